What follows belongs to an exercise in optimizing a design on an open flow for small area, a short achievable clock period and few clock cycles; a production flow would make more cautious choices.
Function was checked by simulation only, so behaviour that the tests miss may differ from the original.
Order is by start time. A run may have started before the one above it ended, and the first run may already hold edits.
Not every run is shown, and edits may drop behaviour that the tests do not exercise.
Power and IR drop assume default switching activity.

**flow/run.sh**
```bash
#!/bin/bash
# synth_recipe.tcl (not shown) runs the flow's synth.tcl, then flattens the netlist and writes it again
# the make line also repeats each setting of config.mk as NAME=value (left out here)
make -C /OpenROAD-flow-scripts/flow DESIGN_CONFIG=/design/flow/config.mk WORK_HOME=/design/flow/orfs CLKGATE_MAP_FILE= SYNTH_SCRIPT=/design/flow/synth_recipe.tcl finish
```
**flow/config.mk**
```make
export PLATFORM = sky130hd
export DESIGN_NAME = router_top
export DESIGN_NICKNAME = router_top
export VERILOG_FILES = /design/flow/design.v
export SDC_FILE = /design/flow/constraint.sdc
export NUM_CORES = 4
export LEC_CHECK = 0
export CAP_MARGIN = 20
export CORE_MARGIN = 2
export CORE_UTILIZATION = 40
export SLEW_MARGIN = 20
```
**flow/constraint.sdc**
```tcl
create_clock -name core_clock -period 7.5 [get_ports {clk}]
set_input_delay 1.5000 -clock core_clock [delete_from_list [all_inputs] [get_ports {clk}]]
set_output_delay 1.5000 -clock core_clock [all_outputs]
set_load 0.01 [all_outputs]
```
**flow/design.v**
```verilog
`timescale 1ns/1ps
package router_pkg;
  localparam int NUM_PORTS = 5;
  localparam int NUM_VCS   = 2;
  localparam int VC_DEPTH  = 4;
  localparam int COORD_W   = 2;
  localparam int PAYLOAD_W = 16;
  localparam int KIND_W    = 2;
  localparam int VC_W      = 1;
  localparam int PORT_W    = 3;
  localparam int COUNT_W   = 16;
  localparam int FLIT_W    = KIND_W + VC_W + 2 * COORD_W + PAYLOAD_W;
  localparam int PAYLOAD_LSB = 0;
  localparam int DY_LSB      = PAYLOAD_LSB + PAYLOAD_W;
  localparam int DX_LSB      = DY_LSB + COORD_W;
  localparam int VC_LSB      = DX_LSB + COORD_W;
  localparam int KIND_LSB    = VC_LSB + VC_W;
  typedef logic [FLIT_W-1:0]  flit_t;
  typedef logic [KIND_W-1:0]  kind_t;
  typedef logic [PORT_W-1:0]  port_t;
  typedef logic [VC_W-1:0]    vc_t;
  typedef logic [COORD_W-1:0] coord_t;
  typedef logic [COUNT_W-1:0] count_t;
  localparam kind_t KIND_HEAD   = 2'd0;
  localparam kind_t KIND_BODY   = 2'd1;
  localparam kind_t KIND_TAIL   = 2'd2;
  localparam kind_t KIND_SINGLE = 2'd3;
  localparam port_t PORT_NORTH = 3'd0;
  localparam port_t PORT_SOUTH = 3'd1;
  localparam port_t PORT_EAST  = 3'd2;
  localparam port_t PORT_WEST  = 3'd3;
  localparam port_t PORT_LOCAL = 3'd4;
  typedef enum logic [1:0] {VC_IDLE, VC_ROUTED, VC_ACTIVE} vc_state_e;
  function automatic kind_t flit_kind(input flit_t f);
    flit_kind = f[KIND_LSB +: KIND_W];
  endfunction
  function automatic logic is_first(input flit_t f);
    is_first = (flit_kind(f) == KIND_HEAD) || (flit_kind(f) == KIND_SINGLE);
  endfunction
  function automatic logic is_last(input flit_t f);
    is_last = (flit_kind(f) == KIND_TAIL) || (flit_kind(f) == KIND_SINGLE);
  endfunction
endpackage
`timescale 1ns/1ps
module vc_buffer (
  input  logic              clk,
  input  logic              rst_n,
  input  logic              wr_en,
  input  router_pkg::flit_t wr_data,
  input  logic              rd_en,
  output router_pkg::flit_t rd_data,
  output logic              full,
  output logic              empty
);
  localparam int PTR_W = $clog2(router_pkg::VC_DEPTH);
  localparam int CNT_W = $clog2(router_pkg::VC_DEPTH + 1);
  router_pkg::flit_t             mem [0:router_pkg::VC_DEPTH-1];
  logic [PTR_W-1:0]  wr_ptr;
  logic [PTR_W-1:0]  rd_ptr;
  logic [CNT_W-1:0]  count;
  logic              push;
  logic              pop;
  assign push = wr_en && !full;
  assign pop  = rd_en && !empty;
  assign full    = (count == CNT_W'(router_pkg::VC_DEPTH));
  assign empty   = (count == '0);
  assign rd_data = mem[rd_ptr];
  always_ff @(posedge clk) begin
    if (push) begin
      mem[wr_ptr] <= wr_data;
    end
  end
  always_ff @(posedge clk or negedge rst_n) begin
    if (!rst_n) begin
      wr_ptr <= '0;
      rd_ptr <= '0;
      count  <= '0;
    end else begin
      if (push) begin
        wr_ptr <= wr_ptr + 1'b1;
      end
      if (pop) begin
        rd_ptr <= rd_ptr + 1'b1;
      end
      if (push && !pop) begin
        count <= count + 1'b1;
      end else if (pop && !push) begin
        count <= count - 1'b1;
      end
    end
  end
endmodule
`timescale 1ns/1ps
module rr_arbiter #(
  parameter int NUM_REQS = 5
) (
  input  logic                clk,
  input  logic                rst_n,
  input  logic [NUM_REQS-1:0] req,
  input  logic                advance,
  output logic [NUM_REQS-1:0] grant
);
  localparam int PTR_W = (NUM_REQS > 1) ? $clog2(NUM_REQS) : 1;
  logic [PTR_W-1:0] ptr;
  logic [PTR_W-1:0] win_idx;
  logic             found;
  always_comb begin
    grant   = '0;
    win_idx = '0;
    found   = 1'b0;
    for (int i = 0; i < NUM_REQS; i++) begin
      if (!found && req[(int'(ptr) + i) % NUM_REQS]) begin
        found   = 1'b1;
        grant[(int'(ptr) + i) % NUM_REQS] = 1'b1;
        win_idx = PTR_W'((int'(ptr) + i) % NUM_REQS);
      end
    end
  end
  always_ff @(posedge clk or negedge rst_n) begin
    if (!rst_n) begin
      ptr <= '0;
    end else if (advance && found) begin
      if (win_idx == PTR_W'(NUM_REQS - 1)) ptr <= '0;
      else ptr <= win_idx + 1'b1;
    end
  end
endmodule
`timescale 1ns/1ps
module input_unit #(
  parameter router_pkg::coord_t ROUTER_X = 1,
  parameter router_pkg::coord_t ROUTER_Y = 2
) (
  input  logic                             clk,
  input  logic                             rst_n,
  input  logic                             in_valid,
  input  router_pkg::flit_t                in_flit,
  output logic                             in_ready,
  output logic                             sw_req,
  output router_pkg::port_t                sw_out_port,
  output router_pkg::flit_t                sw_flit,
  output logic                             sw_last,
  input  logic                             sw_grant
);
  router_pkg::vc_t                  in_vc;
  logic [router_pkg::NUM_VCS-1:0]   wr_en;
  logic [router_pkg::NUM_VCS-1:0]   rd_en;
  logic [router_pkg::NUM_VCS-1:0]   full;
  logic [router_pkg::NUM_VCS-1:0]   empty;
  router_pkg::flit_t                head_flit [0:router_pkg::NUM_VCS-1];
  router_pkg::vc_state_e            state [0:router_pkg::NUM_VCS-1];
  router_pkg::port_t                out_port_q [0:router_pkg::NUM_VCS-1];
  logic [router_pkg::NUM_VCS-1:0]   routed;
  logic [router_pkg::NUM_VCS-1:0]   sel_grant;
  logic                 any_active;
  router_pkg::vc_t                  act_vc;
  function automatic router_pkg::port_t xy_route(input router_pkg::coord_t dx, input router_pkg::coord_t dy);
    if (dx > ROUTER_X) xy_route = router_pkg::PORT_EAST;
    else if (dx < ROUTER_X) xy_route = router_pkg::PORT_WEST;
    else if (dy > ROUTER_Y) xy_route = router_pkg::PORT_NORTH;
    else if (dy < ROUTER_Y) xy_route = router_pkg::PORT_SOUTH;
    else xy_route = router_pkg::PORT_LOCAL;
  endfunction
  assign in_vc    = in_flit[router_pkg::VC_LSB +: router_pkg::VC_W];
  assign in_ready = !full[in_vc];
  always_comb begin
    for (int v = 0; v < router_pkg::NUM_VCS; v++) begin
      wr_en[v] = in_valid && (in_vc == router_pkg::vc_t'(v)) && !full[v];
      rd_en[v] = any_active && (act_vc == router_pkg::vc_t'(v)) && sw_req && sw_grant;
      routed[v]  = (state[v] == router_pkg::VC_ROUTED);
    end
  end
  for (genvar v = 0; v < router_pkg::NUM_VCS; v++) begin : g_vc
    vc_buffer u_buf (
      .clk     (clk),
      .rst_n   (rst_n),
      .wr_en   (wr_en[v]),
      .wr_data (in_flit),
      .rd_en   (rd_en[v]),
      .rd_data (head_flit[v]),
      .full    (full[v]),
      .empty   (empty[v])
    );
    always_ff @(posedge clk or negedge rst_n) begin
      if (!rst_n) begin
        state[v]      <= router_pkg::VC_IDLE;
        out_port_q[v] <= router_pkg::PORT_LOCAL;
      end else begin
        case (state[v])
          router_pkg::VC_IDLE: begin
            if (!empty[v] && router_pkg::is_first(head_flit[v])) begin
              state[v]      <= router_pkg::VC_ROUTED;
              out_port_q[v] <= xy_route(head_flit[v][router_pkg::DX_LSB +: router_pkg::COORD_W],
                                        head_flit[v][router_pkg::DY_LSB +: router_pkg::COORD_W]);
            end
          end
          router_pkg::VC_ROUTED: begin
            if (sel_grant[v]) state[v] <= router_pkg::VC_ACTIVE;
          end
          router_pkg::VC_ACTIVE: begin
            if (rd_en[v] && sw_last) state[v] <= router_pkg::VC_IDLE;
          end
          default: state[v] <= router_pkg::VC_IDLE;
        endcase
      end
    end
  end
  always_comb begin
    any_active = 1'b0;
    act_vc     = '0;
    for (int v = 0; v < router_pkg::NUM_VCS; v++) begin
      if (state[v] == router_pkg::VC_ACTIVE) begin
        any_active = 1'b1;
        act_vc     = router_pkg::vc_t'(v);
      end
    end
  end
  rr_arbiter #(.NUM_REQS(router_pkg::NUM_VCS)) u_vc_arb (
    .clk     (clk),
    .rst_n   (rst_n),
    .req     (routed & {router_pkg::NUM_VCS{!any_active}}),
    .advance (!any_active),
    .grant   (sel_grant)
  );
  assign sw_req      = any_active && !empty[act_vc];
  assign sw_flit     = head_flit[act_vc];
  assign sw_out_port = out_port_q[act_vc];
  assign sw_last     = router_pkg::is_last(head_flit[act_vc]);
endmodule
`timescale 1ns/1ps
module switch_allocator (
  input  logic                                                   clk,
  input  logic                                                   rst_n,
  input  logic [router_pkg::NUM_PORTS-1:0]                       in_req,
  input  router_pkg::port_t [router_pkg::NUM_PORTS-1:0]          in_port,
  input  router_pkg::flit_t [router_pkg::NUM_PORTS-1:0]          in_flit,
  input  logic [router_pkg::NUM_PORTS-1:0]                       in_last,
  output logic [router_pkg::NUM_PORTS-1:0]                       in_grant,
  input  logic [router_pkg::NUM_PORTS-1:0]                       take,
  output logic [router_pkg::NUM_PORTS-1:0]                       load,
  output router_pkg::flit_t [router_pkg::NUM_PORTS-1:0]          load_flit
);
  logic  [router_pkg::NUM_PORTS-1:0][router_pkg::NUM_PORTS-1:0] cand;
  logic  [router_pkg::NUM_PORTS-1:0][router_pkg::NUM_PORTS-1:0] arb_req;
  logic  [router_pkg::NUM_PORTS-1:0][router_pkg::NUM_PORTS-1:0] out_grant;
  logic  [router_pkg::NUM_PORTS-1:0]                locked;
  logic  [router_pkg::NUM_PORTS-1:0]                load_last;
  router_pkg::port_t [router_pkg::NUM_PORTS-1:0]                lock_in;
  router_pkg::port_t [router_pkg::NUM_PORTS-1:0]                grant_idx;
  always_comb begin
    for (int o = 0; o < router_pkg::NUM_PORTS; o++) begin
      for (int i = 0; i < router_pkg::NUM_PORTS; i++) begin
        cand[o][i] = in_req[i] && (in_port[i] == router_pkg::port_t'(o)) &&
                     (!locked[o] || (lock_in[o] == router_pkg::port_t'(i)));
      end
      arb_req[o] = take[o] ? cand[o] : '0;
    end
  end
  for (genvar o = 0; o < router_pkg::NUM_PORTS; o++) begin : g_out
    rr_arbiter #(.NUM_REQS(router_pkg::NUM_PORTS)) u_arb (
      .clk     (clk),
      .rst_n   (rst_n),
      .req     (arb_req[o]),
      .advance (!locked[o]),
      .grant   (out_grant[o])
    );
  end
  always_comb begin
    in_grant = '0;
    for (int o = 0; o < router_pkg::NUM_PORTS; o++) begin
      load[o]      = |out_grant[o];
      load_flit[o] = '0;
      load_last[o] = 1'b0;
      grant_idx[o] = '0;
      for (int i = 0; i < router_pkg::NUM_PORTS; i++) begin
        if (out_grant[o][i]) begin
          load_flit[o] = in_flit[i];
          load_last[o] = in_last[i];
          grant_idx[o] = router_pkg::port_t'(i);
          in_grant[i]  = 1'b1;
        end
      end
    end
  end
  always_ff @(posedge clk or negedge rst_n) begin
    if (!rst_n) begin
      locked  <= '0;
      lock_in <= '0;
    end else begin
      for (int o = 0; o < router_pkg::NUM_PORTS; o++) begin
        if (load[o]) begin
          locked[o]  <= !load_last[o];
          lock_in[o] <= grant_idx[o];
        end
      end
    end
  end
endmodule
`timescale 1ns/1ps
module output_stage (
  input  logic                                          clk,
  input  logic                                          rst_n,
  input  logic [router_pkg::NUM_PORTS-1:0]              load,
  input  router_pkg::flit_t [router_pkg::NUM_PORTS-1:0] load_flit,
  output logic [router_pkg::NUM_PORTS-1:0]              take,
  output logic [router_pkg::NUM_PORTS-1:0]              out_valid,
  output router_pkg::flit_t [router_pkg::NUM_PORTS-1:0] out_flit,
  input  logic [router_pkg::NUM_PORTS-1:0]              out_ready,
  output router_pkg::count_t                            packets_routed
);
  logic [$clog2(router_pkg::NUM_PORTS+1)-1:0] leaving;
  assign take = ~out_valid | out_ready;
  always_ff @(posedge clk or negedge rst_n) begin
    if (!rst_n) begin
      out_valid <= '0;
    end else begin
      for (int p = 0; p < router_pkg::NUM_PORTS; p++) begin
        if (take[p]) out_valid[p] <= load[p];
      end
    end
  end
  always_ff @(posedge clk) begin
    for (int p = 0; p < router_pkg::NUM_PORTS; p++) begin
      if (take[p] && load[p]) out_flit[p] <= load_flit[p];
    end
  end
  always_comb begin
    leaving = '0;
    for (int p = 0; p < router_pkg::NUM_PORTS; p++) begin
      if (out_valid[p] && out_ready[p] && router_pkg::is_last(out_flit[p])) leaving = leaving + 1'b1;
    end
  end
  always_ff @(posedge clk or negedge rst_n) begin
    if (!rst_n) begin
      packets_routed <= '0;
    end else begin
      packets_routed <= packets_routed + router_pkg::count_t'(leaving);
    end
  end
endmodule
`timescale 1ns/1ps
module router_top #(
  parameter router_pkg::coord_t ROUTER_X = 1,
  parameter router_pkg::coord_t ROUTER_Y = 2
) (
  input  logic                                                    clk,
  input  logic                                                    rst_n,
  input  logic [router_pkg::NUM_PORTS-1:0]                        in_valid,
  input  router_pkg::flit_t [router_pkg::NUM_PORTS-1:0]           in_flit,
  output logic [router_pkg::NUM_PORTS-1:0]                        in_ready,
  output logic [router_pkg::NUM_PORTS-1:0]                        out_valid,
  output router_pkg::flit_t [router_pkg::NUM_PORTS-1:0]           out_flit,
  input  logic [router_pkg::NUM_PORTS-1:0]                        out_ready,
  output router_pkg::count_t                                      packets_routed
);
  logic  [router_pkg::NUM_PORTS-1:0] take;
  logic  [router_pkg::NUM_PORTS-1:0] load;
  router_pkg::flit_t [router_pkg::NUM_PORTS-1:0] load_flit;
  logic  [router_pkg::NUM_PORTS-1:0] sw_req;
  router_pkg::port_t [router_pkg::NUM_PORTS-1:0] sw_out_port;
  router_pkg::flit_t [router_pkg::NUM_PORTS-1:0] sw_flit;
  logic  [router_pkg::NUM_PORTS-1:0] sw_last;
  logic  [router_pkg::NUM_PORTS-1:0] sw_grant;
  for (genvar p = 0; p < router_pkg::NUM_PORTS; p++) begin : g_port
    input_unit #(
      .ROUTER_X (ROUTER_X),
      .ROUTER_Y (ROUTER_Y)
    ) u_in (
      .clk      (clk),
      .rst_n    (rst_n),
      .in_valid (in_valid[p]),
      .in_flit  (in_flit[p]),
      .in_ready (in_ready[p]),
      .sw_req      (sw_req[p]),
      .sw_out_port (sw_out_port[p]),
      .sw_flit     (sw_flit[p]),
      .sw_last     (sw_last[p]),
      .sw_grant    (sw_grant[p])
    );
  end
  switch_allocator u_alloc (
    .clk       (clk),
    .rst_n     (rst_n),
    .in_req    (sw_req),
    .in_port   (sw_out_port),
    .in_flit   (sw_flit),
    .in_last   (sw_last),
    .in_grant  (sw_grant),
    .take      (take),
    .load      (load),
    .load_flit (load_flit)
  );
  output_stage u_out (
    .clk            (clk),
    .rst_n          (rst_n),
    .load           (load),
    .load_flit      (load_flit),
    .take           (take),
    .out_valid      (out_valid),
    .out_flit       (out_flit),
    .out_ready      (out_ready),
    .packets_routed (packets_routed)
  );
endmodule
```
==> metrics.yaml, run 1 <==
detailed_routing:
  num_vias: 50600
  ant_nets: 0
  first_pass_iters: 8
  routed_wl_microns: 233000
  drc: 0
  dr.first_iter.drc_count: 5654
  vias_per_cell: 6.07
  wl_per_cell_microns: 28.0
worst_hold_path:
  hold_path.class: "reg -> reg"
  holdPathStages: 1
die:
  dieArea_sq_mm: 0.173
  die_y_microns: 416
  dieWidth_microns: 416
  placementRows: 151
  core-area_sq_mm: 0.169
  start_util_pct: 40.2
  io_pins: 268
final_layout:
  nFillCells: 15000
  stdcell_count: 8343
  final_nets: 6373
  drive_above_1_share_pct: 15.9
  synthToLayoutAreaGrowth_pct: 15.6
synth:
  ys_seq_area_share_pct: 52.3
  yosys_warnings: 11
  yosysTopAreaCellShare_pct: 45.7
  synth_cells: 5631
  synth_cell_type_count: 133
  ys.flop_type: "edfxtp_1"
  syn_area_sq_mm: 0.0680
  async_flop_share_pct: 14.9
  synth.largest_area_cell: "edfxtp_1"
  synth-edff-count: 1035
  syn_area_per_cell_sq_um: 12.1
  ys_seq_elements: 1216
  synth_area_leaders: "edfxtp_1 (46%), mux4_2 (7.7%), dfrtp_1 (6.3%)"
cts:
  clk_pin_slew_ps: 70
  tritoncts: "built"
  clock_path_buffers: 3
  insertion_delay_ps: 790
  clock_sinks: 1216
  numCtsBuffers: 121
  cts_hold_buf: 0
  clock_tree.root_cell: "clkbuf_16"
  cts.htree.levels: 3
timing:
  period_share_pct: 95.8
  postLayoutSetupSlackWorst_ps: 315
  setup-violations-final: 0
  fmax_ghz: 0.139
  maxSlewViolCount: 0
  finClkSkew_ps: 47.4
  finalHoldViolations: 0
  post-route-min-period_ps: 7190
  worst_pin_slew_ps: 1210
  maxSlewHeadroom_pct: 17.0
  rsz0062_at_grt: "false"
grt:
  grt_max_degree: 65
  gr-total-overflow: 0
  grt_pass1_wl_microns: 337000
  antenna_found_initial: 17
  grt_pass1_vias: 48700
  grt_util_all_layers_pct: 26.3
worst_setup_path:
  start_kind: "register"
  required_ps: 8180
  endpoint_kind: "register"
  r2r_slack_ps: 310
  worstPathMaxFanout: 15
  cp.arrival_ps: 7870
  critPathKind: "reg -> reg"
  rr_worst_depth: 27
place:
  placed_cells: 8106
  io_buffers: 267
  hpwlAfterDp_microns: 172000
  pre_cts_slack_ps: 14.0
  place_congestion: 1.02
run_status:
  outcome: "no timing/DRC/antenna violations"
run:
  cap_violations: 0
logic make-up (layout without fill, tap and decap cells):
kind of cell	count (synthesis)	in the layout	synth area share, %
simple gates	1779	1779	13.5
other cells	1	22	0.00551
compound gates	1310	1310	14.0
buf+inv	529	1002	3.22
xor+xnor	166	166	2.21
mux	396	396	10.2
flops	1216	1216	52.3
fa+ha+maj	234	234	4.43
critical path, cell delays in order, from the launching register on:
cell,delay [ps]
dfrtp_1,680
buf_4,250
xor2_2,380
inv_2,210
ha_1,240
inv_1,50
ha_1,240
nand4b_1,220
o211ai_2,100
buf_4,190
and3_1,190
o31ai_1,140
a31oi_1,660
o211a_1,410
nand4b_1,280
buf_4,180
nor4_1,70
a311oi_1,350
buf_4,200
o221a_2,280
nand4_2,400
nand2_1,270
ha_1,210
inv_1,70
fa_1,370
xor2_1,150
nor2_1,110
xor2_1,150
sequential cells by signal, indices dropped and copies added (netlist names), 16 cells and up, named ones only:
name,cells
g_port.u_in.g_vc.u_buf.wr_ptr,20
g_port.u_in.g_vc.u_buf.count,30
g_port.u_in.state,20
u_out.packets_routed,16
u_out.out_flit,115
g_port.u_in.g_vc.u_buf.rd_ptr,20
g_port.u_in.g_vc.u_buf.mem,920
g_port.u_in.out_port_q,30
repair_timing:
| item | in CTS | in global routing |
|---|---|---|
| gates resized for setup | 0 | 19 |
| setup endpoints to repair | 0 | 22 |
| setup buffers | 0 | 1 |
per-stage QoR:
| stage | cell area (sq um) | setup TNS, ps | util [%] | hold slack [ps] |
|---|---|---|---|---|
| 5_1_grt | 78600 | 0 | 46.5 | 509 |
| 3_5_place_dp | 74300 | 0 | 43.9 | 463 |
| 3_3_place_gp | 74300 | -340 | 43.9 | 459 |
| 2_1_floorplan | 68100 | 0 | - | 453 |
| 4_1_cts | 78500 | 0 | 46.4 | 477 |
| 6_report | 78600 | 0 | 46.5 | 478 |
placed cells by master, fill, tap and decap left out, types with 34 or more instances in the layout:
cell type / Yosys / layout
a211oi_1: 42 / 41
a21oi_1: 255 / 255
a221o_1: 38 / 38
a221oi_1: 38 / 38
a22oi_1: 47 / 46
a31oi_1: 51 / 50
and2_1: 70 / 58
and3_1: 40 / 40
buf_4: 17 / 249
clkbuf_16: 0 / 121
clkdlybuf4s50_1: 0 / 266
dfrtp_1: 171 / 161
edfxtp_1: 1035 / 1035
ha_1: 222 / 219
inv_1: 236 / 235
mux2_2: 60 / 60
mux2i_1: 99 / 95
mux4_2: 233 / 233
nand2_1: 524 / 524
nand2b_1: 91 / 91
nand3_1: 130 / 129
nand4_1: 58 / 58
nor2_1: 342 / 341
nor2b_1: 58 / 55
nor3_1: 129 / 127
nor3b_1: 38 / 34
nor4_1: 57 / 57
o211ai_1: 66 / 66
o21a_1: 37 / 37
o21ai_0: 194 / 193
o221ai_1: 50 / 50
o22ai_1: 49 / 49
o31ai_1: 37 / 36
or3_1: 45 / 45
xnor2_1: 106 / 104
xor2_1: 53 / 53
routing by layer:
metal	vias to the layer above	track usage, %	routed length, microns
li1	22700	-	-
met1	25200	33.5	93100
met2	2178	42.9	111000
met3	531	4.30	15300
met4	12	14.5	14300
met5	-	0	82
final timing paths:
check / to / start
max in group asynchronous: g_port[3].u_in.g_vc[0].u_buf.rd_ptr[0] / rst_n
min in group asynchronous: u_out.packets_routed[15] / rst_n
min reg2reg: u_out.packets_routed[15] / u_out.packets_routed[15]
max reg2reg: g_port[2].u_in.g_vc[1].u_buf.count[2] / u_alloc.g_out[4].u_arb.ptr[2]
max: g_port[2].u_in.g_vc[1].u_buf.count[2] / u_alloc.g_out[4].u_arb.ptr[2]
min: u_out.packets_routed[15] / u_out.packets_routed[15]
Yosys cell counts (50+ instances only):
master and number:
nand4_1 58, nand2b_1 91, xor2_1 53, mux2_2 60, xnor2_1 106, clkbuf_1 136, a21oi_1 255, o211ai_1 66
edfxtp_1 1035, o21ai_0 194, a31oi_1 51, nor3_1 129, mux4_2 233, and2_1 70, ha_1 222, nand3_1 130
inv_1 236, mux2i_1 99, nor2b_1 58, buf_2 77, o221ai_1 50, nand2_1 524, dfrtp_1 171, nor4_1 57
nor2_1 342
area by class of cell:
cell class,count,area (sq um),share of cell area [%]
clock inverter,73,918,1.17
antenna,9,22.5,0.0286
timing repair buffer,516,4550,5.78
sequential,1216,35600,45.3
clock buffer,154,3280,4.17
multi-input combinational,3898,30500,38.8
inverter,259,977,1.24
tap,2218,2780,3.53
Testbench counts, summed over its fixed seeds: cycles 3,166.
Power of run 1 is left out: the tool's default activity adds up to more than one toggle a clock period on the data nets, which glitch-free logic cannot reach.
==> inputs of run 2 (changes only) <==
==> flow/design.v (replaced) <==
`timescale 1ns/1ps
package router_pkg;
  localparam int NUM_PORTS = 5;
  localparam int NUM_VCS   = 2;
  localparam int NUM_STR   = NUM_PORTS * NUM_VCS;
  localparam int VC_DEPTH  = 1;
  localparam bit OUT_REG   = 1;
  localparam bit POP_READY = 0;
  localparam bit BYPASS    = 1;
  localparam int COORD_W   = 2;
  localparam int PAYLOAD_W = 16;
  localparam int KIND_W    = 2;
  localparam int VC_W      = 1;
  localparam int COUNT_W   = 16;
  localparam int FLIT_W    = KIND_W + VC_W + 2 * COORD_W + PAYLOAD_W;
  localparam int PAYLOAD_LSB = 0;
  localparam int DY_LSB      = PAYLOAD_LSB + PAYLOAD_W;
  localparam int DX_LSB      = DY_LSB + COORD_W;
  localparam int VC_LSB      = DX_LSB + COORD_W;
  localparam int KIND_LSB    = VC_LSB + VC_W;
  typedef logic [FLIT_W-1:0]  flit_t;
  typedef logic [COORD_W-1:0] coord_t;
  typedef logic [COUNT_W-1:0] count_t;
  function automatic logic is_first(input flit_t f);
    is_first = (f[KIND_LSB +: KIND_W] == 2'd0) || (f[KIND_LSB +: KIND_W] == 2'd3);
  endfunction
  function automatic logic is_last(input flit_t f);
    is_last = f[KIND_LSB + 1];
  endfunction
endpackage
`timescale 1ns/1ps
module vc_buffer #(
  parameter int DEPTH = 2
) (
  input  logic              clk,
  input  logic              rst_n,
  input  logic              push,
  input  router_pkg::flit_t wr_data,
  input  logic              pop,
  output router_pkg::flit_t head,
  output logic              valid,
  output logic              full
);
  router_pkg::flit_t mem [0:DEPTH-1];
  logic [DEPTH:0]    occ;           
  assign occ[DEPTH] = 1'b0;
  assign head  = mem[0];
  assign valid = occ[0];
  assign full  = occ[DEPTH-1];
  for (genvar i = 0; i < DEPTH; i++) begin : g_ent
    logic wsel;
    assign wsel = push && (pop ? (occ[i] && !occ[i+1])
                               : (!occ[i] && ((i == 0) || occ[(i == 0) ? 0 : i-1])));
    always_ff @(posedge clk or negedge rst_n) begin
      if (!rst_n) occ[i] <= 1'b0;
      else if (push && !pop) occ[i] <= occ[i] || (i == 0) || occ[(i == 0) ? 0 : i-1];
      else if (pop && !push) occ[i] <= occ[i+1];
    end
    always_ff @(posedge clk) begin
      if (wsel) mem[i] <= wr_data;
      else if (pop && (i < DEPTH-1)) mem[i] <= mem[(i < DEPTH-1) ? i+1 : i];
    end
  end
endmodule
`timescale 1ns/1ps
module rr_arbiter #(
  parameter int NUM_REQS = 10
) (
  input  logic                clk,
  input  logic                rst_n,
  input  logic [NUM_REQS-1:0] req,
  input  logic                advance,
  output logic [NUM_REQS-1:0] grant
);
  logic [NUM_REQS-1:0] mask;        
  logic [NUM_REQS-1:0] mreq;
  logic [NUM_REQS-1:0] g_hi;
  logic [NUM_REQS-1:0] g_all;
  assign mreq = req & mask;
  always_comb begin
    for (int i = 0; i < NUM_REQS; i++) begin
      g_hi[i]  = mreq[i];
      g_all[i] = req[i];
      for (int j = 0; j < i; j++) begin
        if (mreq[j]) g_hi[i]  = 1'b0;
        if (req[j])  g_all[i] = 1'b0;
      end
    end
    grant = (|mreq) ? g_hi : g_all;
  end
  always_ff @(posedge clk or negedge rst_n) begin
    if (!rst_n) begin
      mask <= '0;
    end else if (advance && (|req)) begin
      for (int i = 0; i < NUM_REQS; i++) begin
        mask[i] <= 1'b0;
        for (int j = 0; j < i; j++) if (grant[j]) mask[i] <= 1'b1;
      end
    end
  end
endmodule
`timescale 1ns/1ps
module input_unit #(
  parameter router_pkg::coord_t ROUTER_X = 1,
  parameter router_pkg::coord_t ROUTER_Y = 2
) (
  input  logic                                      clk,
  input  logic                                      rst_n,
  input  logic                                      in_valid,
  input  router_pkg::flit_t                         in_flit,
  output logic                                      in_ready,
  input  logic [router_pkg::NUM_VCS-1:0]            pop,
  output router_pkg::flit_t [router_pkg::NUM_VCS-1:0] head,
  output logic [router_pkg::NUM_VCS-1:0]            valid,
  output logic [router_pkg::NUM_VCS-1:0][router_pkg::NUM_PORTS-1:0] first_req
);
  logic [router_pkg::NUM_VCS-1:0] full;
  logic                           vc;
  assign vc       = in_flit[router_pkg::VC_LSB];
  assign in_ready = !full[vc] || (router_pkg::POP_READY && pop[vc]);
  for (genvar v = 0; v < router_pkg::NUM_VCS; v++) begin : g_vc
    router_pkg::coord_t dx, dy;
    router_pkg::flit_t  bhead;
    logic               bvalid, offer, direct;
    assign offer  = in_valid && (vc == v[0]) && in_ready;
    assign direct = router_pkg::BYPASS && !bvalid;
    assign valid[v] = bvalid || (direct && offer);
    assign head[v]  = direct ? in_flit : bhead;
    vc_buffer #(.DEPTH(router_pkg::VC_DEPTH)) u_buf (
      .clk     (clk),
      .rst_n   (rst_n),
      .push    (offer && !(direct && pop[v])),
      .wr_data (in_flit),
      .pop     (pop[v] && bvalid),
      .head    (bhead),
      .valid   (bvalid),
      .full    (full[v])
    );
    assign dx = head[v][router_pkg::DX_LSB +: router_pkg::COORD_W];
    assign dy = head[v][router_pkg::DY_LSB +: router_pkg::COORD_W];
    always_comb begin
      logic go;
      go = valid[v] && router_pkg::is_first(head[v]);
      first_req[v]    = '0;
      first_req[v][2] = go && (dx > ROUTER_X);
      first_req[v][3] = go && (dx < ROUTER_X);
      first_req[v][0] = go && (dx == ROUTER_X) && (dy > ROUTER_Y);
      first_req[v][1] = go && (dx == ROUTER_X) && (dy < ROUTER_Y);
      first_req[v][4] = go && (dx == ROUTER_X) && (dy == ROUTER_Y);
    end
  end
endmodule
`timescale 1ns/1ps
module switch_allocator (
  input  logic                                                        clk,
  input  logic                                                        rst_n,
  input  logic [router_pkg::NUM_STR-1:0]                              valid,
  input  logic [router_pkg::NUM_STR-1:0][router_pkg::NUM_PORTS-1:0]   first_req,
  input  router_pkg::flit_t [router_pkg::NUM_STR-1:0]                 head,
  input  logic [router_pkg::NUM_PORTS-1:0]                            take,
  output logic [router_pkg::NUM_STR-1:0]                              pop,
  output logic [router_pkg::NUM_PORTS-1:0]                            load,
  output logic [router_pkg::NUM_PORTS-1:0]                            load_any,
  output router_pkg::flit_t [router_pkg::NUM_PORTS-1:0]               load_flit
);
  localparam int NS = router_pkg::NUM_STR;
  localparam int NP = router_pkg::NUM_PORTS;
  logic [NP-1:0][NS-1:0] owner;
  logic [NP-1:0][NS-1:0] arb_req;
  logic [NP-1:0][NS-1:0] arb_gnt;
  logic [NP-1:0][NS-1:0] gnt;
  logic [NP-1:0]         locked;
  logic [NP-1:0]         load_last;
  for (genvar o = 0; o < NP; o++) begin : g_out
    assign locked[o] = |owner[o];
    for (genvar s = 0; s < NS; s++) begin : g_req
      assign arb_req[o][s] = first_req[s][o];
    end
    rr_arbiter #(.NUM_REQS(NS)) u_arb (
      .clk     (clk),
      .rst_n   (rst_n),
      .req     (arb_req[o]),
      .advance (!locked[o] && take[o]),
      .grant   (arb_gnt[o])
    );
    assign gnt[o] = locked[o] ? (owner[o] & valid) : arb_gnt[o];
    always_comb begin
      load_flit[o] = '0;
      load_last[o] = 1'b0;
      for (int s = 0; s < NS; s++) begin
        load_flit[o] = load_flit[o] | ({router_pkg::FLIT_W{gnt[o][s]}} & head[s]);
        load_last[o] = load_last[o] | (gnt[o][s] & router_pkg::is_last(head[s]));
      end
    end
    assign load_any[o] = |gnt[o];
    assign load[o] = take[o] && (|gnt[o]);
    always_ff @(posedge clk or negedge rst_n) begin
      if (!rst_n) owner[o] <= '0;
      else if (load[o]) owner[o] <= load_last[o] ? '0 : gnt[o];
    end
  end
  always_comb begin
    pop = '0;
    for (int o = 0; o < NP; o++) pop = pop | (gnt[o] & {NS{take[o]}});
  end
endmodule
`timescale 1ns/1ps
module output_stage (
  input  logic                                          clk,
  input  logic                                          rst_n,
  input  logic [router_pkg::NUM_PORTS-1:0]              load,
  input  logic [router_pkg::NUM_PORTS-1:0]              load_any,
  input  router_pkg::flit_t [router_pkg::NUM_PORTS-1:0] load_flit,
  output logic [router_pkg::NUM_PORTS-1:0]              take,
  output logic [router_pkg::NUM_PORTS-1:0]              out_valid,
  output router_pkg::flit_t [router_pkg::NUM_PORTS-1:0] out_flit,
  input  logic [router_pkg::NUM_PORTS-1:0]              out_ready,
  output router_pkg::count_t                            packets_routed
);
  logic [2:0] leaving;
  if (router_pkg::OUT_REG) begin : g_reg
    assign take = ~out_valid | out_ready;
    always_ff @(posedge clk or negedge rst_n) begin
      if (!rst_n) out_valid <= '0;
      else out_valid <= load | (out_valid & ~out_ready);
    end
    always_ff @(posedge clk) begin
      for (int p = 0; p < router_pkg::NUM_PORTS; p++)
        if (load[p]) out_flit[p] <= load_flit[p];
    end
  end else begin : g_direct
    assign take      = out_ready;
    assign out_valid = load_any;
    assign out_flit  = load_flit;
  end
  always_comb begin
    leaving = '0;
    for (int p = 0; p < router_pkg::NUM_PORTS; p++)
      leaving = leaving + {2'b0, out_valid[p] && out_ready[p] && router_pkg::is_last(out_flit[p])};
  end
  always_ff @(posedge clk or negedge rst_n) begin
    if (!rst_n) packets_routed <= '0;
    else packets_routed <= packets_routed + router_pkg::count_t'(leaving);
  end
endmodule
`timescale 1ns/1ps
module router_top #(
  parameter router_pkg::coord_t ROUTER_X = 1,
  parameter router_pkg::coord_t ROUTER_Y = 2
) (
  input  logic                                                    clk,
  input  logic                                                    rst_n,
  input  logic [router_pkg::NUM_PORTS-1:0]                        in_valid,
  input  router_pkg::flit_t [router_pkg::NUM_PORTS-1:0]           in_flit,
  output logic [router_pkg::NUM_PORTS-1:0]                        in_ready,
  output logic [router_pkg::NUM_PORTS-1:0]                        out_valid,
  output router_pkg::flit_t [router_pkg::NUM_PORTS-1:0]           out_flit,
  input  logic [router_pkg::NUM_PORTS-1:0]                        out_ready,
  output router_pkg::count_t                                      packets_routed
);
  localparam int NP = router_pkg::NUM_PORTS;
  localparam int NS = router_pkg::NUM_STR;
  logic [NP-1:0] take;
  logic [NP-1:0] load;
  logic [NP-1:0] load_any;
  router_pkg::flit_t [NP-1:0] load_flit;
  logic [NS-1:0]         pop;
  logic [NS-1:0]         valid;
  router_pkg::flit_t [NS-1:0] head;
  logic [NS-1:0][NP-1:0] first_req;
  for (genvar p = 0; p < NP; p++) begin : g_port
    input_unit #(
      .ROUTER_X (ROUTER_X),
      .ROUTER_Y (ROUTER_Y)
    ) u_in (
      .clk       (clk),
      .rst_n     (rst_n),
      .in_valid  (in_valid[p]),
      .in_flit   (in_flit[p]),
      .in_ready  (in_ready[p]),
      .pop       (pop[2*p +: 2]),
      .head      (head[2*p +: 2]),
      .valid     (valid[2*p +: 2]),
      .first_req (first_req[2*p +: 2])
    );
  end
  switch_allocator u_alloc (
    .clk       (clk),
    .rst_n     (rst_n),
    .valid     (valid),
    .first_req (first_req),
    .head      (head),
    .take      (take),
    .pop       (pop),
    .load      (load),
    .load_any  (load_any),
    .load_flit (load_flit)
  );
  output_stage u_out (
    .clk            (clk),
    .rst_n          (rst_n),
    .load           (load),
    .load_any       (load_any),
    .load_flit      (load_flit),
    .take           (take),
    .out_valid      (out_valid),
    .out_flit       (out_flit),
    .out_ready      (out_ready),
    .packets_routed (packets_routed)
  );
endmodule
==> run 2 against run 1 <==
  * Highest routed layer unchanged
  * Count of clock-buffer cells in the layout is 77 lower
  * Routed wire length fell by 27%
  * Via count decreased by 39%
  * Largest cell class is now multi-input combinational cells
==> metrics.yaml, run 2 <==
die:
  start_util_pct: 40.4  # +0.14 points
  dieArea_sq_mm: 0.0772  # -55%
  placementRows: 100  # -34%
  io_pins: 268  # unchanged
  core-area_sq_mm: 0.0743  # -56%
  die_y_microns: 278  # -33%
  dieWidth_microns: 278  # -33%
detailed_routing:
  dr.first_iter.drc_count: 6080  # +7.5%
  top_layer_used: "met5"
  vias_per_cell: 7.24  # +19%
  drc: 0  # unchanged
  first_pass_iters: 11  # +3
  routed_wl_microns: 170000  # -27%
  wl_per_cell_microns: 40.0  # +43%
  num_vias: 30800  # -39%
  ant_nets: 0  # unchanged
  wl_met1_microns: 71000  # -24%
  met2WireLength_microns: 63900  # -42%
  routed-wl-met3_microns: 27600  # +81%
worst_setup_path:
  rr_startpoint: "g_port[2].u_in.g_vc[0].u_buf.occ[0]"
  slowest_stage: "a222oi_1"
  start_kind: "input port"
  cp_common_cell: "a222oi_1"
  max_stage_delay_ps: 820  # +140 ps
  critPathKind: "in -> reg"
  endpoint_kind: "register"
  required_ps: 7800  # -380 ps
  cp.arrival_ps: 6540  # -1330 ps
  worstPathMaxFanout: 17  # +2
  r2r_slack_ps: 1990  # +1680 ps
  r2r-end: "g_port[3].u_in.g_vc[1].u_buf.mem[0][10]"
  rr_worst_depth: 13  # -52%
  path_cells: "clkdlybuf4s50_1 > or3b_4 > o32ai_2 > a222oi_1 > and2_1 > a31oi_1 > o21ai_1 > a222oi_1 > o221ai_1 > nor3_2 > buf_4"
cts:
  cts.htree.levels: 2  # -1
  clock_tree.root_cell: "clkbuf_16"
  tritoncts: "built"
  clock_path_buffers: 3  # unchanged
  clock_sinks: 471  # -61%
  insertion_delay_ps: 650  # -140 ps
  post_cts_resized: 0  # unchanged
  cts_hold_buf: 0  # unchanged
  cts_setup_buffers: 0  # unchanged
  numCtsBuffers: 56  # -54%
  clk_pin_slew_ps: 60  # about the same
grt:
  grt_util_all_layers_pct: 42.5  # +16 points
  antenna_found_initial: 8  # -9
  gr-total-overflow: 0  # unchanged
  grt_pass1_vias: 28300  # -42%
  grt_pass1_wl_microns: 231000  # -31%
  grt_max_degree: 73  # +12%
power:
  p_sw_uw: 8530
  power_frac_seq_pct: 27.8
  intPower_uw: 8870
  sw_frac_of_total_pct: 49.0
  p_leak_uw: 0.0131
  clockPowerShare_pct: 16.8
  p_per_area_mw_per_mm2: 479
  power_frac_comb_pct: 55.3
  peakVddDrop_v: 0.000278
final_layout:
  final_util_pct: 48.9  # +2.4 points
  final_cell_mix: "edfxtp_1 (345), nor2_1 (280), clkdlybuf4s50_1 (266)"
  fin_area_sq_mm: 0.0363  # -54%
  final_nets: 3367  # -47%
  multiInputGateArea_sq_mm: 0.0154  # -49%
  top_register: "g_port.u_in.g_vc.u_buf.mem"
  drive_above_1_share_pct: 14.4  # -1.5 points
  nFillCells: 6876  # -54%
  synthToLayoutAreaGrowth_pct: 21.1
  largest_reg_flops: 230  # -75%
  seq_area_sq_mm: 0.0135  # -62%
  final_common_cell: "edfxtp_1"
  top_regs: "g_port.u_in.g_vc.u_buf.mem: 230 flops, u_out.out_flit: 115 flops, u_alloc.owner: 50 flops"
  stdcell_count: 4248  # -49%
timing:
  timing.hold.ws_ps: 477  # -1.19 ps
  setup-violations-final: 0  # unchanged
  finClkSkew_ps: 22.4  # -25.0 ps
  post-route-min-period_ps: 6230  # -951 ps
  maxSlewHeadroom_pct: 7.07  # -9.9 points
  worst_pin_slew_ps: 1380  # +169 ps
  period_share_pct: 83.1  # -13 points
  fmax_ghz: 0.160  # +15%
  rsz0062_at_grt: "false"
  maxSlewViolCount: 0  # unchanged
  totalNegativeSetupSlack_ps: 0  # unchanged
  finalHoldViolations: 0  # unchanged
synth:
  synth_cells: 2944  # -48%
  synth-edff-count: 345  # -67%
  ys_seq_elements: 471  # -61%
  yosys_warnings: 6  # -5
  syn_area_per_cell_sq_um: 10.2  # -16%
  synth_area_leaders: "edfxtp_1 (35%), dfrtp_1 (11%), mux2i_1 (5.3%)"
  ys.flop_type: "edfxtp_1"
  synth_common_cells: "edfxtp_1 (345), nor2_1 (286), nand2_1 (227), o22ai_1 (175), mux2i_1 (159)"
  synth_cell_type_count: 117  # -12%
  async_flop_share_pct: 26.8  # +12 points
  yosysTopAreaCellShare_pct: 34.5  # -11 points
  synth.largest_area_cell: "edfxtp_1"
  yosysMostFrequentCell: "edfxtp_1"
  syn_area_sq_mm: 0.0300  # -56%
  ys_seq_area_share_pct: 45.0  # -7.3 points
worst_hold_path:
  worstHoldStart: "u_alloc.g_out[4].u_arb.mask[5]"
  holdPathStages: 2  # +1
  worstHoldEndpoint: "u_alloc.g_out[4].u_arb.mask[5]"
  hold_path.class: "reg -> reg"
place:
  placed_cells: 4133  # -49%
  hpwlAfterDp_microns: 130000  # -25%
  place_congestion: 1.07  # +5.0%
  place_area_sq_mm: 0.0343  # -54%
  io_buffers: 267  # unchanged
run_status:
  outcome: "no timing/DRC/antenna violations"
run:
  cap_violations: 0  # unchanged
[run 2: changes by cell type after synthesis, moves of 126 or more]
cell / change
nand2_1: -297
ha_1: -207
edfxtp_1: -690
mux4_2: -233
inv_1: -129
o22ai_1: +126
a21oi_1: -135
[run 2: metal layers]
metal | vias to the layer above | global-route usage, %
li1 | 12300 | -
met1 | 15300 | 60.3
met2 | 2637 | 55.4
met3 | 466 | 20.8
met4 | 6 | 14.0
met5 | - | 0.500
[run 2: worst max-delay path by stage]
stage	cells past startpoint	start	slack, ps	end
4_1_cts	13	in_flit[43]	1570	g_port[3].u_in.g_vc[1].u_buf.mem[0][3]
3_5_place_dp	12	in_flit[89]	910	g_port[3].u_in.g_vc[1].u_buf.mem[0][7]
6_report	11	in_flit[43]	1270	g_port[4].u_in.g_vc[1].u_buf.mem[0][3]
2_1_floorplan	11	in_flit[43]	690	g_port[0].u_in.g_vc[0].u_buf.mem[0][0]
3_3_place_gp	13	in_flit[43]	870	g_port[3].u_in.g_vc[1].u_buf.mem[0][7]
5_1_grt	11	in_flit[43]	1190	g_port[4].u_in.g_vc[1].u_buf.mem[0][4]
[run 2: cell families (layout without fill, tap and decap cells)]
family / Yosys count / in the layout / synth area share, %
AOI/OAI and AO/OA: 961 / 961 / 25.0
and+or+nand+nor: 887 / 887 / 14.4
DFF: 471 / 471 / 45.0
buffers and inverters: 300 / 626 / 4.11
muxes: 275 / 275 / 9.65
xor gates and xnor gates: 32 / 32 / 1.01
adders and majority gates: 18 / 18 / 0.825
other: 0 / 9 / 0
[run 2: metrics by stage]
| step | setup slack, ps | power [uW] |
|---|---|---|
| 2_1_floorplan | 695 | 9460 |
| 3_3_place_gp | 867 | 13900 |
| 3_5_place_dp | 910 | 13900 |
| 4_1_cts | 1570 | 16900 |
| 5_1_grt | 1190 | 17700 |
| 6_report | 1270 | 17400 |
[run 2: power by group through the flow]
stage / registers [uW] / logic, uW / clock network (uW)
floorplan: 4640 / 4820 / 0
global placement: 4840 / 9030 / 0
detailed placement: 4850 / 9040 / 0
CTS: 4810 / 9080 / 2960
global route: 4900 / 9790 / 3050
finish: 4850 / 9620 / 2930
[run 2: worst max-delay path, delay by kind of cell]
family,cells,cell delay (ps)
AO/OA/AOI/OAI,6,2690
buffers and inverters,2,1120
AND/OR/NAND/NOR,3,1200
[run 2: layout make-up]
| class | instances | share of cell area [%] |
|---|---|---|
| antenna | 9 | 0.0620 |
| clock buffer | 77 | 4.36 |
| clock inverter | 29 | 1.02 |
| inverter | 108 | 1.12 |
| multi-input combinational | 2173 | 42.4 |
| sequential | 471 | 37.2 |
| tap | 969 | 3.34 |
| timing repair buffer | 412 | 10.5 |
Testbench counts for the RTL of run 2, summed over its fixed seeds: cycles 3,345.
==> inputs of run 3 (changes only) <==
--- a/flow/design.v
+++ b/flow/design.v
@@ -3,9 +3,5 @@
   localparam int NUM_PORTS = 5;
   localparam int NUM_VCS   = 2;
-  localparam int NUM_STR   = NUM_PORTS * NUM_VCS;
-  localparam int VC_DEPTH  = 1;
-  localparam bit OUT_REG   = 1;
-  localparam bit POP_READY = 0;
-  localparam bit BYPASS    = 1;
+  localparam int NUM_STR   = NUM_PORTS * NUM_VCS;    
   localparam int COORD_W   = 2;
   localparam int PAYLOAD_W = 16;
@@ -30,7 +26,5 @@
 endpackage
 `timescale 1ns/1ps
-module vc_buffer #(
-  parameter int DEPTH = 2
-) (
+module vc_buffer (
   input  logic              clk,
   input  logic              rst_n,
@@ -39,26 +33,13 @@
   input  logic              pop,
   output router_pkg::flit_t head,
-  output logic              valid,
-  output logic              full
+  output logic              valid
 );
-  router_pkg::flit_t mem [0:DEPTH-1];
-  logic [DEPTH:0]    occ;           
-  assign occ[DEPTH] = 1'b0;
-  assign head  = mem[0];
-  assign valid = occ[0];
-  assign full  = occ[DEPTH-1];
-  for (genvar i = 0; i < DEPTH; i++) begin : g_ent
-    logic wsel;
-    assign wsel = push && (pop ? (occ[i] && !occ[i+1])
-                               : (!occ[i] && ((i == 0) || occ[(i == 0) ? 0 : i-1])));
-    always_ff @(posedge clk or negedge rst_n) begin
-      if (!rst_n) occ[i] <= 1'b0;
-      else if (push && !pop) occ[i] <= occ[i] || (i == 0) || occ[(i == 0) ? 0 : i-1];
-      else if (pop && !push) occ[i] <= occ[i+1];
-    end
-    always_ff @(posedge clk) begin
-      if (wsel) mem[i] <= wr_data;
-      else if (pop && (i < DEPTH-1)) mem[i] <= mem[(i < DEPTH-1) ? i+1 : i];
-    end
+  always_ff @(posedge clk or negedge rst_n) begin
+    if (!rst_n) valid <= 1'b0;
+    else if (push) valid <= 1'b1;
+    else if (pop) valid <= 1'b0;
+  end
+  always_ff @(posedge clk) begin
+    if (!valid) head <= wr_data;
   end
 endmodule
@@ -105,36 +86,47 @@
   parameter router_pkg::coord_t ROUTER_Y = 2
 ) (
-  input  logic                                      clk,
-  input  logic                                      rst_n,
-  input  logic                                      in_valid,
-  input  router_pkg::flit_t                         in_flit,
-  output logic                                      in_ready,
-  input  logic [router_pkg::NUM_VCS-1:0]            pop,
+  input  logic                                        clk,
+  input  logic                                        rst_n,
+  input  logic                                        in_valid,
+  input  router_pkg::flit_t                           in_flit,
+  output logic                                        in_ready,
+  input  logic [router_pkg::NUM_VCS-1:0]              owning,
+  input  logic [router_pkg::NUM_VCS-1:0]              pop,
   output router_pkg::flit_t [router_pkg::NUM_VCS-1:0] head,
-  output logic [router_pkg::NUM_VCS-1:0]            valid,
+  output logic [router_pkg::NUM_VCS-1:0]              valid,
+  output logic [router_pkg::NUM_VCS-1:0]              buffered,
   output logic [router_pkg::NUM_VCS-1:0][router_pkg::NUM_PORTS-1:0] first_req
 );
-  logic [router_pkg::NUM_VCS-1:0] full;
   logic                           vc;
-  assign vc       = in_flit[router_pkg::VC_LSB];
-  assign in_ready = !full[vc] || (router_pkg::POP_READY && pop[vc]);
+  logic [router_pkg::NUM_VCS-1:0] ready;
+  logic [router_pkg::NUM_VCS-1:0] defer;
+  logic                           deferred;
+  assign vc = in_flit[router_pkg::VC_LSB];
+  assign defer[0] = owning[1] && !buffered[1] && !owning[0] && !deferred;
+  assign defer[1] = owning[0] && !buffered[0] && !owning[1] && !deferred;
+  for (genvar v = 0; v < router_pkg::NUM_VCS; v++) begin : g_rdy
+    assign ready[v] = !buffered[v] && !defer[v];
+  end
+  assign in_ready = ready[vc];
+  always_ff @(posedge clk or negedge rst_n) begin
+    if (!rst_n) deferred <= 1'b0;
+    else deferred <= in_valid && defer[vc];
+  end
   for (genvar v = 0; v < router_pkg::NUM_VCS; v++) begin : g_vc
     router_pkg::coord_t dx, dy;
     router_pkg::flit_t  bhead;
-    logic               bvalid, offer, direct;
-    assign offer  = in_valid && (vc == v[0]) && in_ready;
-    assign direct = router_pkg::BYPASS && !bvalid;
-    assign valid[v] = bvalid || (direct && offer);
-    assign head[v]  = direct ? in_flit : bhead;
-    vc_buffer #(.DEPTH(router_pkg::VC_DEPTH)) u_buf (
+    logic               offer;
+    assign offer = in_valid && (vc == v[0]) && ready[v];
+    vc_buffer u_buf (
       .clk     (clk),
       .rst_n   (rst_n),
-      .push    (offer && !(direct && pop[v])),
+      .push    (offer && !pop[v]),
       .wr_data (in_flit),
-      .pop     (pop[v] && bvalid),
+      .pop     (pop[v]),
       .head    (bhead),
-      .valid   (bvalid),
-      .full    (full[v])
+      .valid   (buffered[v])
     );
+    assign valid[v] = buffered[v] || offer;
+    assign head[v]  = buffered[v] ? bhead : in_flit;
     assign dx = head[v][router_pkg::DX_LSB +: router_pkg::COORD_W];
     assign dy = head[v][router_pkg::DY_LSB +: router_pkg::COORD_W];
@@ -156,10 +148,11 @@
   input  logic                                                        rst_n,
   input  logic [router_pkg::NUM_STR-1:0]                              valid,
+  input  logic [router_pkg::NUM_STR-1:0]                              buffered,
   input  logic [router_pkg::NUM_STR-1:0][router_pkg::NUM_PORTS-1:0]   first_req,
   input  router_pkg::flit_t [router_pkg::NUM_STR-1:0]                 head,
   input  logic [router_pkg::NUM_PORTS-1:0]                            take,
+  output logic [router_pkg::NUM_STR-1:0]                              owning,
   output logic [router_pkg::NUM_STR-1:0]                              pop,
   output logic [router_pkg::NUM_PORTS-1:0]                            load,
-  output logic [router_pkg::NUM_PORTS-1:0]                            load_any,
   output router_pkg::flit_t [router_pkg::NUM_PORTS-1:0]               load_flit
 );
@@ -172,9 +165,23 @@
   logic [NP-1:0]         locked;
   logic [NP-1:0]         load_last;
+  logic [NS-1:0]         sib_free;    
+  logic [NS-1:0]         sib_held;    
+  always_comb begin
+    owning = '0;
+    for (int o = 0; o < NP; o++) owning = owning | owner[o];
+    for (int s = 0; s < NS; s++) begin
+      sib_free[s] = !owning[s ^ 1];
+      sib_held[s] = !owning[s ^ 1] && buffered[s ^ 1];
+    end
+  end
   for (genvar o = 0; o < NP; o++) begin : g_out
+    logic [NS-1:0] fr, t1, t2;
     assign locked[o] = |owner[o];
     for (genvar s = 0; s < NS; s++) begin : g_req
-      assign arb_req[o][s] = first_req[s][o];
+      assign fr[s] = first_req[s][o];
     end
+    assign t1 = fr & sib_held;
+    assign t2 = fr & sib_free;
+    assign arb_req[o] = (|t1) ? t1 : (|t2) ? t2 : fr;
     rr_arbiter #(.NUM_REQS(NS)) u_arb (
       .clk     (clk),
@@ -193,5 +200,4 @@
       end
     end
-    assign load_any[o] = |gnt[o];
     assign load[o] = take[o] && (|gnt[o]);
     always_ff @(posedge clk or negedge rst_n) begin
@@ -210,5 +216,4 @@
   input  logic                                          rst_n,
   input  logic [router_pkg::NUM_PORTS-1:0]              load,
-  input  logic [router_pkg::NUM_PORTS-1:0]              load_any,
   input  router_pkg::flit_t [router_pkg::NUM_PORTS-1:0] load_flit,
   output logic [router_pkg::NUM_PORTS-1:0]              take,
@@ -219,18 +224,12 @@
 );
   logic [2:0] leaving;
-  if (router_pkg::OUT_REG) begin : g_reg
-    assign take = ~out_valid | out_ready;
-    always_ff @(posedge clk or negedge rst_n) begin
-      if (!rst_n) out_valid <= '0;
-      else out_valid <= load | (out_valid & ~out_ready);
-    end
-    always_ff @(posedge clk) begin
-      for (int p = 0; p < router_pkg::NUM_PORTS; p++)
-        if (load[p]) out_flit[p] <= load_flit[p];
-    end
-  end else begin : g_direct
-    assign take      = out_ready;
-    assign out_valid = load_any;
-    assign out_flit  = load_flit;
+  assign take = ~out_valid | out_ready;
+  always_ff @(posedge clk or negedge rst_n) begin
+    if (!rst_n) out_valid <= '0;
+    else out_valid <= load | (out_valid & ~out_ready);
+  end
+  always_ff @(posedge clk) begin
+    for (int p = 0; p < router_pkg::NUM_PORTS; p++)
+      if (take[p]) out_flit[p] <= load_flit[p];
   end
   always_comb begin
@@ -263,8 +262,9 @@
   logic [NP-1:0] take;
   logic [NP-1:0] load;
-  logic [NP-1:0] load_any;
   router_pkg::flit_t [NP-1:0] load_flit;
   logic [NS-1:0]         pop;
   logic [NS-1:0]         valid;
+  logic [NS-1:0]         buffered;
+  logic [NS-1:0]         owning;
   router_pkg::flit_t [NS-1:0] head;
   logic [NS-1:0][NP-1:0] first_req;
@@ -279,7 +279,9 @@
       .in_flit   (in_flit[p]),
       .in_ready  (in_ready[p]),
+      .owning    (owning[2*p +: 2]),
       .pop       (pop[2*p +: 2]),
       .head      (head[2*p +: 2]),
       .valid     (valid[2*p +: 2]),
+      .buffered  (buffered[2*p +: 2]),
       .first_req (first_req[2*p +: 2])
     );
@@ -289,10 +291,11 @@
     .rst_n     (rst_n),
     .valid     (valid),
+    .buffered  (buffered),
     .first_req (first_req),
     .head      (head),
     .take      (take),
+    .owning    (owning),
     .pop       (pop),
     .load      (load),
-    .load_any  (load_any),
     .load_flit (load_flit)
   );
@@ -301,5 +304,4 @@
     .rst_n          (rst_n),
     .load           (load),
-    .load_any       (load_any),
     .load_flit      (load_flit),
     .take           (take),
==> run 3 against run 2 <==
  * Area after synthesis is 0.15% lower
  * Largest cell class unchanged
  * Fmax is 9.4% lower
  * Synthesized cell count rose by 15%
  * Worst setup slack got worse by 650 ps
  * Via count increased by 14%
  * Clock skew up 45 ps
  * Critical path depth is 5 higher
  * First-iteration DRC count down 0.12%
  * Die area is 0.14% lower
  * Critical endpoint is now u_alloc.owner[30]
  * Count of clock-buffer cells in the layout is 1 lower
  * Utilization increased by 2.6 points
  * Register-to-register slack got worse by 650 ps
==> metrics.yaml, run 3 <==
worst_setup_path:
  rr_worst_depth: 16  # +3
  cp.arrival_ps: 7430  # +890 ps
  startpoint: "in_flit[89]"
  worstPathMaxFanout: 10  # -7
  rr_startpoint: "u_alloc.owner[6]"
  start_kind: "input port"
  r2r-end: "u_alloc.owner[49]"
  r2r_slack_ps: 1340  # -650 ps
  critPathKind: "in -> reg"
  required_ps: 8050  # +250 ps
  endpoint_kind: "register"
die:
  die_y_microns: 278  # about the same
  placementRows: 100  # unchanged
  start_util_pct: 40.3  # -0.059 points
  dieWidth_microns: 278  # about the same
  io_pins: 268  # unchanged
  core-area_sq_mm: 0.0743  # unchanged
  dieArea_sq_mm: 0.0771  # -0.14%
synth:
  syn_area_per_cell_sq_um: 8.87  # -13%
  yosysMostFrequentCell: "nand2_1"
  async_flop_share_pct: 27.5  # +0.77 points
  synth_common_cells: "nand2_1 (327), dfxtp_1 (230), inv_1 (224), nor2_1 (191), mux2i_1 (161)"
  synth_cell_type_count: 114  # -2.6%
  ys_seq_elements: 476  # +1.1%
  synth_area_leaders: "dfxtp_1 (15%), edfxtp_1 (12%), dfrtp_1 (11%)"
  syn_area_sq_mm: 0.0300  # -0.15%
  yosys_warnings: 5  # -1
  yosysTopAreaCellShare_pct: 15.4  # -19 points
  synth_cells: 3380  # +15%
  ys_seq_area_share_pct: 37.8  # -7.2 points
  synth.largest_area_cell: "dfxtp_1"
  synth-edff-count: 115  # -67%
  ys.flop_type: "dfxtp_1"
cts:
  cts_hold_buf: 0  # unchanged
  clock_sinks: 476  # +1.1%
  insertion_delay_ps: 680  # +30 ps
  clock_tree.root_cell: "clkbuf_16"
  clk_pin_slew_ps: 60  # about the same
  post_cts_resized: 0  # unchanged
  cts.htree.levels: 2  # unchanged
  cts_setup_buffers: 0  # unchanged
  tritoncts: "built"
  clock_path_buffers: 3  # unchanged
  numCtsBuffers: 56  # unchanged
final_layout:
  synthToLayoutAreaGrowth_pct: 27.8
  top_regs: "g_port.u_in.g_vc.u_buf.head: 230 flops, u_out.out_flit: 115 flops, u_alloc.owner: 50 flops"
  final_cell_mix: "nand2_1 (327), buf_4 (302), clkdlybuf4s50_1 (266)"
  drive_above_1_share_pct: 16.0  # +1.7 points
  largest_reg_flops: 230  # unchanged
  final_common_cell: "nand2_1"
  final_nets: 3981  # +18%
  top_register: "g_port.u_in.g_vc.u_buf.head"
  final_util_pct: 51.5  # +2.6 points
grt:
  grt_pass1_vias: 32800  # +16%
  antenna_found_initial: 12  # +4
  use_met3_pct: 16.6  # -4.2 points
  grt_pass1_wl_microns: 254000  # +9.8%
  grt_util_all_layers_pct: 46.2  # +3.7 points
  use_met2_pct: 65.1  # +9.7 points
  gr-total-overflow: 0  # unchanged
  groute.layer.met1.usage_pct: 58.9  # -1.4 points
  top_usage_layer: "met2"
  grt_max_degree: 72  # -1.4%
place:
  io_buffers: 267  # unchanged
  hpwlAfterDp_microns: 134000  # +3.5%
  place_congestion: 1.09  # +1.6%
worst_hold_path:
  worstHoldStart: "u_out.packets_routed[15]"
  hold_path.class: "reg -> reg"
  holdPathStages: 1  # -1
  worstHoldEndpoint: "u_out.packets_routed[15]"
timing:
  fmax_ghz: 0.145  # -9.4%
  period_share_pct: 91.8  # +8.6 points
  maxSlewViolCount: 0  # unchanged
  maxSlewHeadroom_pct: 17.1  # +10 points
  totalNegativeSetupSlack_ps: 0  # unchanged
  post-route-min-period_ps: 6880  # +648 ps
  worst_pin_slew_ps: 1240  # -136 ps
  finalHoldViolations: 0  # unchanged
  setup-violations-final: 0  # unchanged
  rsz0062_at_grt: "false"
  finClkSkew_ps: 67.2  # +44.8 ps
detailed_routing:
  num_vias: 35000  # +14%
  first_pass_iters: 13  # +2
  routed_wl_microns: 185000  # +8.9%
  ant_nets: 0  # unchanged
  wl_per_cell_microns: 38.0  # -4.9%
  vias_per_cell: 7.19  # -0.69%
  drc: 0  # unchanged
  dr.first_iter.drc_count: 6073  # -0.12%
run:
  cap_violations: 0  # unchanged
run_status:
  outcome: "no timing/DRC/antenna violations"
==> run 3: per-layer routing <==
metal	wire [microns]	share of wire [%]
met1	68200	37
met2	73200	40
met3	27000	15
met4	16400	8.9
met5	50	0.027
==> run 3: stage by stage <==
step | setup WS (ps) | hold WS (ps) | std cells | area (sq um)
2_1_floorplan | 1680 | 458 | 3380 | 30000
3_3_place_gp | 448 | 465 | 4756 | 36400
3_5_place_dp | 254 | 470 | 4756 | 36400
4_1_cts | 880 | 477 | 4862 | 38300
5_1_grt | 562 | 507 | 4866 | 38300
6_report | 618 | 469 | 4867 | 38300
==> run 3: worst max path at each step <==
stage	slack, ps	end	cells after the start
after global routing	560	u_alloc.owner[30]	16
after CTS	880	u_alloc.owner[30]	16
final	620	u_alloc.owner[30]	16
after global placement	450	u_alloc.owner[30]	16
after detailed placement	250	u_alloc.owner[34]	16
after floorplan	1680	u_out.out_flit[10]	16
==> run 3: worst max-delay path, cell delays in order <==
cell	delay, ps
clkdlybuf4s50_1	830
or3b_2	240
a2bb2oi_2	350
nor3b_1	130
a2111oi_0	840
and3_1	500
and2_1	220
buf_4	150
o221ai_2	180
o211a_1	370
and3_1	250
a22o_1	220
or2_1	280
or3_1	460
o41ai_4	650
a22o_1	250
==> run 3: area by class of cell <==
cell class | count | area (sq um)
Fill cell | 7080 | 36000
Multi-Input combinational cell | 2478 | 17300
Sequential cell | 476 | 11300
Timing Repair Buffer | 607 | 5700
Clock buffer | 76 | 1550
Tap cell | 969 | 1210
Inverter | 227 | 852
Clock inverter | 30 | 360
Antenna cell | 4 | 10.0
==> run 3: logic make-up after synthesis <==
kind of cell / count (synthesis) / share of synthesized area [%]
AOI/OAI and AO/OA: 1172 / 29.8
and+or+nand+nor: 1041 / 17.6
DFF: 476 / 37.8
buffers and inverters: 426 / 5.55
muxes: 227 / 7.86
xor gates and xnor gates: 30 / 0.927
adders and majority gates: 8 / 0.409
Testbench counts for the RTL of run 3, summed over its fixed seeds: cycles 3,111.
Power of run 3 is not shown: the default activity estimate is doubtful for this run.
==> inputs of run 4 (changes only) <==
--- a/flow/design.v
+++ b/flow/design.v
@@ -26,13 +26,34 @@
 endpackage
 `timescale 1ns/1ps
-module vc_buffer (
-  input  logic              clk,
-  input  logic              rst_n,
-  input  logic              push,
-  input  router_pkg::flit_t wr_data,
-  input  logic              pop,
-  output router_pkg::flit_t head,
-  output logic              valid
+module vc_buffer #(
+  parameter router_pkg::coord_t ROUTER_X = 1,
+  parameter router_pkg::coord_t ROUTER_Y = 2
+) (
+  input  logic                               clk,
+  input  logic                               rst_n,
+  input  logic                               offer,      
+  input  router_pkg::flit_t                  wr_data,
+  input  logic                               pop,
+  output router_pkg::flit_t                  head,
+  output logic [router_pkg::NUM_PORTS-1:0]   first_req,
+  output logic                               valid
 );
+  router_pkg::coord_t                dx, dy;
+  logic [router_pkg::NUM_PORTS-1:0]  route;
+  logic [router_pkg::NUM_PORTS-1:0]  req_q;
+  logic                              push;
+  assign dx = wr_data[router_pkg::DX_LSB +: router_pkg::COORD_W];
+  assign dy = wr_data[router_pkg::DY_LSB +: router_pkg::COORD_W];
+  always_comb begin
+    logic go;
+    go = router_pkg::is_first(wr_data);
+    route    = '0;
+    route[2] = go && (dx > ROUTER_X);
+    route[3] = go && (dx < ROUTER_X);
+    route[0] = go && (dx == ROUTER_X) && (dy > ROUTER_Y);
+    route[1] = go && (dx == ROUTER_X) && (dy < ROUTER_Y);
+    route[4] = go && (dx == ROUTER_X) && (dy == ROUTER_Y);
+  end
+  assign push = offer && !pop;
   always_ff @(posedge clk or negedge rst_n) begin
     if (!rst_n) valid <= 1'b0;
@@ -43,4 +64,10 @@
     if (!valid) head <= wr_data;
   end
+  always_ff @(posedge clk or negedge rst_n) begin
+    if (!rst_n) req_q <= '0;
+    else if (!valid) req_q <= offer ? route : '0;
+    else if (pop) req_q <= '0;
+  end
+  assign first_req = req_q;
 endmodule
 `timescale 1ns/1ps
@@ -52,21 +79,20 @@
   input  logic [NUM_REQS-1:0] req,
   input  logic                advance,
-  output logic [NUM_REQS-1:0] grant
+  output logic [NUM_REQS-1:0] grant,
+  output logic [NUM_REQS-1:0] last_win
 );
   logic [NUM_REQS-1:0] mask;        
-  logic [NUM_REQS-1:0] mreq;
-  logic [NUM_REQS-1:0] g_hi;
-  logic [NUM_REQS-1:0] g_all;
-  assign mreq = req & mask;
-  always_comb begin
+  function automatic logic [NUM_REQS-1:0] first_one(input logic [NUM_REQS-1:0] r);
+    logic seen;
+    seen = 1'b0;
     for (int i = 0; i < NUM_REQS; i++) begin
-      g_hi[i]  = mreq[i];
-      g_all[i] = req[i];
-      for (int j = 0; j < i; j++) begin
-        if (mreq[j]) g_hi[i]  = 1'b0;
-        if (req[j])  g_all[i] = 1'b0;
-      end
+      first_one[i] = r[i] && !seen;
+      seen = seen || r[i];
     end
-    grant = (|mreq) ? g_hi : g_all;
+  endfunction
+  assign grant = (|(req & mask)) ? first_one(req & mask) : first_one(req);
+  always_comb begin
+    for (int i = 0; i < NUM_REQS; i++)
+      last_win[i] = !mask[i] && ((i == NUM_REQS - 1) || mask[(i == NUM_REQS - 1) ? i : i + 1]);
   end
   always_ff @(posedge clk or negedge rst_n) begin
@@ -114,30 +140,24 @@
   end
   for (genvar v = 0; v < router_pkg::NUM_VCS; v++) begin : g_vc
-    router_pkg::coord_t dx, dy;
     router_pkg::flit_t  bhead;
     logic               offer;
     assign offer = in_valid && (vc == v[0]) && ready[v];
-    vc_buffer u_buf (
-      .clk     (clk),
-      .rst_n   (rst_n),
-      .push    (offer && !pop[v]),
-      .wr_data (in_flit),
-      .pop     (pop[v]),
-      .head    (bhead),
-      .valid   (buffered[v])
+    vc_buffer #(
+      .ROUTER_X (ROUTER_X),
+      .ROUTER_Y (ROUTER_Y)
+    ) u_buf (
+      .clk       (clk),
+      .rst_n     (rst_n),
+      .offer     (offer),
+      .wr_data   (in_flit),
+      .pop       (pop[v]),
+      .head      (bhead),
+      .first_req (first_req[v]),
+      .valid     (buffered[v])
     );
     assign valid[v] = buffered[v] || offer;
-    assign head[v]  = buffered[v] ? bhead : in_flit;
-    assign dx = head[v][router_pkg::DX_LSB +: router_pkg::COORD_W];
-    assign dy = head[v][router_pkg::DY_LSB +: router_pkg::COORD_W];
     always_comb begin
-      logic go;
-      go = valid[v] && router_pkg::is_first(head[v]);
-      first_req[v]    = '0;
-      first_req[v][2] = go && (dx > ROUTER_X);
-      first_req[v][3] = go && (dx < ROUTER_X);
-      first_req[v][0] = go && (dx == ROUTER_X) && (dy > ROUTER_Y);
-      first_req[v][1] = go && (dx == ROUTER_X) && (dy < ROUTER_Y);
-      first_req[v][4] = go && (dx == ROUTER_X) && (dy == ROUTER_Y);
+      head[v] = buffered[v] ? bhead : in_flit;
+      head[v][router_pkg::VC_LSB] = v[0];
     end
   end
@@ -148,5 +168,4 @@
   input  logic                                                        rst_n,
   input  logic [router_pkg::NUM_STR-1:0]                              valid,
-  input  logic [router_pkg::NUM_STR-1:0]                              buffered,
   input  logic [router_pkg::NUM_STR-1:0][router_pkg::NUM_PORTS-1:0]   first_req,
   input  router_pkg::flit_t [router_pkg::NUM_STR-1:0]                 head,
@@ -160,36 +179,29 @@
   localparam int NP = router_pkg::NUM_PORTS;
   logic [NP-1:0][NS-1:0] owner;
-  logic [NP-1:0][NS-1:0] arb_req;
+  logic [NP-1:0]         locked;
   logic [NP-1:0][NS-1:0] arb_gnt;
   logic [NP-1:0][NS-1:0] gnt;
-  logic [NP-1:0]         locked;
   logic [NP-1:0]         load_last;
-  logic [NS-1:0]         sib_free;    
-  logic [NS-1:0]         sib_held;    
+  logic [NS-1:0]         last;
   always_comb begin
-    owning = '0;
-    for (int o = 0; o < NP; o++) owning = owning | owner[o];
     for (int s = 0; s < NS; s++) begin
-      sib_free[s] = !owning[s ^ 1];
-      sib_held[s] = !owning[s ^ 1] && buffered[s ^ 1];
+      last[s]     = router_pkg::is_last(head[s]);
     end
   end
   for (genvar o = 0; o < NP; o++) begin : g_out
-    logic [NS-1:0] fr, t1, t2;
-    assign locked[o] = |owner[o];
+    logic [NS-1:0] fr;
     for (genvar s = 0; s < NS; s++) begin : g_req
       assign fr[s] = first_req[s][o];
     end
-    assign t1 = fr & sib_held;
-    assign t2 = fr & sib_free;
-    assign arb_req[o] = (|t1) ? t1 : (|t2) ? t2 : fr;
     rr_arbiter #(.NUM_REQS(NS)) u_arb (
-      .clk     (clk),
-      .rst_n   (rst_n),
-      .req     (arb_req[o]),
-      .advance (!locked[o] && take[o]),
-      .grant   (arb_gnt[o])
+      .clk      (clk),
+      .rst_n    (rst_n),
+      .req      (fr),
+      .advance  (!locked[o] && take[o]),
+      .grant    (arb_gnt[o]),
+      .last_win (owner[o])
     );
-    assign gnt[o] = locked[o] ? (owner[o] & valid) : arb_gnt[o];
+    assign gnt[o]  = locked[o] ? (owner[o] & valid) : arb_gnt[o];
+    assign load[o] = take[o] && (locked[o] ? (|(owner[o] & valid)) : (|fr));
     always_comb begin
       load_flit[o] = '0;
@@ -197,11 +209,10 @@
       for (int s = 0; s < NS; s++) begin
         load_flit[o] = load_flit[o] | ({router_pkg::FLIT_W{gnt[o][s]}} & head[s]);
-        load_last[o] = load_last[o] | (gnt[o][s] & router_pkg::is_last(head[s]));
+        load_last[o] = load_last[o] | (gnt[o][s] & last[s]);
       end
     end
-    assign load[o] = take[o] && (|gnt[o]);
     always_ff @(posedge clk or negedge rst_n) begin
-      if (!rst_n) owner[o] <= '0;
-      else if (load[o]) owner[o] <= load_last[o] ? '0 : gnt[o];
+      if (!rst_n) locked[o] <= 1'b0;
+      else if (load[o]) locked[o] <= !load_last[o];
     end
   end
@@ -210,4 +221,11 @@
     for (int o = 0; o < NP; o++) pop = pop | (gnt[o] & {NS{take[o]}});
   end
+  always_ff @(posedge clk or negedge rst_n) begin
+    if (!rst_n) owning <= '0;
+    else begin
+      for (int s = 0; s < NS; s++)
+        if (pop[s]) owning[s] <= !last[s];
+    end
+  end
 endmodule
 `timescale 1ns/1ps
@@ -233,12 +251,22 @@
       if (take[p]) out_flit[p] <= load_flit[p];
   end
+  logic [router_pkg::NUM_PORTS-1:0] closing;
+  logic [3:0]                       low_sum;
+  logic [router_pkg::COUNT_W-4:0]   high, high_carry;
   always_comb begin
+    for (int p = 0; p < router_pkg::NUM_PORTS; p++)
+      closing[p] = out_valid[p] && router_pkg::is_last(out_flit[p]);
     leaving = '0;
     for (int p = 0; p < router_pkg::NUM_PORTS; p++)
-      leaving = leaving + {2'b0, out_valid[p] && out_ready[p] && router_pkg::is_last(out_flit[p])};
+      leaving = leaving + {2'b0, closing[p] && out_ready[p]};
+    low_sum  = {1'b0, packets_routed[2:0]} + {1'b0, leaving};
+    high     = packets_routed[router_pkg::COUNT_W-1:3];
+    high_carry[0] = 1'b1;
+    for (int i = 1; i <= router_pkg::COUNT_W - 4; i++)
+      high_carry[i] = high_carry[i-1] && high[i-1];
   end
   always_ff @(posedge clk or negedge rst_n) begin
     if (!rst_n) packets_routed <= '0;
-    else packets_routed <= packets_routed + router_pkg::count_t'(leaving);
+    else packets_routed <= {high ^ (high_carry & {(router_pkg::COUNT_W-3){low_sum[3]}}), low_sum[2:0]};
   end
 endmodule
@@ -291,5 +319,4 @@
     .rst_n     (rst_n),
     .valid     (valid),
-    .buffered  (buffered),
     .first_req (first_req),
     .head      (head),
--- a/flow/config.mk
+++ b/flow/config.mk
@@ -8,4 +8,5 @@
 export CAP_MARGIN = 20
 export CORE_MARGIN = 2
-export CORE_UTILIZATION = 40
+export CORE_UTILIZATION = 35
+export SETUP_SLACK_MARGIN = 4.0
 export SLEW_MARGIN = 20
==> run 4 against run 3 <==
  * Still clean
  * Routed wire length down 20%
  * Cell count is 9.8% lower
  * Sequential share of layout area increased by 3.6 points
  * Non-clock buffer count shrank 183
  * Synthesized cell count shrank 11%
  * Via count is 16% lower
  * Area after synthesis shrank 9.5%
  * Die area increased by 3.4%
  * Count of clock-buffer cells in the layout is 13 lower
  * Worst setup slack improved by 2900 ps
  * Highest routed layer unchanged
  * Flip-flop and latch count rose by 5
  * Critical path depth is the same
==> metrics.yaml, run 4 <==
worst_setup_path:
  start_kind: "input port"
  cp.arrival_ps: 4540  # -2890 ps
  critPathKind: "in -> reg"
  required_ps: 8050  # about the same
  rr_worst_depth: 15  # -1
  startpoint: "out_ready[0]"
  rr_startpoint: "u_out.out_flit[45]"
  r2r_slack_ps: 3870  # +2530 ps
  endpoint: "u_out.packets_routed[14]"
  worstPathMaxFanout: 3  # -7
  endpoint_kind: "register"
  r2r-end: "u_out.packets_routed[14]"
cts:
  tritoncts: "built"
  numCtsBuffers: 53  # -5.4%
  insertion_delay_ps: 680  # about the same
  clock_path_buffers: 3  # unchanged
  cts_hold_buf: 0  # unchanged
  clk_pin_slew_ps: 60  # about the same
  clock_sinks: 481  # +1.1%
  clock_tree.root_cell: "clkbuf_16"
  cts.htree.levels: 2  # unchanged
synth:
  yosysTopAreaCellShare_pct: 16.2  # +0.87 points
  ys_seq_area_share_pct: 42.4  # +4.6 points
  synth_common_cells: "nand2_1 (302), inv_1 (243), nor2_1 (230), dfxtp_1 (220), o22ai_1 (205)"
  synth_cells: 3024  # -11%
  ys_seq_elements: 481  # +1.1%
  synth_cell_type_count: 109  # -4.4%
  synth.largest_area_cell: "dfxtp_1"
  syn_area_per_cell_sq_um: 8.97  # +1.2%
  synth-edff-count: 115  # unchanged
  ys.flop_type: "dfxtp_1"
  yosys_warnings: 5  # unchanged
  synth_area_leaders: "dfxtp_1 (16%), dfrtp_1 (13%), edfxtp_1 (13%)"
  yosysMostFrequentCell: "nand2_1"
  async_flop_share_pct: 30.4  # +2.8 points
  syn_area_sq_mm: 0.0271  # -9.5%
grt:
  groute.layer.met1.usage_pct: 44.2  # -15 points
  use_met2_pct: 50.0  # -15 points
  antenna_found_initial: 4  # -8
  grt_util_all_layers_pct: 35.0  # -11 points
  top_usage_layer: "met2"
  gr-total-overflow: 0  # unchanged
  use_met3_pct: 14.0  # -2.7 points
  grt_pass1_wl_microns: 199000  # -21%
  grt_pass1_vias: 27200  # -17%
  grt_max_degree: 89  # +24%
place:
  hpwlAfterDp_microns: 86300  # -36%
  io_buffers: 267  # unchanged
  place_congestion: 1.02  # -6.0%
  place_area_sq_mm: 0.0311  # -15%
  placed_cells: 4194  # -12%
final_layout:
  drive_above_1_share_pct: 14.6  # -1.4 points
  final_util_pct: 45.0  # -6.5 points
  final_nets: 3440  # -14%
  nFillCells: 7443  # +5.1%
  multiInputGateArea_sq_mm: 0.0148  # -15%
  final_common_cell: "nand2_1"
  largest_reg_flops: 220  # -4.3%
  top_register: "g_port.u_in.g_vc.u_buf.head"
  synthToLayoutAreaGrowth_pct: 27.9  # about the same
  top_regs: "g_port.u_in.g_vc.u_buf.head: 220 flops, u_out.out_flit: 115 flops, g_port.u_in.g_vc.u_buf.req_q: 50 flops"
  seq_area_sq_mm: 0.0115  # +1.6%
  final_cell_mix: "nand2_1 (295), clkdlybuf4s50_1 (248), inv_1 (239)"
  stdcell_count: 4392  # -9.8%
  fin_area_sq_mm: 0.0347  # -9.4%
die:
  dieWidth_microns: 282  # +1.7%
  start_util_pct: 35.2  # -5.1 points
  die_y_microns: 282  # +1.7%
  dieArea_sq_mm: 0.0798  # +3.4%
  core-area_sq_mm: 0.0771  # +3.7%
  io_pins: 268  # unchanged
  placementRows: 102  # +2.0%
timing:
  post-route-min-period_ps: 3990  # -2890 ps
  finalHoldViolations: 0  # unchanged
  setup-violations-final: 0  # unchanged
  maxSlewHeadroom_pct: 21.6  # +4.5 points
  rsz0062_at_grt: "true"
  worst_pin_slew_ps: 1170  # -73.8 ps
  totalNegativeSetupSlack_ps: 0  # unchanged
  period_share_pct: 53.2  # -39 points
  finClkSkew_ps: 53.3  # -13.9 ps
  maxSlewViolCount: 0  # unchanged
  fmax_ghz: 0.251  # +72%
detailed_routing:
  routed_wl_microns: 148000  # -20%
  dr.first_iter.drc_count: 5699  # -6.2%
  first_pass_iters: 13  # unchanged
  wl_per_cell_microns: 33.7  # -11%
  drc: 0  # unchanged
  num_vias: 29600  # -16%
  ant_nets: 0  # unchanged
  vias_per_cell: 6.73  # -6.4%
power:
  p_leak_uw: 0.0141
  intPower_uw: 8860
  clockPowerShare_pct: 16.7
  sw_frac_of_total_pct: 47.5
  power_uw: 16900
  p_per_area_mw_per_mm2: 486
  power_frac_seq_pct: 28.4
  power_frac_comb_pct: 54.9
  peakVddDrop_v: 0.000215
  p_sw_uw: 8000
worst_hold_path:
  hold_path.class: "reg -> reg"
run:
  cap_violations: 0  # unchanged
run_status:
  outcome: "no timing/DRC/antenna violations"
run 4: worst min-delay path by stage:
| stage | slack, ps | depth (start not counted) | end | start |
|---|---|---|---|---|
| 5_1_grt | 490 | 1 | u_out.packets_routed[15] | u_out.packets_routed[15] |
| 4_1_cts | 480 | 1 | u_out.packets_routed[15] | u_out.packets_routed[15] |
| 3_5_place_dp | 460 | 1 | u_out.packets_routed[15] | u_out.packets_routed[15] |
| 3_3_place_gp | 460 | 1 | g_port[2].u_in.deferred | g_port[2].u_in.deferred |
| 2_1_floorplan | 430 | 1 | g_port[2].u_in.deferred | g_port[2].u_in.deferred |
| 6_report | 460 | 1 | u_out.packets_routed[15] | u_out.packets_routed[15] |
run 4: power by group through the flow:
stage,combinational (uW),clock (uW),sequential (uW)
after floorplan,4530,0,4590
after global placement,7960,0,4750
after detailed placement,7960,0,4740
after CTS,8470,2820,4740
after global routing,9420,2930,4870
final,9250,2820,4780
run 4: cell families after synthesis:
logic type / after synthesis / synth area share [%]
AO/OA/AOI/OAI: 843 / 22.7
AND/OR/NAND/NOR: 984 / 18.1
multiplexers: 233 / 8.91
XOR/XNOR: 18 / 0.581
flip-flops: 481 / 42.4
adder cells (fa/ha/maj): 9 / 0.498
buffers and inverters: 456 / 6.73
run 4: worst max-delay path, cell delays in order:
cell and delay, ps:
buf_6 90, and3_4 180, ha_4 260, inv_2 30, fa_1 470, inv_1 40
ha_2 170, fa_1 500, ha_1 290, a21o_1 150, a21oi_4 70, nor4b_4 270
nand3_2 150, nor2_4 150, nand2_1 80, xnor2_1 120
run 4: timing repair:
action / CTS / global route
pin swaps: 34 / 30
resized for setup: 174 / 71
cloned: 9 / 6
setup endpoints to repair: 223 / 144
setup buffers: 42 / 38
run 4: metal layers:
layer / vias to the layer above / share of wire (%)
met1: 14000 / 36
met3: 797 / 16
met5: - / 0.052
li1: 11900 / -
met2: 2812 / 40
met4: 6 / 8.1
run 4: through the flow:
stage / worst slack, ps / hold WS, ps
3_5_place_dp: 2150 / 461
3_3_place_gp: 2260 / 460
6_report: 3510 / 462
5_1_grt: 3340 / 491
4_1_cts: 3390 / 476
2_1_floorplan: 2970 / 434
run 4: area by class of cell:
class / instances / share of cell area, %
Multi-Input combinational cell: 2094 / 42.6
Sequential cell: 481 / 33.2
Timing Repair Buffer: 424 / 12.4
Clock buffer: 63 / 4.02
Tap cell: 1040 / 3.75
Inverter: 249 / 2.76
Clock inverter: 37 / 1.24
Timing Repair inverter: 1 / 0.0216
Antenna cell: 3 / 0.0216
Testbench counts for the RTL of run 4, summed over its fixed seeds: cycles 3,423.
==> inputs of run 5 (changes only) <==
--- a/flow/design.v
+++ b/flow/design.v
@@ -117,5 +117,4 @@
   input  router_pkg::flit_t                           in_flit,
   output logic                                        in_ready,
-  input  logic [router_pkg::NUM_VCS-1:0]              owning,
   input  logic [router_pkg::NUM_VCS-1:0]              pop,
   output router_pkg::flit_t [router_pkg::NUM_VCS-1:0] head,
@@ -126,17 +125,9 @@
   logic                           vc;
   logic [router_pkg::NUM_VCS-1:0] ready;
-  logic [router_pkg::NUM_VCS-1:0] defer;
-  logic                           deferred;
   assign vc = in_flit[router_pkg::VC_LSB];
-  assign defer[0] = owning[1] && !buffered[1] && !owning[0] && !deferred;
-  assign defer[1] = owning[0] && !buffered[0] && !owning[1] && !deferred;
   for (genvar v = 0; v < router_pkg::NUM_VCS; v++) begin : g_rdy
-    assign ready[v] = !buffered[v] && !defer[v];
+    assign ready[v] = !buffered[v];
   end
   assign in_ready = ready[vc];
-  always_ff @(posedge clk or negedge rst_n) begin
-    if (!rst_n) deferred <= 1'b0;
-    else deferred <= in_valid && defer[vc];
-  end
   for (genvar v = 0; v < router_pkg::NUM_VCS; v++) begin : g_vc
     router_pkg::flit_t  bhead;
@@ -171,5 +162,4 @@
   input  router_pkg::flit_t [router_pkg::NUM_STR-1:0]                 head,
   input  logic [router_pkg::NUM_PORTS-1:0]                            take,
-  output logic [router_pkg::NUM_STR-1:0]                              owning,
   output logic [router_pkg::NUM_STR-1:0]                              pop,
   output logic [router_pkg::NUM_PORTS-1:0]                            load,
@@ -221,11 +211,4 @@
     for (int o = 0; o < NP; o++) pop = pop | (gnt[o] & {NS{take[o]}});
   end
-  always_ff @(posedge clk or negedge rst_n) begin
-    if (!rst_n) owning <= '0;
-    else begin
-      for (int s = 0; s < NS; s++)
-        if (pop[s]) owning[s] <= !last[s];
-    end
-  end
 endmodule
 `timescale 1ns/1ps
@@ -241,5 +224,4 @@
   output router_pkg::count_t                            packets_routed
 );
-  logic [2:0] leaving;
   assign take = ~out_valid | out_ready;
   always_ff @(posedge clk or negedge rst_n) begin
@@ -251,22 +233,43 @@
       if (take[p]) out_flit[p] <= load_flit[p];
   end
-  logic [router_pkg::NUM_PORTS-1:0] closing;
-  logic [3:0]                       low_sum;
-  logic [router_pkg::COUNT_W-4:0]   high, high_carry;
+  localparam int NP = router_pkg::NUM_PORTS;
+  localparam int HW = router_pkg::COUNT_W - 3;
+  logic [NP-1:0]   closing;
+  logic [NP:0]     at_least;
+  logic [NP:0]     exactly;
+  logic [2:0]      low;
+  logic [2:0]      low_after [0:NP];
+  logic [NP:0]     carry_after;
+  logic [HW-1:0]   high, high_flip;
+  logic [2:0]      low_d;
+  logic            carry_d;
   always_comb begin
-    for (int p = 0; p < router_pkg::NUM_PORTS; p++)
+    for (int p = 0; p < NP; p++)
       closing[p] = out_valid[p] && router_pkg::is_last(out_flit[p]);
-    leaving = '0;
-    for (int p = 0; p < router_pkg::NUM_PORTS; p++)
-      leaving = leaving + {2'b0, closing[p] && out_ready[p]};
-    low_sum  = {1'b0, packets_routed[2:0]} + {1'b0, leaving};
-    high     = packets_routed[router_pkg::COUNT_W-1:3];
-    high_carry[0] = 1'b1;
-    for (int i = 1; i <= router_pkg::COUNT_W - 4; i++)
-      high_carry[i] = high_carry[i-1] && high[i-1];
+    at_least = {{NP{1'b0}}, 1'b1};
+    for (int p = 0; p < NP; p++)
+      if (closing[p] && out_ready[p]) at_least = {at_least[NP-1:0], 1'b1};
+    for (int k = 0; k < NP; k++) exactly[k] = at_least[k] && !at_least[k+1];
+    exactly[NP] = at_least[NP];
+    low  = packets_routed[2:0];
+    high = packets_routed[router_pkg::COUNT_W-1:3];
+    for (int k = 0; k <= NP; k++) begin
+      logic [3:0] sum;
+      sum            = {1'b0, low} + 4'(k);
+      low_after[k]   = sum[2:0];
+      carry_after[k] = sum[3];
+    end
+    high_flip[0] = 1'b1;
+    for (int i = 1; i < HW; i++) high_flip[i] = high_flip[i-1] && high[i-1];
+    low_d   = '0;
+    carry_d = 1'b0;
+    for (int k = 0; k <= NP; k++) begin
+      low_d   = low_d | ({3{exactly[k]}} & low_after[k]);
+      carry_d = carry_d | (exactly[k] && carry_after[k]);
+    end
   end
   always_ff @(posedge clk or negedge rst_n) begin
     if (!rst_n) packets_routed <= '0;
-    else packets_routed <= {high ^ (high_carry & {(router_pkg::COUNT_W-3){low_sum[3]}}), low_sum[2:0]};
+    else packets_routed <= {high ^ (high_flip & {HW{carry_d}}), low_d};
   end
 endmodule
@@ -294,5 +297,4 @@
   logic [NS-1:0]         valid;
   logic [NS-1:0]         buffered;
-  logic [NS-1:0]         owning;
   router_pkg::flit_t [NS-1:0] head;
   logic [NS-1:0][NP-1:0] first_req;
@@ -307,5 +309,4 @@
       .in_flit   (in_flit[p]),
       .in_ready  (in_ready[p]),
-      .owning    (owning[2*p +: 2]),
       .pop       (pop[2*p +: 2]),
       .head      (head[2*p +: 2]),
@@ -322,5 +323,4 @@
     .head      (head),
     .take      (take),
-    .owning    (owning),
     .pop       (pop),
     .load      (load),
==> flow/flow/run.sh (new file) <==
#!/bin/bash
# Layout flow: the standard flow unchanged, except that the port buffers placement
# inserts are plain sky130_fd_sc_hd__buf_2 cells instead of the delay cell buffer_ports
# picks by default. Every input and output port still gets its own buffer, and the timing
# repair that follows may resize them like any other buffer.
# The whole make output (every ORFS step) goes to standard_flow.log in the work folder;
# ORFS also keeps each step's log under orfs/logs.
set -euo pipefail
bash standard.sh "BUFFER_PORTS_ARGS=-buffer_cell sky130_fd_sc_hd__buf_2" finish > standard_flow.log 2>&1
==> flow/standard.sh (new file) <==
#!/bin/bash
# synth_recipe.tcl (not shown) runs the flow's synth.tcl, then flattens the netlist and writes it again
# the make line also repeats each setting of config.mk as NAME=value (left out here)
make -C /OpenROAD-flow-scripts/flow DESIGN_CONFIG=/design/flow/config.mk WORK_HOME=/design/flow/orfs CLKGATE_MAP_FILE= SYNTH_SCRIPT=/design/flow/synth_recipe.tcl "${@:-finish}"
removed: flow/run.sh
==> run 5 against run 4 <==
  * Count of clock-buffer cells in the layout grew 15
  * Design area shrank 10%
  * Combinational power shrank 17%
  * Cell count shrank 4.7%
  * Via count shrank 4.1%
  * Sequential power shrank 1%
==> metrics.yaml, run 5 <==
synth:
  synth.largest_area_cell: "dfxtp_1"
  syn_area_sq_mm: 0.0263  # -3.0%
  synth.area.mux_share_pct: 8.40  # -0.51 points
  synth-compound-area-share_pct: 25.3  # +2.5 points
  synth_cell_type_count: 86  # -21%
  synth_area_leaders: "dfxtp_1 (17%), edfxtp_1 (13%), dfrtp_1 (12%)"
  ys_seq_elements: 466  # -3.1%
  synthXorXnorAreaFrac_pct: 0.899  # +0.32 points
  synthSimpleGateAreaFrac_pct: 16.0  # -2.1 points
  async_flop_share_pct: 28.1  # -2.2 points
  yosysTopAreaCellShare_pct: 16.7  # +0.51 points
  synth-edff-count: 115  # unchanged
  yosys.area_share.adder_pct: 0.285  # -0.21 points
  synth_comb_area_leader: "compound AO/OA/AOI/OAI gates"
  ys_seq_area_share_pct: 42.3  # -0.10 points
  synth_cells: 2957  # -2.2%
  ys.flop_type: "dfxtp_1"
  syn_area_per_cell_sq_um: 8.90  # -0.83%
  yosysMostFrequentCell: "nand2_1"
  synth_common_cells: "nand2_1 (271), inv_1 (265), dfxtp_1 (220), mux2i_1 (213), nor2_1 (210)"
  yosys_warnings: 6  # +1
timing:
  maxSlewViolCount: 0  # unchanged
  totalNegativeSetupSlack_ps: 0  # unchanged
  postLayoutSetupSlackWorst_ps: 3880  # +376 ps
  finalHoldViolations: 0  # unchanged
  period_share_pct: 48.2  # -5.0 points
  post-route-min-period_ps: 3620  # -376 ps
  worst_pin_slew_ps: 1240  # +68.4 ps
  finClkSkew_ps: 82.5  # +29.2 ps
  fmax_ghz: 0.277  # +10%
  setup-violations-final: 0  # unchanged
  rsz0062_at_grt: "true"
  maxSlewHeadroom_pct: 17.1  # -4.4 points
cts:
  clk_pin_slew_ps: 60  # about the same
  clock_tree.root_cell: "clkbuf_16"
  numCtsBuffers: 52  # -1.9%
  insertion_delay_ps: 670  # about the same
  tritoncts: "built"
  cts.htree.levels: 2  # unchanged
  clock_sinks: 466  # -3.1%
  cts_hold_buf: 0  # unchanged
  clock_path_buffers: 3  # unchanged
final_layout:
  final_cell_mix: "nand2_1 (271), buf_2 (263), inv_1 (262)"
  largest_reg_flops: 220  # unchanged
  final_common_cell: "nand2_1"
  final_nets: 3301  # -4.0%
  nFillCells: 7417  # -0.35%
  final_util_pct: 41.8  # -3.2 points
  top_register: "g_port.u_in.g_vc.u_buf.head"
  drive_above_1_share_pct: 16.9  # +2.3 points
  top_regs: "g_port.u_in.g_vc.u_buf.head: 220 flops, u_out.out_flit: 115 flops, g_port.u_in.g_vc.u_buf.req_q: 50 flops"
  synthToLayoutAreaGrowth_pct: 18.2
worst_setup_path:
  slowest_stage: "or3_1"
  endpoint_kind: "register"
  worstPathMaxFanout: 18  # +15
  path_cells: "buf_2 > nor2b_1 > buf_4 > o21ai_1 > o22ai_2 > buf_4 > a221oi_1 > nand4_1 > or3_1"
  max_stage_delay_ps: 450  # -50 ps
  cp.arrival_ps: 3930  # -610 ps
  cp_common_cell: "buf_4"
  critPathKind: "in -> reg"
  rr_worst_depth: 7  # -8
  start_kind: "input port"
  required_ps: 7810  # -240 ps
die:
  start_util_pct: 35.3  # +0.14 points
  die_y_microns: 278  # -1.5%
  io_pins: 268  # unchanged
  dieArea_sq_mm: 0.0774  # -3.0%
  placementRows: 100  # -2.0%
  core-area_sq_mm: 0.0744  # -3.4%
  dieWidth_microns: 278  # -1.5%
power:
  clockPowerShare_pct: 17.9  # +1.2 points
  p_per_area_mw_per_mm2: 484  # -0.30%
  intPower_uw: 7820  # -12%
  power_frac_comb_pct: 50.8  # -4.1 points
  peakVddDrop_v: 0.000213  # -0.64%
  p_leak_uw: 0.0133  # -5.8%
  sw_frac_of_total_pct: 48.1  # +0.63 points
  power_frac_seq_pct: 31.3  # +2.9 points
  p_sw_uw: 7250  # -9.4%
grt:
  grt_util_all_layers_pct: 33.5  # -1.6 points
  gr-total-overflow: 0  # unchanged
  grt_pass1_wl_microns: 189000  # -5.3%
  antenna_found_initial: 7  # +3
  grt_max_degree: 68  # -24%
  grt_pass1_vias: 26600  # -2.2%
detailed_routing:
  first_pass_iters: 10  # -3
  drc: 0  # unchanged
  wl_per_cell_microns: 32.3  # -4.1%
  num_vias: 28300  # -4.1%
  dr.first_iter.drc_count: 5617  # -1.4%
  ant_nets: 0  # unchanged
  routed_wl_microns: 135000  # -8.6%
  vias_per_cell: 6.77  # +0.59%
run_status:
  outcome: "no timing/DRC/antenna violations"
place:
  hpwlAfterDp_microns: 87300  # +1.1%
  io_buffers: 267  # unchanged
  pre_cts_slack_ps: 3020  # +865 ps
  place_congestion: 1.02  # -0.45%
worst_hold_path:
  hold_path.class: "reg -> reg"
  holdPathStages: 1  # unchanged
run:
  cap_violations: 0  # unchanged
==> run 5: cells by family (layout without fill, tap and decap cells) <==
family,Yosys count,count (layout)
simple gates,872,872
flops,466,466
buf+inv,469,723
fa+ha+maj,6,6
compound gates,898,899
other cells,0,4
xor+xnor,27,27
mux,219,219
==> run 5: worst max-delay path: cells and delay by family <==
kind	cells	cell delay [ps]
AND/OR/NAND/NOR	3	700
buffers and inverters	3	660
AO/OA/AOI/OAI	3	1030
==> run 5: worst paths after layout <==
kind,from,endpoint,slack [ps]
max,in_valid[2],u_out.out_flit[22],3880
min,u_out.packets_routed[15],u_out.packets_routed[15],460
max reg2reg,g_port[0].u_in.g_vc[0].u_buf.req_q[2],g_port[4].u_in.g_vc[1].u_buf.req_q[4],3950
min reg2reg,u_out.packets_routed[15],u_out.packets_routed[15],460
max in group asynchronous,rst_n,g_port[3].u_in.g_vc[1].u_buf.valid,5160
min in group asynchronous,rst_n,u_alloc.g_out[1].u_arb.mask[5],870
==> run 5: what timing repair did <==
item,4_1_cts,5_1_grt
setup endpoints to repair,138,112
pin swaps,4,6
resized for setup,26,21
setup buffers,8,11
cloned,0,1
==> run 5: per-stage QoR <==
| step | area [sq um] | cells | total power, uW | hold WS, ps |
|---|---|---|---|---|
| global route | 31100 | 4185 | 15500 | 502 |
| global placement | 29000 | 4062 | 11900 | 457 |
| floorplan | 26300 | 2957 | 8770 | 496 |
| CTS | 30900 | 4169 | 14700 | 471 |
| finish | 31100 | 4185 | 15100 | 463 |
| detailed placement | 29000 | 4063 | 11900 | 458 |
==> run 5: cell type report <==
class	count	area [sq um]	share of cell area, %
multi-input combinational	2023	13900	44.7
sequential	466	11200	35.8
timing repair buffer	356	2040	6.57
clock buffer	78	1510	4.85
tap	969	1210	3.90
inverter	269	1020	3.28
clock inverter	20	256	0.824
antenna	4	10.0	0.0322
==> run 5: power by group through the flow <==
stage / Combinational (uW) / Sequential (uW) / Clock [uW]
after floorplan: 4340 / 4430 / 0
after global placement: 7200 / 4720 / 0
after detailed placement: 7200 / 4700 / 0
after CTS: 7270 / 4680 / 2710
after global routing: 7910 / 4810 / 2810
final: 7660 / 4710 / 2700
==> run 5: layer usage <==
layer  wire length (microns)  track usage, %  vias to the layer above
met5                       7               0                        -
met4                    9690            20.5                        2
met3                   20300            12.1                      618
met2                   55000            48.0                     2519
met1                   50100            42.8                    13500
li1                        -               -                    11700
Testbench counts for the RTL of run 5, summed over its fixed seeds: cycles 3,446.
==> inputs of run 6 (changes only) <==
--- a/flow/design.v
+++ b/flow/design.v
@@ -39,20 +39,5 @@
   output logic                               valid
 );
-  router_pkg::coord_t                dx, dy;
-  logic [router_pkg::NUM_PORTS-1:0]  route;
-  logic [router_pkg::NUM_PORTS-1:0]  req_q;
   logic                              push;
-  assign dx = wr_data[router_pkg::DX_LSB +: router_pkg::COORD_W];
-  assign dy = wr_data[router_pkg::DY_LSB +: router_pkg::COORD_W];
-  always_comb begin
-    logic go;
-    go = router_pkg::is_first(wr_data);
-    route    = '0;
-    route[2] = go && (dx > ROUTER_X);
-    route[3] = go && (dx < ROUTER_X);
-    route[0] = go && (dx == ROUTER_X) && (dy > ROUTER_Y);
-    route[1] = go && (dx == ROUTER_X) && (dy < ROUTER_Y);
-    route[4] = go && (dx == ROUTER_X) && (dy == ROUTER_Y);
-  end
   assign push = offer && !pop;
   always_ff @(posedge clk or negedge rst_n) begin
@@ -64,10 +49,17 @@
     if (!valid) head <= wr_data;
   end
-  always_ff @(posedge clk or negedge rst_n) begin
-    if (!rst_n) req_q <= '0;
-    else if (!valid) req_q <= offer ? route : '0;
-    else if (pop) req_q <= '0;
+  always_comb begin
+    router_pkg::coord_t dx, dy;
+    logic               go;
+    dx = head[router_pkg::DX_LSB +: router_pkg::COORD_W];
+    dy = head[router_pkg::DY_LSB +: router_pkg::COORD_W];
+    go = valid && router_pkg::is_first(head);
+    first_req    = '0;
+    first_req[2] = go && (dx > ROUTER_X);
+    first_req[3] = go && (dx < ROUTER_X);
+    first_req[0] = go && (dx == ROUTER_X) && (dy > ROUTER_Y);
+    first_req[1] = go && (dx == ROUTER_X) && (dy < ROUTER_Y);
+    first_req[4] = go && (dx == ROUTER_X) && (dy == ROUTER_Y);
   end
-  assign first_req = req_q;
 endmodule
 `timescale 1ns/1ps
--- a/flow/config.mk
+++ b/flow/config.mk
@@ -8,5 +8,6 @@
 export CAP_MARGIN = 20
 export CORE_MARGIN = 2
-export CORE_UTILIZATION = 35
+export CORE_UTILIZATION = 40
+export CTS_CLUSTER_SIZE = 30
 export SETUP_SLACK_MARGIN = 4.0
 export SLEW_MARGIN = 20
==> run 6 against run 5 <==
  * Sequential share of layout area shrank 4.8 points
  * Cell count shrank 2.8%
  * Design area grew 2.6%
  * Non-clock buffer count grew 58
==> metrics.yaml, run 6 <==
final_layout:
  drive_above_1_share_pct: 24.9  # +8.0 points
  seq_area_sq_mm: 0.00991  # -11%
  final_cell_mix: "buf_2 (263), dfxtp_1 (215), nor2_1 (196)"
  multiInputGateArea_sq_mm: 0.0157  # +13%
  synthToLayoutAreaGrowth_pct: 22.9
  final_common_cell: "buf_2"
  top_regs: "g_port.u_in.g_vc.u_buf.head: 220 flops, u_out.out_flit: 115 flops, u_alloc.g_out.u_arb.mask: 45 flops"
  largest_reg_flops: 220  # unchanged
  final_nets: 3294  # -0.21%
  top_register: "g_port.u_in.g_vc.u_buf.head"
  nFillCells: 6049  # -18%
die:
  dieWidth_microns: 259  # -7.0%
  io_pins: 268  # unchanged
  core-area_sq_mm: 0.0643  # -14%
  dieArea_sq_mm: 0.0670  # -13%
  placementRows: 93  # -7.0%
  die_y_microns: 259  # -7.0%
  start_util_pct: 40.4  # +5.0 points
grt:
  grt_pass1_wl_microns: 219000  # +16%
  grt_pass1_vias: 28800  # +8.1%
  antenna_found_initial: 11  # +4
  gr-total-overflow: 0  # unchanged
  grt_util_all_layers_pct: 46.0  # +13 points
  grt_max_degree: 52  # -24%
worst_hold_path:
  holdPathStages: 1  # unchanged
  worstHoldStart: "u_out.packets_routed[15]"
  hold_path.class: "reg -> reg"
  worstHoldEndpoint: "u_out.packets_routed[15]"
cts:
  cts_hold_buf: 0  # unchanged
  tritoncts: "built"
  clock_tree.root_cell: "clkbuf_16"
  insertion_delay_ps: 670  # about the same
  clk_pin_slew_ps: 60  # about the same
  cts.htree.levels: 2  # unchanged
  clock_path_buffers: 3  # unchanged
  numCtsBuffers: 50  # -3.8%
  clock_sinks: 416  # -11%
timing:
  maxSlewViolCount: 0  # unchanged
  post-route-min-period_ps: 3720  # +102 ps
  finClkSkew_ps: 58.9  # -23.6 ps
  period_share_pct: 49.6  # +1.4 points
  setup-violations-final: 0  # unchanged
  maxSlewHeadroom_pct: 15.6  # -1.5 points
  rsz0062_at_grt: "true"
  finalHoldViolations: 0  # unchanged
  totalNegativeSetupSlack_ps: 0  # unchanged
  fmax_ghz: 0.269  # -2.7%
  worst_pin_slew_ps: 1270  # +27.1 ps
place:
  place_congestion: 1.07  # +4.5%
  hpwlAfterDp_microns: 104000  # +19%
  io_buffers: 267  # unchanged
synth:
  synth-edff-count: 115  # unchanged
  yosys_warnings: 6  # unchanged
  synth_area_leaders: "dfxtp_1 (17%), edfxtp_1 (13%), dfrtp_1 (7.8%)"
  synth_common_cells: "dfxtp_1 (220), nor2_1 (202), nand2_1 (194), inv_1 (165), mux2i_1 (124)"
  synth_cell_type_count: 104  # +21%
  syn_area_sq_mm: 0.0260  # -1.3%
  ys_seq_area_share_pct: 38.1  # -4.2 points
  yosysTopAreaCellShare_pct: 17.0  # +0.23 points
  ys.flop_type: "dfxtp_1"
  async_flop_share_pct: 19.5  # -8.6 points
  synth.largest_area_cell: "dfxtp_1"
  syn_area_per_cell_sq_um: 9.01  # +1.2%
  ys_seq_elements: 416  # -11%
  synth_cells: 2883  # -2.5%
  yosysMostFrequentCell: "dfxtp_1"
worst_setup_path:
  required_ps: 7990  # +180 ps
  rr_worst_depth: 8  # +1
  r2r-end: "u_alloc.locked[2]"
  rr_startpoint: "g_port[1].u_in.g_vc[1].u_buf.head[21]"
  r2r_slack_ps: 3780  # -170 ps
  endpoint_kind: "register"
  worstPathMaxFanout: 11  # -7
  cp.arrival_ps: 4210  # +280 ps
  start_kind: "register"
  critPathKind: "reg -> reg"
run:
  cap_violations: 0  # unchanged
detailed_routing:
  vias_per_cell: 7.55  # +11%
  wl_per_cell_microns: 40.0  # +24%
  drc: 0  # unchanged
  routed_wl_microns: 163000  # +20%
  first_pass_iters: 13  # +3
  ant_nets: 0  # unchanged
  dr.first_iter.drc_count: 6230  # +11%
  num_vias: 30700  # +8.3%
run_status:
  outcome: "no timing/DRC/antenna violations"
run 6: worst max path at each step:
stage / endpoint / slack [ps] / start / cells past startpoint
finish: u_alloc.locked[2] / 3780 / g_port[1].u_in.g_vc[1].u_buf.head[21] / 8
global placement: u_out.out_flit[110] / 2940 / g_port[2].u_in.g_vc[0].u_buf.head[22] / 10
CTS: in_ready[4] / 3950 / in_flit[112] / 3
floorplan: u_out.out_flit[101] / 3980 / in_valid[3] / 9
global route: u_alloc.locked[2] / 3910 / g_port[1].u_in.g_vc[1].u_buf.head[21] / 8
detailed placement: u_out.out_flit[85] / 3100 / in_valid[4] / 8
run 6: timing repair:
item	in CTS	in global routing
pin swaps	11	10
setup buffers	25	22
gates resized for setup	110	90
cloned	3	4
setup endpoints to repair	141	139
run 6: routing by layer:
metal / vias up / GRT usage, % / routed length (microns)
met5: - / 0 / 51
met3: 1107 / 17.0 / 24700
met4: 8 / 34.7 / 16200
li1: 11900 / - / -
met1: 14500 / 55.8 / 56500
met2: 3192 / 66.5 / 65400
run 6: cell families (layout without fill, tap and decap cells):
group	after synthesis	count (layout)	synth area share, %
AO/OA/AOI/OAI	865	868	25.4
XOR/XNOR	40	40	1.41
adder cells (fa/ha/maj)	6	6	0.289
buffers and inverters	360	677	5.68
flip-flops	416	416	38.1
multiplexers	222	222	9.03
other	0	8	0
AND/OR/NAND/NOR	974	974	20.2
run 6: area by class of cell:
| cell class | count | share of cell area (%) |
|---|---|---|
| multi-input combinational | 2110 | 49.2 |
| sequential | 416 | 31.1 |
| timing repair buffer | 414 | 8.93 |
| clock buffer | 68 | 4.49 |
| tap | 855 | 3.35 |
| inverter | 169 | 2.01 |
| clock inverter | 26 | 0.870 |
| antenna | 8 | 0.0627 |
run 6: critical path, stage by stage (launching register included):
cell	delay (ps)
dfxtp_1	490
xor2_4	560
nor3_2	130
a221o_1	380
nor3_2	650
a32o_2	720
a222oi_1	310
nand3_1	210
a31oi_1	90
run 6: stage by stage:
stage / cell area [sq um] / hold WS (ps) / util [%] / worst slack, ps / cells
after CTS: 31200 / 469 / 48.4 / 3950 / 4032
final: 31900 / 467 / 49.6 / 3780 / 4066
after global routing: 31900 / 491 / 49.6 / 3910 / 4058
after floorplan: 26000 / 472 / - / 3980 / 2883
after global placement: 28500 / 452 / 44.4 / 2940 / 3908
after detailed placement: 28600 / 457 / 44.4 / 3100 / 3910
Testbench counts for the RTL of run 6, summed over its fixed seeds: cycles 3,446.
Power of run 6 is not shown: the default activity estimate is doubtful for this run.
==> inputs of run 7 (changes only) <==
--- a/flow/design.v
+++ b/flow/design.v
@@ -164,4 +164,5 @@
   logic [NP-1:0][NS-1:0] arb_gnt;
   logic [NP-1:0][NS-1:0] gnt;
+  logic [NP-1:0][NS-1:0] sel;
   logic [NP-1:0]         load_last;
   logic [NS-1:0]         last;
@@ -186,9 +187,10 @@
     assign gnt[o]  = locked[o] ? (owner[o] & valid) : arb_gnt[o];
     assign load[o] = take[o] && (locked[o] ? (|(owner[o] & valid)) : (|fr));
+    assign sel[o] = locked[o] ? owner[o] : arb_gnt[o];
     always_comb begin
       load_flit[o] = '0;
       load_last[o] = 1'b0;
       for (int s = 0; s < NS; s++) begin
-        load_flit[o] = load_flit[o] | ({router_pkg::FLIT_W{gnt[o][s]}} & head[s]);
+        load_flit[o] = load_flit[o] | ({router_pkg::FLIT_W{sel[o][s]}} & head[s]);
         load_last[o] = load_last[o] | (gnt[o][s] & last[s]);
       end
==> run 7 against run 6 <==
  * Clock skew rose by 12 ps
  * Design area rose by 3.8%
  * Via count rose by 5.1%
  * Non-clock buffer count rose by 57
  * Global-route usage rose by 1.0 points
  * Largest cell class unchanged
==> metrics.yaml, run 7 <==
synth:
  yosysTopAreaCellShare_pct: 17.0  # +0.040 points
  synth-edff-count: 115  # unchanged
  yosysMostFrequentCell: "nand2_1"
  synth.largest_area_cell: "dfxtp_1"
  ys_seq_area_share_pct: 38.2  # +0.090 points
  ys.flop_type: "dfxtp_1"
  synth_cells: 3007  # +4.3%
  synth_cell_type_count: 93  # -11%
  ys_seq_elements: 416  # unchanged
  synth_common_cells: "nand2_1 (297), inv_1 (228), dfxtp_1 (220), o21ai_0 (161), nand3_1 (145)"
  async_flop_share_pct: 19.5  # unchanged
  syn_area_sq_mm: 0.0259  # -0.24%
  synth_area_leaders: "dfxtp_1 (17%), edfxtp_1 (13%), dfrtp_1 (7.8%)"
  syn_area_per_cell_sq_um: 8.61  # -4.4%
  yosys_warnings: 6  # unchanged
grt:
  grt_pass1_wl_microns: 224000  # +2.4%
  gr-total-overflow: 0  # unchanged
  grt_max_degree: 51  # -1.9%
  grt_pass1_vias: 30200  # +4.8%
  antenna_found_initial: 15  # +4
  grt_util_all_layers_pct: 47.1  # +1.0 points
timing:
  post-route-min-period_ps: 3700  # -21.8 ps
  totalNegativeSetupSlack_ps: 0  # unchanged
  setup-violations-final: 0  # unchanged
  finClkSkew_ps: 70.9  # +12.1 ps
  rsz0062_at_grt: "true"
  worst_pin_slew_ps: 1310  # +48.5 ps
  maxSlewHeadroom_pct: 12.4  # -3.2 points
  period_share_pct: 49.3  # -0.29 points
  fmax_ghz: 0.271  # +0.59%
  finalHoldViolations: 0  # unchanged
  postLayoutSetupSlackWorst_ps: 3800  # +21.8 ps
  maxSlewViolCount: 0  # unchanged
detailed_routing:
  num_vias: 32300  # +5.1%
  first_pass_iters: 13  # unchanged
  ant_nets: 0  # unchanged
  dr.first_iter.drc_count: 6648  # +6.7%
  drc: 0  # unchanged
  wl_met1_microns: 55100  # -2.5%
  top_layer_used: "met5"
  wl_per_cell_microns: 39.8  # -0.64%
  routed_wl_microns: 169000  # +3.9%
  vias_per_cell: 7.59  # +0.54%
  routed-wl-met3_microns: 31300  # +27%
  met2WireLength_microns: 63900  # -2.2%
final_layout:
  stdcell_count: 4252  # +4.6%
  top_regs: "g_port.u_in.g_vc.u_buf.head: 220 flops, u_out.out_flit: 115 flops, u_alloc.g_out.u_arb.mask: 45 flops"
  top_register: "g_port.u_in.g_vc.u_buf.head"
  drive_above_1_share_pct: 25.7  # +0.83 points
  final_nets: 3478  # +5.6%
  final_common_cell: "nand2_1"
  nFillCells: 5996  # -0.88%
  final_cell_mix: "nand2_1 (285), buf_2 (259), inv_1 (222)"
  largest_reg_flops: 220  # unchanged
  synthToLayoutAreaGrowth_pct: 27.8
worst_setup_path:
  path_cells: "buf_12 > nand2_1 > nor4_4 > buf_4 > a221oi_4 > and3_4 > a311o_2 > buf_12 > a222oi_1 > nand4_1"
  endpoint_kind: "register"
  crit_buf_inv: 3  # +3
  required_ps: 7690  # -300 ps
  slowest_stage: "nand4_1"
  start_kind: "register"
  r2r-end: "u_out.out_flit[45]"
  cp_common_cell: "buf_12"
  worstPathMaxFanout: 12  # +1
  rr_startpoint: "g_port[4].u_in.g_vc[1].u_buf.valid"
  max_stage_delay_ps: 530  # -190 ps
  rr_worst_depth: 10  # +2
  path_delay_family: "simple AND/OR/NAND/NOR gates"
  critPathKind: "reg -> reg"
  r2r_slack_ps: 3800  # +20 ps
  cp.arrival_ps: 3890  # -320 ps
die:
  placementRows: 93  # unchanged
  die_y_microns: 258  # -0.12%
  start_util_pct: 40.3  # about the same
  io_pins: 268  # unchanged
  core-area_sq_mm: 0.0642  # -0.18%
  dieArea_sq_mm: 0.0668  # -0.23%
  dieWidth_microns: 258  # -0.12%
run:
  cap_violations: 0  # unchanged
worst_hold_path:
  worstHoldStart: "u_out.packets_routed[8]"
  worstHoldEndpoint: "u_out.packets_routed[8]"
  holdPathStages: 1  # unchanged
  hold_path.class: "reg -> reg"
cts:
  clock_path_buffers: 3  # unchanged
  cts.htree.levels: 2  # unchanged
  tritoncts: "built"
  clk_pin_slew_ps: 70  # about the same
  numCtsBuffers: 51  # +2.0%
  cts_hold_buf: 0  # unchanged
  clock_sinks: 416  # unchanged
  insertion_delay_ps: 660  # about the same
  clock_tree.root_cell: "clkbuf_16"
place:
  place_congestion: 1.14  # +6.9%
  placed_cells: 4028  # +3.0%
  hpwlAfterDp_microns: 99000  # -4.9%
  io_buffers: 267  # unchanged
  pre_cts_slack_ps: 2640  # -463 ps
run_status:
  outcome: "no timing/DRC/antenna violations"
==> run 7: cell types whose count changed after synthesis, sizes merged, moves of 50 or more <==
cell | before | now
a211oi | 6 | 87
inv | 165 | 228
nand2 | 196 | 297
nand3 | 85 | 145
nor2 | 203 | 135
o21ai | 100 | 182
o22ai | 78 | 140
or3 | 82 | 32
==> run 7: area by class of cell <==
cell class              count  area [sq um]  area share [%]
repair buffers            471          3490            10.5
multi-input cells        2168         16000            48.2
diodes                      9          22.5          0.0680
clock buffers              67          1410            4.25
well taps                 855          1070            3.23
inverters                 237           927            2.80
clock inverters            29           319           0.963
flip-flops and latches    416          9920            29.9
==> run 7: repair_timing <==
action | in CTS | in global routing
cloned | 8 | 10
resized for setup | 177 | 129
endpoints found under the setup margin | 160 | 140
setup buffers | 37 | 62
pin swaps | 20 | 37
==> run 7: worst max path at each step <==
stage | startpoint | endpoint | slack [ps] | cells past startpoint
3_5_place_dp | g_port[2].u_in.g_vc[0].u_buf.valid | u_out.out_flit[12] | 2640 | 11
5_1_grt | g_port[0].u_in.g_vc[1].u_buf.head[21] | u_out.out_flit[45] | 3850 | 9
4_1_cts | g_port[2].u_in.g_vc[0].u_buf.head[19] | u_out.out_flit[67] | 3940 | 10
3_3_place_gp | g_port[2].u_in.g_vc[0].u_buf.valid | u_out.out_flit[2] | 2860 | 11
2_1_floorplan | out_ready[1] | u_out.packets_routed[15] | 3990 | 11
6_report | g_port[4].u_in.g_vc[1].u_buf.valid | u_out.out_flit[45] | 3800 | 10
==> run 7: layer usage <==
metal / vias to the layer above / GRT usage, %
li1: 12300 / -
met1: 15000 / 55.0
met2: 3640 / 63.9
met3: 1284 / 25.5
met4: 18 / 36.3
met5: - / 0
==> run 7: worst reg2reg max path, delay by kind of cell (launching register included) <==
kind	cells	cell delay (ps)
flops	1	500
buf+inv	3	680
simple gates	4	1190
compound gates	3	880
==> run 7: kinds of logic after synthesis <==
family / Yosys count / synth area share, %
compound gates: 958 / 26.8
simple gates: 945 / 18.4
buf+inv: 434 / 6.59
flops: 416 / 38.2
mux: 213 / 8.57
xor+xnor: 34 / 1.21
fa+ha+maj: 7 / 0.328
==> run 7: stage by stage <==
step	hold slack (ps)	cell area (sq um)	util (%)
floorplan	497	25900	-
global placement	459	28500	44.4
detailed placement	478	28600	44.5
CTS	489	31700	49.3
global route	512	33100	51.5
finish	488	33100	51.6
Testbench counts for the RTL of run 7, summed over its fixed seeds: cycles 3,446.
Power of run 7 is not shown: the default activity estimate is doubtful for this run.
==> inputs of run 8 (changes only) <==
--- a/flow/design.v
+++ b/flow/design.v
@@ -39,5 +39,20 @@
   output logic                               valid
 );
+  router_pkg::coord_t                dx, dy;
+  logic [router_pkg::NUM_PORTS-1:0]  route;
+  logic [router_pkg::NUM_PORTS-1:0]  req_q;
   logic                              push;
+  assign dx = wr_data[router_pkg::DX_LSB +: router_pkg::COORD_W];
+  assign dy = wr_data[router_pkg::DY_LSB +: router_pkg::COORD_W];
+  always_comb begin
+    logic go;
+    go = router_pkg::is_first(wr_data);
+    route    = '0;
+    route[2] = go && (dx > ROUTER_X);
+    route[3] = go && (dx < ROUTER_X);
+    route[0] = go && (dx == ROUTER_X) && (dy > ROUTER_Y);
+    route[1] = go && (dx == ROUTER_X) && (dy < ROUTER_Y);
+    route[4] = go && (dx == ROUTER_X) && (dy == ROUTER_Y);
+  end
   assign push = offer && !pop;
   always_ff @(posedge clk or negedge rst_n) begin
@@ -49,17 +64,10 @@
     if (!valid) head <= wr_data;
   end
-  always_comb begin
-    router_pkg::coord_t dx, dy;
-    logic               go;
-    dx = head[router_pkg::DX_LSB +: router_pkg::COORD_W];
-    dy = head[router_pkg::DY_LSB +: router_pkg::COORD_W];
-    go = valid && router_pkg::is_first(head);
-    first_req    = '0;
-    first_req[2] = go && (dx > ROUTER_X);
-    first_req[3] = go && (dx < ROUTER_X);
-    first_req[0] = go && (dx == ROUTER_X) && (dy > ROUTER_Y);
-    first_req[1] = go && (dx == ROUTER_X) && (dy < ROUTER_Y);
-    first_req[4] = go && (dx == ROUTER_X) && (dy == ROUTER_Y);
+  always_ff @(posedge clk or negedge rst_n) begin
+    if (!rst_n) req_q <= '0;
+    else if (!valid) req_q <= offer ? route : '0;
+    else if (pop) req_q <= '0;
   end
+  assign first_req = req_q;
 endmodule
 `timescale 1ns/1ps
--- a/flow/config.mk
+++ b/flow/config.mk
@@ -8,6 +8,5 @@
 export CAP_MARGIN = 20
 export CORE_MARGIN = 2
-export CORE_UTILIZATION = 40
-export CTS_CLUSTER_SIZE = 30
+export CORE_UTILIZATION = 35
 export SETUP_SLACK_MARGIN = 4.0
 export SLEW_MARGIN = 20
==> run 8 against run 7 <==
  * Worst setup slack gained 140 ps
  * Via count shrank 8.3%
  * Critical path type unchanged
  * Critical path depth shrank 1
==> metrics.yaml, run 8 <==
synth:
  synth.largest_area_cell: "dfxtp_1"
  ys.flop_type: "dfxtp_1"
  yosysMostFrequentCell: "inv_1"
  ys_seq_area_share_pct: 40.7  # +2.5 points
  synth_cell_type_count: 90  # -3.2%
  syn_area_per_cell_sq_um: 8.88  # +3.1%
  yosys_warnings: 6  # unchanged
  ys_seq_elements: 466  # +12%
  synth_area_leaders: "dfxtp_1 (16%), edfxtp_1 (13%), dfrtp_1 (12%)"
  synth-edff-count: 115  # unchanged
  yosysTopAreaCellShare_pct: 16.1  # -0.92 points
  syn_area_sq_mm: 0.0274  # +5.7%
  synth_common_cells: "inv_1 (258), nand2_1 (254), dfxtp_1 (220), nor2_1 (209), o22ai_1 (197)"
  async_flop_share_pct: 28.1  # +8.6 points
  synth_cells: 3084  # +2.6%
final_layout:
  fin_area_sq_mm: 0.0319  # -3.6%
  largest_reg_flops: 220  # unchanged
  nFillCells: 7763  # +29%
  synthToLayoutAreaGrowth_pct: 16.6
  final_util_pct: 41.2  # -10 points
  final_common_cell: "buf_2"
  drive_above_1_share_pct: 18.6  # -7.1 points
  top_register: "g_port.u_in.g_vc.u_buf.head"
  final_cell_mix: "buf_2 (260), inv_1 (256), nand2_1 (248)"
  final_nets: 3405  # -2.1%
  top_regs: "g_port.u_in.g_vc.u_buf.head: 220 flops, u_out.out_flit: 115 flops, g_port.u_in.g_vc.u_buf.req_q: 50 flops"
timing:
  finalHoldViolations: 0  # unchanged
  fmax_ghz: 0.281  # +3.8%
  maxSlewViolCount: 0  # unchanged
  rsz0062_at_grt: "true"
  maxSlewHeadroom_pct: 17.3  # +4.9 points
  totalNegativeSetupSlack_ps: 0  # unchanged
  worst_pin_slew_ps: 1240  # -73.5 ps
  finClkSkew_ps: 68.3  # -2.65 ps
  period_share_pct: 47.5  # -1.8 points
  setup-violations-final: 0  # unchanged
  post-route-min-period_ps: 3560  # -137 ps
die:
  dieWidth_microns: 284  # +9.8%
  placementRows: 102  # +9.7%
  dieArea_sq_mm: 0.0805  # +20%
  core-area_sq_mm: 0.0775  # +21%
  start_util_pct: 35.3  # -5.0 points
  io_pins: 268  # unchanged
  die_y_microns: 284  # +9.8%
cts:
  tritoncts: "built"
  clock_sinks: 466  # +12%
  clk_pin_slew_ps: 60  # about the same
  numCtsBuffers: 54  # +5.9%
  insertion_delay_ps: 680  # +20 ps
  cts.htree.levels: 2  # unchanged
  clock_tree.root_cell: "clkbuf_16"
  clock_path_buffers: 3  # unchanged
  cts_hold_buf: 0  # unchanged
detailed_routing:
  dr.first_iter.drc_count: 5588  # -16%
  first_pass_iters: 10  # -3
  routed_wl_microns: 144000  # -15%
  vias_per_cell: 6.78  # -11%
  wl_per_cell_microns: 33.0  # -17%
  ant_nets: 0  # unchanged
  num_vias: 29600  # -8.3%
  drc: 0  # unchanged
grt:
  antenna_found_initial: 8  # -7
  gr-total-overflow: 0  # unchanged
  grt_max_degree: 97  # +90%
  grt_pass1_wl_microns: 201000  # -10%
  grt_pass1_vias: 27600  # -8.5%
  grt_util_all_layers_pct: 34.2  # -13 points
place:
  place_area_sq_mm: 0.0298  # +4.2%
  hpwlAfterDp_microns: 88600  # -11%
  io_buffers: 267  # unchanged
  place_congestion: 1.05  # -8.0%
power:
  power_uw: 16700
  peakVddDrop_v: 0.000205
  p_per_area_mw_per_mm2: 525
  p_leak_uw: 0.0133
worst_setup_path:
  rr_worst_depth: 9  # -1
  worstPathMaxFanout: 23  # +11
  startpoint: "g_port[0].u_in.g_vc[1].u_buf.req_q[3]"
  start_kind: "register"
  rr_startpoint: "g_port[0].u_in.g_vc[1].u_buf.req_q[3]"
  endpoint_kind: "register"
  critPathKind: "reg -> reg"
  cp.arrival_ps: 3900  # about the same
  required_ps: 7840  # +150 ps
worst_hold_path:
  holdPathStages: 1  # unchanged
  hold_path.class: "reg -> reg"
  worstHoldStart: "u_out.packets_routed[15]"
run_status:
  outcome: "no timing/DRC/antenna violations"
run:
  cap_violations: 0  # unchanged
run 8: per-stage QoR:
stage	std cells	worst slack (ps)	hold slack (ps)
3_3_place_gp	4244	2830	460
2_1_floorplan	3084	4010	495
3_5_place_dp	4244	2730	465
5_1_grt	4358	3940	492
4_1_cts	4354	3970	488
6_report	4363	3940	475
run 8: what timing repair did:
action / 4_1_cts / 5_1_grt
gates cloned: 2 / 0
endpoints found under the setup margin: 91 / 68
pin swaps: 2 / 1
gates resized for setup: 23 / 16
setup buffers: 6 / 1
run 8: report_power, final:
group / switching [uW] / internal (uW) / total (uW)
Clock: 1220 / 1660 / 2870
Combinational: 6360 / 2820 / 9180
Sequential: 782 / 3910 / 4690
run 8: worst paths after layout:
check,endpoint,slack (ps)
max in group asynchronous,g_port[4].u_in.g_vc[1].u_buf.valid,5310
setup / recovery,u_out.out_flit[90],3940
hold reg to reg,u_out.packets_routed[15],480
min in group asynchronous,u_alloc.g_out[1].u_arb.mask[5],920
hold / removal,u_out.packets_routed[15],480
setup reg to reg,u_out.out_flit[90],3940
run 8: logic make-up (layout without fill, tap and decap cells):
group | count (synthesis) | after routing | synth area share [%]
other | 0 | 5 | 0
AND/OR/NAND/NOR | 865 | 865 | 15.3
multiplexers | 219 | 219 | 8.32
AO/OA/AOI/OAI | 1029 | 1029 | 27.5
buffers and inverters | 474 | 708 | 7.05
adder cells (fa/ha/maj) | 7 | 7 | 0.311
flip-flops | 466 | 466 | 40.7
XOR/XNOR | 24 | 24 | 0.768
run 8: critical path: stages, from the launching register on:
cell      delay [ps]
dfrtp_1          620
a222oi_1         190
buf_4            180
buf_4            150
and3_1           170
nand3_1          190
mux2_2           930
o22ai_1          160
a211oi_1         360
nand3_1          270
run 8: area by class of cell:
| type | count | area (sq um) | area share, % |
|---|---|---|---|
| multi-input cells | 2144 | 14600 | 45.7 |
| flip-flops and latches | 466 | 11100 | 34.9 |
| repair buffers | 341 | 1950 | 6.10 |
| clock buffers | 69 | 1490 | 4.66 |
| well taps | 1040 | 1300 | 4.08 |
| inverters | 263 | 1000 | 3.14 |
| clock inverters | 33 | 418 | 1.31 |
| diodes | 5 | 12.5 | 0.0392 |
| repair inverters | 2 | 10.0 | 0.0314 |
run 8: routing by layer:
metal / wire length (microns) / track usage, % / part of all wire [%] / vias up
li1: - / - / - / 12100
met1: 52400 / 44.0 / 36 / 14000
met2: 58000 / 48.6 / 40 / 2750
met3: 24100 / 13.8 / 17 / 733
met4: 9680 / 18.7 / 6.7 / 8
met5: 57 / 0.119 / 0.040 / -
Testbench counts for the RTL of run 8, summed over its fixed seeds: cycles 3,446.
==> inputs of run 9 (changes only) <==
--- a/flow/design.v
+++ b/flow/design.v
@@ -172,5 +172,4 @@
   logic [NP-1:0][NS-1:0] arb_gnt;
   logic [NP-1:0][NS-1:0] gnt;
-  logic [NP-1:0][NS-1:0] sel;
   logic [NP-1:0]         load_last;
   logic [NS-1:0]         last;
@@ -195,10 +194,9 @@
     assign gnt[o]  = locked[o] ? (owner[o] & valid) : arb_gnt[o];
     assign load[o] = take[o] && (locked[o] ? (|(owner[o] & valid)) : (|fr));
-    assign sel[o] = locked[o] ? owner[o] : arb_gnt[o];
     always_comb begin
       load_flit[o] = '0;
       load_last[o] = 1'b0;
       for (int s = 0; s < NS; s++) begin
-        load_flit[o] = load_flit[o] | ({router_pkg::FLIT_W{sel[o][s]}} & head[s]);
+        load_flit[o] = load_flit[o] | ({router_pkg::FLIT_W{gnt[o][s]}} & head[s]);
         load_last[o] = load_last[o] | (gnt[o][s] & last[s]);
       end
==> flow/flow/run.sh (replaced) <==
#!/bin/bash
# Layout flow: the standard flow unchanged, except that the port buffers placement
# inserts are plain sky130_fd_sc_hd__buf_1 cells instead of the delay cell buffer_ports
# picks by default. Every input and output port still gets its own buffer, and the timing
# repair that follows may resize them like any other buffer.
# The whole make output (every ORFS step) goes to standard_flow.log in the work folder;
# ORFS also keeps each step's log under orfs/logs.
set -euo pipefail
bash standard.sh "BUFFER_PORTS_ARGS=-buffer_cell sky130_fd_sc_hd__buf_1" finish > standard_flow.log 2>&1
==> run 9 against run 8 <==
  * Worst setup slack got worse by 48 ps
  * Flip-flop and latch count unchanged
  * Critical path depth decreased by 2
  * Largest cell class unchanged
  * Design area decreased by 2.6%
  * Area after synthesis decreased by 3.9%
  * Non-clock buffer count increased by 24
  * Count of clock-buffer cells in the layout increased by 7
  * Via count decreased by 3.7%
  * Power decreased by 9.8%
  * Largest power group unchanged
  * Fmax decreased by 1.3%
==> metrics.yaml, run 9 <==
worst_setup_path:
  endpoint_kind: "register"
  r2r-end: "g_port[2].u_in.g_vc[1].u_buf.req_q[1]"
  required_ps: 7840  # about the same
  start_kind: "input port"
  rr_startpoint: "g_port[2].u_in.g_vc[1].u_buf.req_q[0]"
  worstPathMaxFanout: 8  # -65%
  r2r_slack_ps: 3970  # +30 ps
  rr_worst_depth: 6  # -3
  critPathKind: "in -> reg"
  cp.arrival_ps: 3950  # +50 ps
detailed_routing:
  first_pass_iters: 10  # unchanged
  vias_per_cell: 6.78  # about the same
  num_vias: 28500  # -3.7%
  dr.first_iter.drc_count: 5802  # +3.8%
  ant_nets: 0  # unchanged
  drc: 0  # unchanged
  wl_per_cell_microns: 32.3  # -2.3%
  routed_wl_microns: 136000  # -5.9%
run:
  cap_violations: 0  # unchanged
die:
  core-area_sq_mm: 0.0744  # -3.9%
  io_pins: 268  # unchanged
  dieWidth_microns: 278  # -1.9%
  die_y_microns: 278  # -1.9%
  start_util_pct: 35.3  # about the same
  placementRows: 100  # -2.0%
  dieArea_sq_mm: 0.0774  # -3.8%
synth:
  syn_area_sq_mm: 0.0263  # -3.9%
  syn_area_per_cell_sq_um: 8.90  # +0.23%
  synth_cells: 2957  # -4.1%
  ys_seq_elements: 466  # unchanged
  synth_cell_type_count: 86  # -4.4%
  ys_seq_area_share_pct: 42.3  # +1.6 points
  yosysTopAreaCellShare_pct: 16.7  # +0.65 points
  synth_common_cells: "nand2_1 (271), inv_1 (265), dfxtp_1 (220), mux2i_1 (213), nor2_1 (210)"
  ys.flop_type: "dfxtp_1"
  synth.largest_area_cell: "dfxtp_1"
  async_flop_share_pct: 28.1  # unchanged
  yosys_warnings: 6  # unchanged
  yosysMostFrequentCell: "nand2_1"
  synth_area_leaders: "dfxtp_1 (17%), edfxtp_1 (13%), dfrtp_1 (12%)"
  synth-edff-count: 115  # unchanged
power:
  p_per_area_mw_per_mm2: 486  # -7.3%
  peakVddDrop_v: 0.000222  # +8.3%
  p_leak_uw: 0.0127  # -4.9%
  power_uw: 15100  # -9.8%
grt:
  grt_util_all_layers_pct: 33.0  # -1.2 points
  grt_pass1_vias: 26300  # -4.5%
  grt_pass1_wl_microns: 187000  # -7.1%
  gr-total-overflow: 0  # unchanged
  grt_max_degree: 66  # -32%
  antenna_found_initial: 12  # +4
cts:
  clock_tree.root_cell: "clkbuf_16"
  cts.htree.levels: 2  # unchanged
  clock_path_buffers: 3  # unchanged
  clk_pin_slew_ps: 60  # about the same
  cts_hold_buf: 0  # unchanged
  insertion_delay_ps: 670  # about the same
  clock_sinks: 466  # unchanged
  numCtsBuffers: 52  # -3.7%
  tritoncts: "built"
place:
  io_buffers: 267  # unchanged
  pre_cts_slack_ps: 2920  # +193 ps
  hpwlAfterDp_microns: 85400  # -3.6%
  place_congestion: 1.01  # -3.6%
timing:
  maxSlewHeadroom_pct: 20.2  # +2.9 points
  finalHoldViolations: 0  # unchanged
  fmax_ghz: 0.277  # -1.3%
  finClkSkew_ps: 60.6  # -7.72 ps
  maxSlewViolCount: 0  # unchanged
  totalNegativeSetupSlack_ps: 0  # unchanged
  worst_pin_slew_ps: 1190  # -47.8 ps
  rsz0062_at_grt: "true"
  postLayoutSetupSlackWorst_ps: 3890  # -48.4 ps
  period_share_pct: 48.1  # +0.65 points
  setup-violations-final: 0  # unchanged
  post-route-min-period_ps: 3610  # +48.4 ps
final_layout:
  drive_above_1_share_pct: 9.83  # -8.7 points
  final_nets: 3314  # -2.7%
  top_register: "g_port.u_in.g_vc.u_buf.head"
  synthToLayoutAreaGrowth_pct: 18.1
  largest_reg_flops: 220  # unchanged
  final_cell_mix: "nand2_1 (269), inv_1 (262), buf_1 (256)"
  top_regs: "g_port.u_in.g_vc.u_buf.head: 220 flops, u_out.out_flit: 115 flops, g_port.u_in.g_vc.u_buf.req_q: 50 flops"
  final_common_cell: "nand2_1"
worst_hold_path:
  holdPathStages: 1  # unchanged
  worstHoldEndpoint: "u_out.packets_routed[15]"
  worstHoldStart: "u_out.packets_routed[15]"
  hold_path.class: "reg -> reg"
run_status:
  outcome: "no timing/DRC/antenna violations"
-- run 9: area by class of cell --
cell class / instances / area [sq um]
well taps: 969 / 1210
multi-input cells: 2027 / 14000
flip-flops and latches: 466 / 11200
diodes: 8 / 20.0
repair buffers: 365 / 1850
fillers: 7392 / 43400
inverters: 269 / 1030
clock buffers: 76 / 1550
clock inverters: 22 / 246
-- run 9: routing by layer --
layer | share of wire (%) | global-route usage, % | vias up
met4 | 8.0 | 20.8 | 6
li1 | - | - | 11700
met2 | 40 | 47.1 | 2722
met5 | 0.035 | 0 | -
met1 | 36 | 42.3 | 13300
met3 | 16 | 11.8 | 763
-- run 9: kinds of logic (layout without fill, tap and decap cells) --
| logic type | after synthesis | in the layout | share of synthesized area [%] |
|---|---|---|---|
| xor gates and xnor gates | 27 | 27 | 0.899 |
| adders and majority gates | 6 | 6 | 0.285 |
| AOI/OAI and AO/OA | 898 | 900 | 25.3 |
| other | 0 | 8 | 0 |
| muxes | 219 | 219 | 8.40 |
| buffers and inverters | 469 | 732 | 6.83 |
| DFF | 466 | 466 | 42.3 |
| and+or+nand+nor | 872 | 875 | 16.0 |
-- run 9: metrics by stage --
step	std cells	cell area [sq um]	utilization [%]	hold WS, ps
2_1_floorplan	2957	26300	-	496
3_5_place_dp	4063	28700	38.5	468
5_1_grt	4199	31100	41.7	507
6_report	4202	31100	41.7	475
3_3_place_gp	4062	28700	38.5	462
4_1_cts	4167	30600	41.1	487
-- run 9: timing repair --
item                                    4_1_cts  5_1_grt
setup buffers                                 6       22
endpoints found under the hold margin         0        0
pin swaps                                     3       14
endpoints found under the setup margin      169      132
cloned                                        0        5
resized for setup                            35       50
-- run 9: worst max-delay path: stages --
cell	delay, ps
buf_1	140
nor2b_4	200
o2111ai_1	360
a21boi_2	790
buf_4	410
o22ai_1	120
or3_1	410
-- run 9: worst max path at each step --
stage                                                        to  cells after the start  slack (ps)                             startpoint
after global placement                       u_out.out_flit[91]                      7        3080                           in_flit[112]
after floorplan                              u_out.out_flit[21]                      9        4010                            in_valid[4]
after detailed placement                     u_out.out_flit[91]                      7        2920                           in_flit[112]
after CTS                                           in_ready[3]                      3        4000                            in_flit[89]
final                                         u_out.out_flit[3]                      7        3890                            in_valid[4]
after global routing      g_port[2].u_in.g_vc[1].u_buf.req_q[1]                      6        3970  g_port[2].u_in.g_vc[1].u_buf.req_q[0]
-- run 9: where the power goes --
part	internal (uW)	switching, uW
Combinational	2340	5370
Clock	1550	1170
Sequential	3890	792
Testbench counts for the RTL of run 9, summed over its fixed seeds: cycles 3,446.

[what the ideal ports hide]
No port has a modelled driver above. Below, the same layouts with a new extraction and two added sets of constraints. Step 1 (the two cells are an assumption about what drives the block):
set clk [get_ports {clk}]
set_driving_cell -lib_cell sky130_fd_sc_hd__clkbuf_16 $clk
set_driving_cell -lib_cell sky130_fd_sc_hd__buf_2 [delete_from_list [all_inputs] $clk]
Step 2, shift: input delay + t, output delay - t, t = (earliest + latest rising clock arrival at the registers) / 2. This alone moves slack from input paths to output paths. Slacks: ideal ports / drivers / drivers and shift; pairs: ideal ports / drivers.
run | t, ns | setup slack, ns | hold WS [ns] | latest minus earliest clock arrival (ns)
run 1 | 0.844 | 0.315 / 0.315 / -0.071 | 0.478 / 0.478 / 0.478 | 0.050 / 0.050
run 2 | 0.706 | 1.266 / 1.301 / 0.595 | 0.477 / 0.477 / 0.477 | 0.023 / 0.023
run 3 | 0.721 | 0.618 / 0.658 / -0.063 | 0.469 / 0.469 / 0.469 | 0.067 / 0.067
run 4 | 0.714 | 3.508 / 3.522 / 2.808 | 0.462 / 0.462 / 0.462 | 0.053 / 0.054
run 5 | 0.696 | 3.885 / 3.928 / 3.233 | 0.463 / 0.463 / 0.463 | 0.082 / 0.083
run 6 | 0.707 | 3.782 / 3.782 / 3.316 | 0.467 / 0.467 / 0.467 | 0.059 / 0.060
run 7 | 0.700 | 3.804 / 3.804 / 3.239 | 0.488 / 0.488 / 0.488 | 0.071 / 0.071
run 8 | 0.710 | 3.941 / 3.916 / 3.373 | 0.475 / 0.475 / 0.475 | 0.070 / 0.069
run 9 | 0.703 | 3.892 / 3.906 / 3.233 | 0.475 / 0.475 / 0.475 | 0.062 / 0.062
With both steps, setup timing fails in run 1 and run 3, where it was met with ideal ports. The setup slack of run 4, which loses most, moves by +0.014 ns with the drivers and by -0.700 ns with both steps.
